Source: an optimization exercise on an open RTL-to-GDS flow (aim: small area). Production flows keep margins and buffers that such runs may drop.
RTL that was checked went through simulation tests only; none was proved equivalent to the original.
The runs stand in the order in which they began. Some may have run side by side, so a run need not build on the results above it, and the first need not be the original design.
Not every run is shown, and edits may drop behaviour that the tests do not exercise.
The RTL of runs 5 and 6 was laid out without a check of its function.
No driver is modelled on the clock port, so clocking that relies on it looks cheaper here than on a real chip.

==> design/flow/run.sh <==
#!/bin/bash
# synth_recipe.tcl (not shown) runs the flow's synth.tcl, then flattens the netlist and writes it again
# the make line also repeats each setting of config.mk as NAME=value (left out here)
make -C /OpenROAD-flow-scripts/flow DESIGN_CONFIG=/design/flow/config.mk WORK_HOME=/design/flow/orfs CLKGATE_MAP_FILE= SYNTH_SCRIPT=/design/flow/synth_recipe.tcl finish
==> design/flow/config.mk <==
export PLATFORM = sky130hd
export DESIGN_NAME = xgmii_crossbar_n
export DESIGN_NICKNAME = xgmii_crossbar_n
export VERILOG_FILES = /design/flow/design.v
export SDC_FILE = /design/flow/constraint.sdc
export NUM_CORES = 4
export LEC_CHECK = 0
export CAP_MARGIN = 20
export CORE_MARGIN = 2
export CORE_UTILIZATION = 35
export PLACE_DENSITY = 0.6
export SLEW_MARGIN = 20
==> design/flow/constraint.sdc <==
create_clock -name core_clock -period 8.0 [get_ports {clk}]
set_input_delay 1.6000 -clock core_clock [delete_from_list [all_inputs] [get_ports {clk}]]
set_output_delay 1.6000 -clock core_clock [all_outputs]
set_load 0.01 [all_outputs]
==> design/flow/design.v <==
module xgmii_crossbar_n #(
  parameter int NUM_PORTS = 4,
  parameter int CNT_W     = 16,
  localparam int IDX_W    = (NUM_PORTS > 2) ? $clog2(NUM_PORTS) : 1
) (
  input  logic                         clk,
  input  logic                         reset,
  input  logic [8*NUM_PORTS-1:0]       eth_in_xgmii_ctrl,
  input  logic [64*NUM_PORTS-1:0]      eth_in_xgmii_data,
  input  logic [IDX_W*NUM_PORTS-1:0]   route_map,
  output logic [8*NUM_PORTS-1:0]       eth_out_xgmii_ctrl,
  output logic [64*NUM_PORTS-1:0]      eth_out_xgmii_data,
  output logic [CNT_W*NUM_PORTS-1:0]   drop_cnt,
  output logic [CNT_W*NUM_PORTS-1:0]   err_cnt,
  output logic [NUM_PORTS-1:0]         fwd_state
);
  localparam logic [7:0]  CTRL_ALL  = 8'hFF;
  localparam logic [63:0] IDLE_DATA = 64'h0707070707070707;
  localparam logic [63:0] ERR_DATA  = 64'hFEFEFEFEFEFEFEFE;
  localparam logic IDLE = 1'b0;
  localparam logic FWD  = 1'b1;
  logic [NUM_PORTS-1:0] sof, eof;
  for (genvar i = 0; i < NUM_PORTS; i++) begin : g_delim
    logic [7:0] fd;
    for (genvar k = 0; k < 8; k++) begin : g_lane
      assign fd[k] = eth_in_xgmii_ctrl[8*i+k] && (eth_in_xgmii_data[64*i+8*k +: 8] == 8'hFD);
    end
    assign sof[i] = eth_in_xgmii_ctrl[8*i] && (eth_in_xgmii_data[64*i +: 8] == 8'hFB);
    assign eof[i] = |fd;
  end
  logic [NUM_PORTS-1:0]       state_q;
  logic [IDX_W*NUM_PORTS-1:0] src_q, grant_q;
  logic [NUM_PORTS-1:0] drop_q, drop_d;
  logic [NUM_PORTS-1:0] busy, fresh, granted, lost;
  logic [NUM_PORTS-1:0] found;
  logic [IDX_W*NUM_PORTS-1:0] win;
  for (genvar i = 0; i < NUM_PORTS; i++) begin : g_busy
    logic [NUM_PORTS-1:0] hit;
    for (genvar e = 0; e < NUM_PORTS; e++) begin : g_e
      assign hit[e] = state_q[e] && (src_q[IDX_W*e +: IDX_W] == IDX_W'(i));
    end
    assign busy[i] = |hit;
  end
  assign fresh = sof & ~drop_q;
  for (genvar e = 0; e < NUM_PORTS; e++) begin : g_egress
    logic [NUM_PORTS-1:0] req;
    logic [IDX_W-1:0]     gq, sq, w;
    logic [IDX_W:0]       cand [NUM_PORTS+1];
    logic [NUM_PORTS:0]   fnd;
    logic [IDX_W-1:0]     wsel [NUM_PORTS+1];
    logic                 err_inc;
    logic [7:0]           octrl_q, octrl_d;
    logic [63:0]          odata_q, odata_d;
    logic                 st_d;
    logic [IDX_W-1:0]     src_d, grant_d;
    logic [CNT_W-1:0]     dcnt_q, ecnt_q;
    logic [3:0]           inc [NUM_PORTS+1];
    assign gq = grant_q[IDX_W*e +: IDX_W];
    assign sq = src_q[IDX_W*e +: IDX_W];
    for (genvar i = 0; i < NUM_PORTS; i++) begin : g_req
      assign req[i] = fresh[i] && !busy[i] && (route_map[IDX_W*i +: IDX_W] == IDX_W'(e));
    end
    assign fnd[0]  = 1'b0;
    assign wsel[0] = gq;
    for (genvar k = 1; k <= NUM_PORTS; k++) begin : g_rr
      logic [IDX_W:0] c0;
      logic [IDX_W-1:0] c;
      assign c0 = {1'b0, gq} + (IDX_W+1)'(k);
      assign c  = (c0 >= (IDX_W+1)'(NUM_PORTS)) ? IDX_W'(c0 - (IDX_W+1)'(NUM_PORTS)) : c0[IDX_W-1:0];
      assign fnd[k]  = fnd[k-1] | req[c];
      assign wsel[k] = fnd[k-1] ? wsel[k-1] : c;
    end
    assign found[e] = fnd[NUM_PORTS] && (state_q[e] == IDLE);
    assign w        = wsel[NUM_PORTS];
    assign win[IDX_W*e +: IDX_W] = w;
    always_comb begin
      st_d    = state_q[e];
      src_d   = sq;
      grant_d = gq;
      octrl_d = CTRL_ALL;
      odata_d = IDLE_DATA;
      err_inc = 1'b0;
      if (state_q[e] == IDLE) begin
        if (found[e]) begin
          grant_d = w;
          octrl_d = eth_in_xgmii_ctrl[8*w +: 8];
          odata_d = eth_in_xgmii_data[64*w +: 64];
          if (!eof[w]) begin
            st_d  = FWD;
            src_d = w;
          end
        end
      end else begin
        if (sof[sq]) begin
          odata_d = ERR_DATA;
          err_inc = 1'b1;
          st_d    = IDLE;
        end else begin
          octrl_d = eth_in_xgmii_ctrl[8*sq +: 8];
          odata_d = eth_in_xgmii_data[64*sq +: 64];
          if (eof[sq]) st_d = IDLE;
        end
      end
    end
    assign inc[0] = 4'd0;
    for (genvar i = 0; i < NUM_PORTS; i++) begin : g_inc
      assign inc[i+1] = inc[i] + {3'b000, (lost[i] && (route_map[IDX_W*i +: IDX_W] == IDX_W'(e)))};
    end
    always_ff @(posedge clk or negedge reset) begin
      if (!reset) begin
        state_q[e] <= IDLE;
        src_q[IDX_W*e +: IDX_W]   <= '0;
        grant_q[IDX_W*e +: IDX_W] <= IDX_W'(NUM_PORTS - 1);
        octrl_q <= CTRL_ALL;
        odata_q <= IDLE_DATA;
        dcnt_q  <= '0;
        ecnt_q  <= '0;
      end else begin
        state_q[e] <= st_d;
        src_q[IDX_W*e +: IDX_W]   <= src_d;
        grant_q[IDX_W*e +: IDX_W] <= grant_d;
        octrl_q <= octrl_d;
        odata_q <= odata_d;
        dcnt_q  <= sat_add(dcnt_q, inc[NUM_PORTS]);
        ecnt_q  <= sat_add(ecnt_q, {3'b000, err_inc});
      end
    end
    assign eth_out_xgmii_ctrl[8*e +: 8]   = octrl_q;
    assign eth_out_xgmii_data[64*e +: 64] = odata_q;
    assign drop_cnt[CNT_W*e +: CNT_W]     = dcnt_q;
    assign err_cnt[CNT_W*e +: CNT_W]      = ecnt_q;
    assign fwd_state[e] = (state_q[e] == FWD);
  end
  for (genvar i = 0; i < NUM_PORTS; i++) begin : g_grant
    logic [NUM_PORTS-1:0] hit;
    for (genvar e = 0; e < NUM_PORTS; e++) begin : g_e
      assign hit[e] = found[e] && (win[IDX_W*e +: IDX_W] == IDX_W'(i));
    end
    assign granted[i] = |hit;
  end
  assign lost   = fresh & ~granted;
  assign drop_d = (drop_q | lost) & ~eof;
  always_ff @(posedge clk or negedge reset) begin
    if (!reset) drop_q <= '0;
    else        drop_q <= drop_d;
  end
  function automatic logic [CNT_W-1:0] sat_add(input logic [CNT_W-1:0] a,
                                               input logic [3:0] b);
    logic [CNT_W:0] sum;
    sum = {1'b0, a} + {{(CNT_W-3){1'b0}}, b};
    sat_add = sum[CNT_W] ? {CNT_W{1'b1}} : sum[CNT_W-1:0];
  endfunction
endmodule
==> results.toml, run 1 <==
[run_status]
outcome = "timing/DRC/antenna clean"

[sta]
final.setup.worst_slack_ns = 0.8859
clock.fmax_mhz = 140.6
tightestPinTransition_ns = 1.130
finalSetupTns_ns = 0
post-route-period-util_pct = 88.93
slew_headroom_pct = 22.75
worst_clock_skew_ns = 0.04927
final.min_clock_period_ns = 7.114
rsz_0062_raised_after_global_routing = "false"
finalMaxSlewViolations = 0
final-hold-violation-count = 0
setup_violations = 0

[logic_synthesis]
postSynth.asyncResetShare_pct = 100.0
synthSimpleGateAreaFrac_pct = 12.99
yosys-mux-area-fraction_pct = 36.19
synth_xor_xnor_area_share_pct = 1.776
synth-edff-count = 0
mappedNetlistArea_mm2 = 0.03502
synth-adder-area-share_pct = 1.115
synth_warnings = 9
seq_area_frac_synth_pct = 31.93
number_of_cells_produced_by_synthesis = 3318
main_combinational_cell_family_by_area_after_synthesis = "multiplexers"
synth.distinct_cells = 79
synth_compound_area_share_pct = 11.39
ys_dominant_reg_cell = "dfrtp_1"
synth_area_per_cell_um2 = 10.55
synth_fp_nets = 3640
synth_seq_cells = 440

[floorplan]
design.portCount = 718
die_area_mm2 = 0.1026
die_h_um = 320.3
placement_rows = 116
chipWidth_um = 320.3
floorplan.core_area_mm2 = 0.09957
floorplan.initialDensity_pct = 35.17

[layout]
finish.cell_count_without_fillers = 5222
multi_input_comb_area_mm2 = 0.02229
finish.utilization_pct = 45.47
post_route_cells_drive_above_1_share_pct = 21.12
nFillCells = 9459
area_delta_synth_final_pct = 29.27
final-seq-area_mm2 = 0.01122
final_nets = 4185
layout.cells.most_common_list = "clkdlybuf4s50_1 (716), mux2i_1 (436), nand2_1 (302)"
most_frequent_standard_cell_in_the_layout_excluding_fill_and_tap_cells = "clkdlybuf4s50_1"

[flow_run]
max-cap-violations = 0

[cts]
postCtsResizedCells = 0
clock_tree.root_cell = "clkbuf_16"
cts_tree = "done"
numCtsBuffers = 57
clock_insertion_delay_at_the_later_pin_of_the_skew_report_ns = 0.71
htree_num_levels = 2
postCtsSetupBuffers = 0
clock_sink_count = 440
clkSlewWorstSetupHoldPaths_ns = 0.06
cts_hold_buf = 0
clk_path_buf_depth = 3

[global_routing]
grt_first_pass_wirelength_um = 246800
via_count_of_the_first_global_routing_pass = 32606
antenna_found_initial = 45
track_usage_pct = 32.96
pin_count_of_the_biggest_net_entering_global_routing = 128
grt_total_ovfl = 0

[critical_path]
worst_r2r_endpoint = "g_egress[3].dcnt_q[5]$_DFF_PN0_"
cp_max_fo = 13
cp.arrival_ns = 7.65
r2r.worst_path.cells = 20
path_class = "in2reg"
kind_of_end_point_of_the_critical_path = "flop"
worst-endpoint-required_ns = 8.54
critical_path.startpoint_type = "input pin"
crit_path_end = "g_egress[3].dcnt_q[5]$_DFF_PN0_"
worstSetupStartpoint = "eth_in_xgmii_ctrl[8]"
regToRegSetupSlack_ns = 1.72
crit-reg2reg-launch = "src_q[2]$_DFFE_PN0P_"

[detailed_routing]
detail_route.drc_violations = 0
routedWlPerCell_um = 33.10
vias = 32888
drt_pass1_iterations = 5
avgViaCountPerCell = 6.298
drt_wl_total_um = 172800
ant_nets_after_route = 0
initial_drc_count = 3296

[worst_hold_path]
worst_hold_path_type = "reg2reg"

[placement]
post-place-ws_ns = 0.2161
dpl.hpwl_um = 124000
port_buffers = 717
gp_routability_congestion = 0.9704
numPlacedInstances = 5101
flip-flops by register name (all words and copies together), names as in the netlist:
register and count:
state_q 4, g_egress.odata_q 256, g_egress.ecnt_q 64, src_q 8, drop_q 4, g_egress.dcnt_q 64, g_egress.octrl_q 32, grant_q 8
worst min path at each step:
stage	to	cells past startpoint	from
2_1_floorplan	drop_q[2]$_DFF_PN0_	2	drop_q[2]$_DFF_PN0_
3_3_place_gp	g_egress[3].ecnt_q[6]$_DFF_PN0_	2	g_egress[3].ecnt_q[6]$_DFF_PN0_
3_5_place_dp	g_egress[3].ecnt_q[6]$_DFF_PN0_	2	g_egress[3].ecnt_q[6]$_DFF_PN0_
4_1_cts	g_egress[3].ecnt_q[6]$_DFF_PN0_	2	g_egress[3].ecnt_q[6]$_DFF_PN0_
5_1_grt	g_egress[2].dcnt_q[9]$_DFF_PN0_	2	g_egress[2].dcnt_q[9]$_DFF_PN0_
6_report	g_egress[3].ecnt_q[6]$_DFF_PN0_	2	g_egress[3].ecnt_q[6]$_DFF_PN0_
critical path: stages:
cell	delay (ns)
clkdlybuf4s50_1	0.62
nand3_1	0.37
or4_1	0.65
nor2_1	0.29
a21oi_1	0.12
o31a_2	0.39
a32oi_1	0.27
and4b_1	0.42
nand3_1	0.16
fa_1	0.53
inv_1	0.05
fa_1	0.41
fa_1	0.45
and3_1	0.22
and3_1	0.20
and3_1	0.22
inv_1	0.08
nor2_1	0.07
nand3_1	0.12
or2_2	0.27
o21ai_0	0.13
final cells by class:
type / count / area share (%)
diodes: 13 / 0.07186
flip-flops and latches: 440 / 24.78
clock buffers: 74 / 3.491
inverters: 61 / 0.5058
well taps: 1298 / 3.588
clock inverters: 33 / 0.9066
multi-input cells: 2499 / 49.25
repair buffers: 804 / 17.41
stage by stage:
step,hold WS (ns),area (um2)
global placement,0.5207,43240
floorplan,0.4785,35020
global route,0.5705,45250
detailed placement,0.5221,43240
finish,0.5406,45270
CTS,0.5414,45230
synthesized netlist by cell type, types with 47 or more instances:
cell type / n / area share (%)
nand3_1: 93 / 1.3
buf_2: 49 / 0.70
nand2b_1: 50 / 0.89
clkbuf_1: 202 / 2.2
inv_1: 61 / 0.65
nor2_1: 91 / 0.98
a21oi_1: 64 / 0.91
and3_1: 73 / 1.3
o21ai_0: 225 / 3.2
mux4_2: 296 / 19
mux2_2: 144 / 4.6
dfrtp_1: 304 / 22
dfstp_2: 136 / 10
nand4_1: 58 / 1.0
and2_1: 47 / 0.84
nand2_1: 303 / 3.2
o21ai_1: 69 / 0.99
mux2i_1: 436 / 12
kinds of logic after synthesis:
logic type / count (synthesis)
xor gates and xnor gates: 71
buffers and inverters: 379
DFF: 440
and+or+nand+nor: 888
adders and majority gates: 24
muxes: 878
AOI/OAI and AO/OA: 638
metal layers:
layer | vias up | wire, um | global-route usage, %
met5 | - | 441 | 0
met4 | 68 | 9015 | 15.44
met3 | 412 | 18250 | 10.83
met2 | 1854 | 80750 | 53.21
met1 | 16844 | 64390 | 39.79
li1 | 13710 | - | -
Power of run 1 is not shown: the default activity estimate is doubtful for this run.
==> run 2: changes to the inputs <==
==> design/flow/design.v (replaced) <==
module xgmii_crossbar_n #(
  parameter int NUM_PORTS = 4,
  parameter int CNT_W     = 16,
  localparam int IDX_W    = (NUM_PORTS > 2) ? $clog2(NUM_PORTS) : 1
) (
  input  logic                         clk,
  input  logic                         reset,
  input  logic [8*NUM_PORTS-1:0]       eth_in_xgmii_ctrl,
  input  logic [64*NUM_PORTS-1:0]      eth_in_xgmii_data,
  input  logic [IDX_W*NUM_PORTS-1:0]   route_map,
  output logic [8*NUM_PORTS-1:0]       eth_out_xgmii_ctrl,
  output logic [64*NUM_PORTS-1:0]      eth_out_xgmii_data,
  output logic [CNT_W*NUM_PORTS-1:0]   drop_cnt,
  output logic [CNT_W*NUM_PORTS-1:0]   err_cnt,
  output logic [NUM_PORTS-1:0]         fwd_state
);
  logic [NUM_PORTS-1:0] sof, eof;
  for (genvar i = 0; i < NUM_PORTS; i++) begin : g_delim
    logic [7:0] fd;
    for (genvar k = 0; k < 8; k++) begin : g_lane
      assign fd[k] = eth_in_xgmii_ctrl[8*i+k] && (eth_in_xgmii_data[64*i+8*k +: 8] == 8'hFD);
    end
    assign sof[i] = eth_in_xgmii_ctrl[8*i] && (eth_in_xgmii_data[64*i +: 8] == 8'hFB);
    assign eof[i] = |fd;
  end
  logic [8*NUM_PORTS-1:0]  ictrl_q;
  logic [64*NUM_PORTS-1:0] idata_q;
  always_ff @(posedge clk) begin
    ictrl_q <= eth_in_xgmii_ctrl;
    idata_q <= eth_in_xgmii_data;
  end
  logic [2*NUM_PORTS-1:0]     mode_q;
  logic [IDX_W*NUM_PORTS-1:0] last_q;
  logic [NUM_PORTS-1:0]       fwd;
  logic [NUM_PORTS-1:0]       drop_q;
  logic [NUM_PORTS-1:0] busy, fresh, granted, lost;
  for (genvar e = 0; e < NUM_PORTS; e++) begin : g_fwd
    assign fwd[e] = mode_q[2*e+1] & mode_q[2*e];
  end
  for (genvar i = 0; i < NUM_PORTS; i++) begin : g_busy
    logic [NUM_PORTS-1:0] hit;
    for (genvar e = 0; e < NUM_PORTS; e++) begin : g_e
      assign hit[e] = fwd[e] && (last_q[IDX_W*e +: IDX_W] == IDX_W'(i));
    end
    assign busy[i] = |hit;
  end
  assign fresh = sof & ~drop_q;
  logic [NUM_PORTS*NUM_PORTS-1:0] gnt;   
  for (genvar e = 0; e < NUM_PORTS; e++) begin : g_egress
    logic [NUM_PORTS-1:0] req;
    logic [IDX_W-1:0]     lq, w;
    logic [NUM_PORTS:0]   fnd;
    logic [IDX_W-1:0]     wsel [NUM_PORTS+1];
    logic                 found, abort;
    logic [1:0]           mode_d;
    logic [IDX_W-1:0]     last_d;
    logic [CNT_W-1:0]     dcnt_q, ecnt_q;
    logic [3:0]           inc [NUM_PORTS+1];
    logic [NUM_PORTS-1:0] sel;
    logic                 f_idle, f_err, f_any;
    assign lq = last_q[IDX_W*e +: IDX_W];
    for (genvar i = 0; i < NUM_PORTS; i++) begin : g_req
      assign req[i] = fresh[i] && !busy[i] && (route_map[IDX_W*i +: IDX_W] == IDX_W'(e));
    end
    assign fnd[0]  = 1'b0;
    assign wsel[0] = lq;
    for (genvar k = 1; k <= NUM_PORTS; k++) begin : g_rr
      logic [IDX_W-1:0] c;
      assign c       = lq + IDX_W'(k);
      assign fnd[k]  = fnd[k-1] | req[c];
      assign wsel[k] = fnd[k-1] ? wsel[k-1] : c;
    end
    assign found = fnd[NUM_PORTS] && !fwd[e];
    assign w     = wsel[NUM_PORTS];
    assign abort = fwd[e] && sof[lq];
    for (genvar i = 0; i < NUM_PORTS; i++) begin : g_gnt
      assign gnt[NUM_PORTS*e+i] = found && (w == IDX_W'(i));
    end
    always_comb begin
      last_d = lq;
      mode_d = 2'b00;
      if (fwd[e]) begin
        if (sof[lq]) mode_d = 2'b01;
        else         mode_d = {1'b1, !eof[lq]};
      end else if (found) begin
        last_d = w;
        mode_d = {1'b1, !eof[w]};
      end
    end
    assign inc[0] = 4'd0;
    for (genvar i = 0; i < NUM_PORTS; i++) begin : g_inc
      assign inc[i+1] = inc[i] + {3'b000, (lost[i] && (route_map[IDX_W*i +: IDX_W] == IDX_W'(e)))};
    end
    always_ff @(posedge clk or negedge reset) begin
      if (!reset) begin
        mode_q[2*e +: 2]          <= 2'b00;
        last_q[IDX_W*e +: IDX_W]  <= IDX_W'(NUM_PORTS - 1);
        dcnt_q <= '0;
        ecnt_q <= '0;
      end else begin
        mode_q[2*e +: 2]          <= mode_d;
        last_q[IDX_W*e +: IDX_W]  <= last_d;
        dcnt_q <= sat_add(dcnt_q, inc[NUM_PORTS]);
        ecnt_q <= sat_add(ecnt_q, {3'b000, abort});
      end
    end
    for (genvar i = 0; i < NUM_PORTS; i++) begin : g_sel
      assign sel[i] = mode_q[2*e+1] && (lq == IDX_W'(i));
    end
    assign f_any  = !mode_q[2*e+1];
    assign f_err  = f_any && mode_q[2*e];
    assign f_idle = f_any && !mode_q[2*e];
    logic [7:0]  oc;
    logic [63:0] od;
    always_comb begin
      oc = {8{f_any}};
      for (int k = 0; k < 8; k++) begin
        od[8*k]       = f_idle;
        od[8*k+1]     = f_any;
        od[8*k+2]     = f_any;
        od[8*k+3 +: 5] = {5{f_err}};
      end
      for (int i = 0; i < NUM_PORTS; i++) begin
        oc = oc | ({8{sel[i]}} & ictrl_q[8*i +: 8]);
        od = od | ({64{sel[i]}} & idata_q[64*i +: 64]);
      end
    end
    assign eth_out_xgmii_ctrl[8*e +: 8]   = oc;
    assign eth_out_xgmii_data[64*e +: 64] = od;
    assign drop_cnt[CNT_W*e +: CNT_W]     = dcnt_q;
    assign err_cnt[CNT_W*e +: CNT_W]      = ecnt_q;
    assign fwd_state[e] = fwd[e];
  end
  for (genvar i = 0; i < NUM_PORTS; i++) begin : g_grant
    logic [NUM_PORTS-1:0] hit;
    for (genvar e = 0; e < NUM_PORTS; e++) begin : g_e
      assign hit[e] = gnt[NUM_PORTS*e+i];
    end
    assign granted[i] = |hit;
  end
  assign lost = fresh & ~granted;
  always_ff @(posedge clk or negedge reset) begin
    if (!reset) drop_q <= '0;
    else        drop_q <= (drop_q | lost) & ~eof;
  end
  function automatic logic [CNT_W-1:0] sat_add(input logic [CNT_W-1:0] a,
                                               input logic [3:0] b);
    logic [CNT_W:0] sum;
    sum = {1'b0, a} + {{(CNT_W-3){1'b0}}, b};
    sat_add = sum[CNT_W] ? {CNT_W{1'b1}} : sum[CNT_W-1:0];
  endfunction
endmodule
==> run 2 against run 1 <==
Net effect: still clean on timing, DRC and antenna; non-clock buffer count is 45 lower; count of clock-buffer cells in the layout is 3 lower; final area shrank 29%; sequential share of layout area up 4.8 points; global-route usage is 4.5 points higher; utilization grew 5.3 points; first-iteration DRC count rose by 11%; register-to-register slack lost 0.21 ns.
==> results.toml, run 2 <==
[run_status]
outcome = "timing/DRC/antenna clean"

[critical_path]
path_class = "in2reg"
cp.arrival_ns = 7.27
crit_chain = "clkdlybuf4s50_1, nor3b_1, and4_1, a211oi_1, o311ai_1, nand3_1, a21o_1, a221oi_1, o211a_2, nand3_1, fa_1, inv_1, fa_1, fa_1, nand2_1, nor2_1, and4_1, nand3_1, o21ai_0"
cp_slowest_cell = "and4_1"
worst-endpoint-required_ns = 8.45
kind_of_end_point_of_the_critical_path = "flop"
cpPeakStageDelay_ns = 0.67
critical_path.startpoint_type = "input pin"
cp_max_fo = 14

[layout]
reg_top3 = "idata_q: 256 flops, g_egress.dcnt_q: 64 flops, g_egress.ecnt_q: 64 flops"
area_delta_synth_final_pct = 43.46
post_route_cells_drive_above_1_share_pct = 7.150
layout.cells.most_common_list = "clkdlybuf4s50_1 (716), a22oi_1 (580), nand3_1 (378)"
max_reg_flops = 256
final_nets = 3458
most_frequent_standard_cell_in_the_layout_excluding_fill_and_tap_cells = "clkdlybuf4s50_1"
top_register = "idata_q"
nFillCells = 5887

[cts]
numCtsBuffers = 50
clock_insertion_delay_at_the_later_pin_of_the_skew_report_ns = 0.61
cts_tree = "done"
postCtsResizedCells = 0
cts_hold_buf = 0
postCtsSetupBuffers = 0
htree_num_levels = 2
clock_sink_count = 436
clkSlewWorstSetupHoldPaths_ns = 0.06
clk_path_buf_depth = 3
clock_tree.root_cell = "clkbuf_16"

[detailed_routing]
drt_pass1_iterations = 8
ant_nets_after_route = 0
routedWlPerCell_um = 31.97
avgViaCountPerCell = 6.434
drt_wl_total_um = 128400
vias = 25837
detail_route.drc_violations = 0
initial_drc_count = 3668

[global_routing]
grt_first_pass_wirelength_um = 183300
antenna_found_initial = 10
pin_count_of_the_biggest_net_entering_global_routing = 80
track_usage_pct = 37.46
via_count_of_the_first_global_routing_pass = 25124
grt_total_ovfl = 0

[logic_synthesis]
synth_common_cells = "a22oi_1 (580), nand3_1 (378), dfxtp_1 (288)"
synth.largest_area_cell = "dfxtp_1"
synth.distinct_cells = 76
seq_area_frac_synth_pct = 42.46
synth_seq_cells = 436
main_combinational_cell_family_by_area_after_synthesis = "compound AO/OA/AOI/OAI gates"
yosys-mux-area-fraction_pct = 1.777
synth_compound_area_share_pct = 24.08
synth_area_per_cell_um2 = 8.952
synth_fp_nets = 2832
postSynth.asyncResetShare_pct = 33.94
number_of_cells_produced_by_synthesis = 2494
synth_most_common_cell = "a22oi_1"
synth_xor_xnor_area_share_pct = 2.981
synth_top_area_share_pct = 25.82
ys_dominant_reg_cell = "dfxtp_1"
synth-adder-area-share_pct = 2.645
mappedNetlistArea_mm2 = 0.02233
synth_warnings = 9
synth-edff-count = 0
synthSimpleGateAreaFrac_pct = 22.09
post_synth_main_area_contributors = "dfxtp_1 (26%), a22oi_1 (20%), dfrtp_1 (16%)"

[sta]
final-hold-violation-count = 0
slew_headroom_pct = 32.39
clock.fmax_mhz = 146.6
tightestPinTransition_ns = 1.014
rsz_0062_raised_after_global_routing = "false"
worst_clock_skew_ns = 0.02522
finalSetupTns_ns = 0
post-route-period-util_pct = 85.25
finalMaxSlewViolations = 0
setup_violations = 0
final.min_clock_period_ns = 6.820

[floorplan]
chipWidth_um = 256.6
placement_rows = 92
design.portCount = 718
floorplan.initialDensity_pct = 35.39
die_h_um = 256.6
die_area_mm2 = 0.06583
floorplan.core_area_mm2 = 0.06308

[worst_hold_path]
worst_hold_path_type = "reg2reg"

[placement]
port_buffers = 717
gp_routability_congestion = 0.9997
dpl.hpwl_um = 92430

[flow_run]
max-cap-violations = 0
==> run 2: logic make-up (layout without fill, tap and decap cells) <==
family / Yosys count / count (layout)
AOI/OAI and AO/OA: 725 / 725
xor gates and xnor gates: 76 / 76
adders and majority gates: 40 / 40
buffers and inverters: 229 / 896
DFF: 436 / 436
muxes: 27 / 27
other: 0 / 9
and+or+nand+nor: 961 / 961
==> run 2: layout make-up <==
cell class	instances	area, um2	share of cell area [%]
Tap cell	846	1059	3.305
Antenna cell	9	22.52	0.07032
Inverter	44	165.2	0.5156
Multi-Input combinational cell	1829	12030	37.55
Clock buffer	71	1471	4.594
Sequential cell	436	9484	29.61
Clock inverter	22	306.5	0.9571
Timing Repair Buffer	759	7493	23.40
==> run 2: per-layer routing <==
metal	share of wire, %	vias up	track usage [%]	wire, um
li1	-	10827	-	-
met1	37	12539	45.45	47330
met2	45	1973	59.75	57730
met3	11	494	9.905	13680
met4	7.5	4	22.08	9642
met5	0.019	-	0	24
==> run 2: critical path: cells and delay by family <==
family	cells	cell delay (ns)
simple gates	8	2.10
compound gates	6	1.64
fa+ha+maj	3	1.36
buf+inv	2	0.55
==> run 2: worst paths after layout <==
path	start	end	slack, ns	cells after the start
max in group asynchronous	reset	mode_q[3]$_DFF_PN0_	5.49	2
worst max-delay path	eth_in_xgmii_data[65]	g_egress[3].dcnt_q[6]$_DFF_PN0_	1.18	19
worst min register to register	last_q[7]$_DFFE_PN1P_	last_q[7]$_DFFE_PN1P_	0.54	2
min in group asynchronous	reset	g_egress[0].ecnt_q[13]$_DFF_PN0_	1.05	1
worst min-delay path	last_q[7]$_DFFE_PN1P_	last_q[7]$_DFFE_PN1P_	0.54	2
worst max register to register	last_q[5]$_DFFE_PN1P_	g_egress[3].dcnt_q[6]$_DFF_PN0_	1.51	20
==> run 2: metrics by stage <==
stage          area [um2]  setup slack (ns)  utilization, %  std cells  hold slack [ns]
2_1_floorplan       22330             1.753               -       2494           0.4708
3_3_place_gp        30220            0.6774           47.91       3914           0.5183
3_5_place_dp        30220            0.5028           47.91       3914           0.5303
4_1_cts             32000             1.170           50.73       4007           0.5403
5_1_grt             32020            0.7388           50.76       4013           0.5520
6_report            32030             1.180           50.78       4016           0.5420
Power of run 2 is not shown: the default activity estimate is doubtful for this run.
==> run 3: changes to the inputs <==
==> design/flow/flow/run.sh (new file) <==
#!/bin/bash
set -euo pipefail
bash standard.sh "BUFFER_PORTS_ARGS=-buffer_cell sky130_fd_sc_hd__buf_1" \
  "CTS_ARGS=-sink_clustering_enable -repair_clock_nets -dont_use_dummy_load" \
  finish > flow_make.log 2>&1
==> design/flow/standard.sh (new file) <==
#!/bin/bash
# synth_recipe.tcl (not shown) runs the flow's synth.tcl, then flattens the netlist and writes it again
# the make line also repeats each setting of config.mk as NAME=value (left out here)
make -C /OpenROAD-flow-scripts/flow DESIGN_CONFIG=/design/flow/config.mk WORK_HOME=/design/flow/orfs CLKGATE_MAP_FILE= SYNTH_SCRIPT=/design/flow/synth_recipe.tcl "${@:-finish}"
removed: design/flow/run.sh
==> run 3 against run 2 <==
Net effect: synthesized cell count unchanged; sequential share of layout area rose by 5.6 points; non-clock buffer count down 9; routed wire length down 6.6%; global-route usage down 2.5 points; largest cell class unchanged.
==> results.toml, run 3 <==
[logic_synthesis]
number_of_cells_produced_by_synthesis = 2494
synth.largest_area_cell = "dfxtp_1"
post_synth_main_area_contributors = "dfxtp_1 (26%), a22oi_1 (20%), dfrtp_1 (16%)"
synth_area_per_cell_um2 = 8.952
synth_most_common_cell = "a22oi_1"
postSynth.asyncResetShare_pct = 33.94
synth_fp_nets = 2832
synth_common_cells = "a22oi_1 (580), nand3_1 (378), dfxtp_1 (288)"
seq_area_frac_synth_pct = 42.46
synth_top_area_share_pct = 25.82
synth-edff-count = 0
synth_seq_cells = 436
mappedNetlistArea_mm2 = 0.02233
ys_dominant_reg_cell = "dfxtp_1"
synth_warnings = 9
synth.distinct_cells = 76

[sta]
finalMaxSlewViolations = 0
clock.fmax_mhz = 150.2
rsz_0062_raised_after_global_routing = "false"
final.min_clock_period_ns = 6.660
finalSetupTns_ns = 0
worst_clock_skew_ns = 0.03524
final-hold-violation-count = 0
tightestPinTransition_ns = 1.063
post-route-period-util_pct = 83.25
slew_headroom_pct = 29.16
setup_violations = 0

[cts]
numCtsBuffers = 51
cts_hold_buf = 0
htree_num_levels = 2
clk_path_buf_depth = 3
postCtsSetupBuffers = 0
clock_insertion_delay_at_the_later_pin_of_the_skew_report_ns = 0.61
cts_tree = "done"
clock_sink_count = 436
clock_tree.root_cell = "clkbuf_16"
clkSlewWorstSetupHoldPaths_ns = 0.06
postCtsResizedCells = 0

[layout]
max_reg_flops = 256
multi_input_comb_area_mm2 = 0.01201
post_route_cells_drive_above_1_share_pct = 5.691
final_nets = 3450
area_delta_synth_final_pct = 20.68
final-seq-area_mm2 = 0.009484
layout.cells.most_common_list = "buf_1 (716), a22oi_1 (580), nand3_1 (378)"
top_register = "idata_q"
nFillCells = 6471
most_frequent_standard_cell_in_the_layout_excluding_fill_and_tap_cells = "buf_1"
reg_top3 = "idata_q: 256 flops, g_egress.dcnt_q: 64 flops, g_egress.ecnt_q: 64 flops"

[run_status]
outcome = "timing/DRC/antenna clean"

[floorplan]
die_area_mm2 = 0.06583
die_h_um = 256.6
placement_rows = 92
chipWidth_um = 256.6
floorplan.initialDensity_pct = 35.39
design.portCount = 718
floorplan.core_area_mm2 = 0.06308

[flow_run]
max-cap-violations = 0

[detailed_routing]
drt_pass1_iterations = 9
avgViaCountPerCell = 6.419
detail_route.drc_violations = 0
routedWlPerCell_um = 30.30
ant_nets_after_route = 0
drt_wl_total_um = 119900
vias = 25413
initial_drc_count = 3779

[critical_path]
path_class = "in2reg"
cp.arrival_ns = 7.14
critical_path.startpoint_type = "input pin"
cp_slowest_cell = "nor4_1"
crit_chain = "buf_1, nand3_1, nor4_1, a22oi_1, a2111oi_0, a21oi_1, nand2b_1, o221ai_1, o21ba_4, nand2_1, fa_1, inv_1, fa_1, fa_1, and3_1, and3_1, inv_1, nor2_1, nand3_1, or2_2, nand2_1"
worst_r2r_endpoint = "g_egress[3].dcnt_q[6]$_DFF_PN0_"
worst-endpoint-required_ns = 8.48
crit_path_end = "g_egress[1].dcnt_q[2]$_DFF_PN0_"
kind_of_end_point_of_the_critical_path = "flop"
r2r.worst_path.cells = 19
worstSetupPathDepth = 21
timing.critical_path.buf_inv = 3
cpLargestDelayFamily = "simple AND/OR/NAND/NOR gates"
cp_max_fo = 13
worstSetupStartpoint = "eth_in_xgmii_data[71]"
crit-reg2reg-launch = "last_q[2]$_DFFE_PN1P_"
timing.critical_path.mode_cell = "fa_1"
cpPeakStageDelay_ns = 0.86
regToRegSetupSlack_ns = 1.43

[global_routing]
pin_count_of_the_biggest_net_entering_global_routing = 74
grt_total_ovfl = 0
track_usage_pct = 34.93
via_count_of_the_first_global_routing_pass = 24202
antenna_found_initial = 9
grt_first_pass_wirelength_um = 171700

[placement]
dpl.hpwl_um = 84350
gp_routability_congestion = 1.014
port_buffers = 717

[worst_hold_path]
worst_hold_path_type = "reg2reg"
## run 3: cell counts after synthesis
Identical to the previous run, type by type.
## run 3: cell families after synthesis
group	share of synthesized area [%]
fa+ha+maj	2.645
simple gates	22.09
xor+xnor	2.981
compound gates	24.08
buf+inv	3.968
flops	42.46
mux	1.777
## run 3: how the worst min path moves through the flow
stage / from / end / slack (ns) / depth (start not counted)
2_1_floorplan: last_q[7]$_DFFE_PN1P_ / last_q[7]$_DFFE_PN1P_ / 0.47 / 2
3_3_place_gp: last_q[7]$_DFFE_PN1P_ / last_q[7]$_DFFE_PN1P_ / 0.51 / 2
3_5_place_dp: last_q[7]$_DFFE_PN1P_ / last_q[7]$_DFFE_PN1P_ / 0.50 / 2
4_1_cts: last_q[7]$_DFFE_PN1P_ / last_q[7]$_DFFE_PN1P_ / 0.51 / 2
5_1_grt: last_q[7]$_DFFE_PN1P_ / last_q[7]$_DFFE_PN1P_ / 0.53 / 2
6_report: last_q[7]$_DFFE_PN1P_ / last_q[7]$_DFFE_PN1P_ / 0.51 / 2
## run 3: layout make-up
class	instances	share of cell area, %
antenna	3	0.02786
tap	846	3.929
inverter	44	0.6130
multi-input combinational	1829	44.57
timing repair buffer	750	10.92
sequential	436	35.20
clock buffer	51	4.737
## run 3: per-layer routing
layer	vias up	GRT usage, %	routed length [um]
met2	2145	54.06	52310
met1	12001	43.28	43340
met5	-	0	77
li1	10748	-	-
met4	12	20.36	8790
met3	507	10.10	15430
## run 3: stage by stage
| step | worst slack (ns) | std cells | hold slack, ns | instance area, um2 | util, % |
|---|---|---|---|---|---|
| 5_1_grt | 1.080 | 3957 | 0.5315 | 26940 | 42.70 |
| 3_5_place_dp | 0.8510 | 3905 | 0.5008 | 25660 | 40.68 |
| 4_1_cts | 1.505 | 3956 | 0.5087 | 26940 | 42.70 |
| 2_1_floorplan | 1.753 | 2494 | 0.4708 | 22330 | - |
| 6_report | 1.340 | 3959 | 0.5142 | 26940 | 42.71 |
| 3_3_place_gp | 0.9402 | 3905 | 0.5054 | 25660 | 40.68 |
## run 3: worst min-delay path: stages, from the launching register on
cell and delay [ns]:
dfstp_2 0.40, nand2_1 0.06, nand2_1 0.05
Power of run 3 is not shown: the default activity estimate is doubtful for this run.
==> run 4: changes to the inputs <==
==> design/flow/flow/run.sh (replaced) <==
#!/bin/bash
set -euo pipefail
bash standard.sh "BUFFER_PORTS_ARGS=-buffer_cell sky130_fd_sc_hd__buf_1" \
  "CTS_ARGS=-sink_clustering_enable -repair_clock_nets -dont_use_dummy_load -buf_list sky130_fd_sc_hd__clkbuf_4" \
  finish > flow_make.log 2>&1
==> run 4 against run 3 <==
Net effect: synthesized cell count did not move; still clean on timing, DRC and antenna; cell count rose by 1.8%; first-iteration DRC count shrank 2.2%; via count is 1.3% higher; final area is 1.4% lower; clock skew increased by 0.035 ns; sequential cell count is the same; fmax is 1.6% higher; count of clock-buffer cells in the layout up 68; utilization is 0.59 points lower; non-clock buffer count unchanged; worst setup slack gained 0.10 ns.
==> results.toml, run 4 <==
[logic_synthesis]
postSynth.asyncResetShare_pct = 33.94
synth_top_area_share_pct = 25.82
synth_area_per_cell_um2 = 8.952
ys_dominant_reg_cell = "dfxtp_1"
post_synth_main_area_contributors = "dfxtp_1 (26%), a22oi_1 (20%), dfrtp_1 (16%)"
synth-edff-count = 0
number_of_cells_produced_by_synthesis = 2494
synth_seq_cells = 436
synth.distinct_cells = 76
synth_most_common_cell = "a22oi_1"
mappedNetlistArea_mm2 = 0.02233
synth_warnings = 9
seq_area_frac_synth_pct = 42.46
synth_fp_nets = 2832
synth_common_cells = "a22oi_1 (580), nand3_1 (378), dfxtp_1 (288)"
synth.largest_area_cell = "dfxtp_1"

[critical_path]
worst_r2r_endpoint = "g_egress[3].dcnt_q[6]$_DFF_PN0_"
crit-reg2reg-launch = "last_q[3]$_DFFE_PN1P_"
r2r.worst_path.cells = 20
cp.arrival_ns = 7.27
cp_slowest_cell = "nor4_1"
crit_chain = "clkinv_1, ha_1, and3_4, nor4_1, a22oi_1, a2111oi_0, a21oi_1, nand2b_1, o221ai_1, o21ba_4, nand3_1, fa_1, inv_1, fa_1, fa_1, nand2_1, nor2_1, and4_1, nand3_1, o21ai_0"
path_class = "reg2reg"
cp_max_fo = 13
timing.critical_path.mode_cell = "fa_1"
kind_of_end_point_of_the_critical_path = "flop"
cpPeakStageDelay_ns = 0.72
worst-endpoint-required_ns = 8.71
regToRegSetupSlack_ns = 1.44
critical_path.startpoint_type = "flop"

[sta]
tightestPinTransition_ns = 1.138
final.min_clock_period_ns = 6.555
finalSetupTns_ns = 0
rsz_0062_raised_after_global_routing = "false"
post-route-period-util_pct = 81.94
setup_violations = 0
slew_headroom_pct = 23.44
finalMaxSlewViolations = 0
final-hold-violation-count = 0
worst_clock_skew_ns = 0.07016
clock.fmax_mhz = 152.6

[floorplan]
placement_rows = 92
floorplan.initialDensity_pct = 35.39
die_h_um = 256.6
chipWidth_um = 256.6
floorplan.core_area_mm2 = 0.06308
die_area_mm2 = 0.06583
design.portCount = 718

[detailed_routing]
vias = 25741
ant_nets_after_route = 0
routedWlPerCell_um = 30.03
drt_pass1_iterations = 8
initial_drc_count = 3694
detail_route.drc_violations = 0
avgViaCountPerCell = 6.384
drt_wl_total_um = 121100

[placement]
port_buffers = 717
gp_routability_congestion = 1.014
numPlacedInstances = 3905
dpl.hpwl_um = 84350

[run_status]
outcome = "timing/DRC/antenna clean"

[layout]
finish.cell_count_without_fillers = 4032
reg_top3 = "idata_q: 256 flops, g_egress.dcnt_q: 64 flops, g_egress.ecnt_q: 64 flops"
top_register = "idata_q"
most_frequent_standard_cell_in_the_layout_excluding_fill_and_tap_cells = "buf_1"
final_nets = 3518
post_route_cells_drive_above_1_share_pct = 7.709
layout.cells.most_common_list = "buf_1 (716), a22oi_1 (580), nand3_1 (378)"
area_delta_synth_final_pct = 19.02
max_reg_flops = 256

[cts]
htree_num_levels = 3
clock_sink_count = 436
cts_hold_buf = 0
clock_insertion_delay_at_the_later_pin_of_the_skew_report_ns = 0.88
clk_path_buf_depth = 3
numCtsBuffers = 119
postCtsResizedCells = 0
postCtsSetupBuffers = 0
cts_tree = "done"
clkSlewWorstSetupHoldPaths_ns = 0.06
clock_tree.root_cell = "clkbuf_4"

[global_routing]
grt_first_pass_wirelength_um = 172600
track_usage_pct = 35.27
pin_count_of_the_biggest_net_entering_global_routing = 74
antenna_found_initial = 8
via_count_of_the_first_global_routing_pass = 24781
grt_total_ovfl = 0

[flow_run]
max-cap-violations = 0

[worst_hold_path]
number_of_instances_on_the_worst_hold_path = 2
worst_hold_path.endpoint = "last_q[7]$_DFFE_PN1P_"
worst_hold_path_type = "reg2reg"
worstHoldStart = "last_q[7]$_DFFE_PN1P_"
==> run 4: changes by cell type in the layout (fill, tap and decap cells not counted) <==
cell,delta
diode_2,+5
clkbuf_4,+119
clkbuf_16,-51
==> run 4: area by class of cell <==
type,instances,area (um2)
fillers,6545,36510
multi-input cells,1829,12010
flip-flops and latches,436,9484
repair buffers,750,2943
well taps,846,1059
clock buffers,119,893.4
inverters,44,165.2
diodes,8,20.02
==> run 4: worst max path at each step <==
stage / startpoint / endpoint / slack (ns) / cells after the start
after floorplan: eth_in_xgmii_data[194] / g_egress[1].dcnt_q[10]$_DFF_PN0_ / 1.75 / 21
after global placement: eth_in_xgmii_data[68] / g_egress[1].dcnt_q[13]$_DFF_PN0_ / 0.94 / 21
after detailed placement: eth_in_xgmii_data[71] / g_egress[3].dcnt_q[6]$_DFF_PN0_ / 0.85 / 19
after CTS: last_q[2]$_DFFE_PN1P_ / g_egress[3].dcnt_q[6]$_DFF_PN0_ / 1.53 / 20
after global routing: last_q[2]$_DFFE_PN1P_ / g_egress[3].dcnt_q[6]$_DFF_PN0_ / 1.07 / 19
final: last_q[3]$_DFFE_PN1P_ / g_egress[3].dcnt_q[6]$_DFF_PN0_ / 1.44 / 20
==> run 4: logic make-up (layout without fill, tap and decap cells) <==
group | after synthesis | after routing | share of synthesized area, %
fa+ha+maj | 40 | 40 | 2.645
simple gates | 961 | 961 | 22.09
compound gates | 725 | 725 | 24.08
xor+xnor | 76 | 76 | 2.981
other cells | 0 | 8 | 0
buf+inv | 229 | 913 | 3.968
mux | 27 | 27 | 1.777
flops | 436 | 436 | 42.46
==> run 4: metal layers <==
metal	vias to the layer above	GRT usage [%]	share of wire (%)
met5	-	0	0.055
met4	10	21.74	7.2
met3	488	11.85	13
met2	2155	53.84	44
met1	12160	42.83	36
li1	10928	-	-
==> run 4: worst max-delay path, delay by kind of cell (launching register included) <==
| family | cells | cell delay [ns] |
|---|---|---|
| adder cells (fa/ha/maj) | 4 | 1.72 |
| buffers and inverters | 2 | 0.35 |
| AO/OA/AOI/OAI | 6 | 1.63 |
| AND/OR/NAND/NOR | 8 | 2.09 |
| flip-flops | 1 | 0.61 |
==> run 4: per-stage QoR <==
step	worst slack [ns]	area (um2)	hold slack (ns)	utilization (%)
final	1.445	26570	0.5139	42.13
after global placement	0.9402	25660	0.5054	40.68
after detailed placement	0.8510	25660	0.5008	40.68
after CTS	1.525	26550	0.5075	42.09
after floorplan	1.753	22330	0.4708	-
after global routing	1.070	26560	0.5312	42.11
Power of run 4 is not shown: the default activity estimate is doubtful for this run.
==> run 5: changes to the inputs <==
--- a/design/flow/design.v
+++ b/design/flow/design.v
@@ -87,10 +87,31 @@
         mode_d = {1'b1, !eof[w]};
       end
     end
-    assign inc[0] = 4'd0;
-    for (genvar i = 0; i < NUM_PORTS; i++) begin : g_inc
-      assign inc[i+1] = inc[i] + {3'b000, (lost[i] && (route_map[IDX_W*i +: IDX_W] == IDX_W'(e)))};
+    logic [CNT_W-1:0] dcnt_d, ecnt_d;
+    logic [CNT_W:0]   et;
+    assign et[0] = abort & ~&ecnt_q;
+    for (genvar b = 0; b < CNT_W; b++) begin : g_ecnt
+      assign ecnt_d[b] = ecnt_q[b] ^ et[b];
+      assign et[b+1]   = et[b] & ecnt_q[b];
     end
+    logic [NUM_PORTS-1:0] mine;
+    for (genvar i = 0; i < NUM_PORTS; i++) begin : g_mine
+      assign mine[i] = lost[i] && (route_map[IDX_W*i +: IDX_W] == IDX_W'(e));
+    end
+    logic [2:0] dinc;
+    logic [3:0] dlo;
+    logic       dhi_full, dsat;
+    logic [CNT_W-3:0] dt;
+    assign dinc     = 3'(mine[0]) + 3'(mine[1]) + 3'(mine[2]) + 3'(mine[3]);
+    assign dlo      = {1'b0, dcnt_q[2:0]} + {1'b0, dinc};
+    assign dhi_full = &dcnt_q[CNT_W-1:3];
+    assign dsat     = dlo[3] & dhi_full;
+    assign dt[0]    = dlo[3] & ~dhi_full;
+    for (genvar b = 3; b < CNT_W; b++) begin : g_dcnt
+      assign dcnt_d[b] = dcnt_q[b] ^ dt[b-3];
+      assign dt[b-2]   = dt[b-3] & dcnt_q[b];
+    end
+    assign dcnt_d[2:0] = dlo[2:0] | {3{dsat}};
     always_ff @(posedge clk or negedge reset) begin
       if (!reset) begin
         mode_q[2*e +: 2]          <= 2'b00;
@@ -100,8 +121,8 @@
       end else begin
         mode_q[2*e +: 2]          <= mode_d;
         last_q[IDX_W*e +: IDX_W]  <= last_d;
-        dcnt_q <= sat_add(dcnt_q, inc[NUM_PORTS]);
-        ecnt_q <= sat_add(ecnt_q, {3'b000, abort});
+        dcnt_q <= dcnt_d;
+        ecnt_q <= ecnt_d;
       end
     end
     for (genvar i = 0; i < NUM_PORTS; i++) begin : g_sel
@@ -143,10 +164,4 @@
     if (!reset) drop_q <= '0;
     else        drop_q <= (drop_q | lost) & ~eof;
   end
-  function automatic logic [CNT_W-1:0] sat_add(input logic [CNT_W-1:0] a,
-                                               input logic [3:0] b);
-    logic [CNT_W:0] sum;
-    sum = {1'b0, a} + {{(CNT_W-3){1'b0}}, b};
-    sat_add = sum[CNT_W] ? {CNT_W{1'b1}} : sum[CNT_W-1:0];
-  endfunction
 endmodule
==> design/flow/flow/run.sh (replaced) <==
#!/bin/bash
# The standard layout (standard.sh) with three changes:
#  - synthesis maps logic with an area-oriented ABC script (flow/synth.tcl)
#  - port buffers are plain buf_1 cells
#  - clock tree: larger sink clusters, no dummy loads
set -euo pipefail
export MY_ABC_SCRIPT=$PWD/flow/abc_area.script
bash standard.sh "SYNTH_SCRIPT=$PWD/flow/synth.tcl" \
  "BUFFER_PORTS_ARGS=-buffer_cell sky130_fd_sc_hd__buf_1" \
  "CTS_ARGS=-sink_clustering_enable -repair_clock_nets -dont_use_dummy_load -sink_clustering_size 30 -sink_clustering_max_diameter 100" \
  finish > flow_make.log 2>&1
==> design/flow/flow/abc_area.script (new file) <==
&get -n
&st
&dch
&nf
&put
==> design/flow/flow/synth.tcl (new file) <==
# The standard flow's synthesis script, with ABC run on an area-oriented script
# (flow/abc_area.script) instead of ORFS's speed script. Registers are
# untouched: ABC only maps the combinational logic.
proc synth {args} { yosys synth -nofsm -noshare {*}$args }
proc abc {args} {
  set i [lsearch $args -script]
  if {$i >= 0} { lset args [expr {$i+1}] $::env(MY_ABC_SCRIPT) }
  yosys abc {*}$args
}
source $::env(SCRIPTS_DIR)/synth.tcl
# left out here: clear keep_hierarchy, flatten, clean up, hide names made inside functions, write 1_2_yosys.v
--- a/design/flow/config.mk
+++ b/design/flow/config.mk
@@ -7,6 +7,6 @@
 export LEC_CHECK = 0
 export CAP_MARGIN = 20
 export CORE_MARGIN = 2
-export CORE_UTILIZATION = 35
-export PLACE_DENSITY = 0.6
+export CORE_UTILIZATION = 60
+export PLACE_DENSITY = 0.75
 export SLEW_MARGIN = 20
==> run 5 against run 4 <==
Net effect: the run now fails in 3_2_place_iop; synthesized cell count decreased by 15%; area after synthesis decreased by 7.8%.
==> results.toml, run 5 <==
[run_status]
outcome = "stopped before the end"
flow.stopped_at = "3_2_place_iop"
error = "[ERROR PPL-0024] Number of IO pins (718) exceeds maximum number of available positions (678). Increase the die perimeter from 756.84um to 976.48um."

[floorplan]
die_h_um = 189.2
placement_rows = 67
floorplan.initialDensity_pct = 61.23
chipWidth_um = 189.2

[logic_synthesis]
mappedNetlistArea_mm2 = 0.02058
number_of_cells_produced_by_synthesis = 2110
synth_fp_nets = 2548
ys_dominant_reg_cell = "dfxtp_1"
synth.distinct_cells = 55
synth_most_common_cell = "nand2_1"
postSynth.asyncResetShare_pct = 33.94
synth_seq_cells = 436
seq_area_frac_synth_pct = 46.05
synth_area_per_cell_um2 = 9.755
synth_top_area_share_pct = 28.01
synth_common_cells = "nand2_1 (454), dfxtp_1 (288), a222oi_1 (192)"
synth-edff-count = 0
synth_warnings = 5
synth.largest_area_cell = "dfxtp_1"
post_synth_main_area_contributors = "dfxtp_1 (28%), dfrtp_1 (17%), a222oi_1 (9.3%)"
run 5: cell types whose count changed after synthesis, moves of 25 or more:
cell and delta:
a22oi_1 -484, clkbuf_1 -169, clkinv_1 +35, nand2_1 +240
nor2_1 -39, a21oi_1 +48, ha_1 +100, a222oi_1 +192
xnor2_1 -34, nand3_1 -201, inv_1 -39, xor2_1 -25
nand4_1 +104, and3_1 -35
run 5: cells by family after synthesis:
| group | after synthesis | share of synthesized area [%] |
|---|---|---|
| fa+ha+maj | 140 | 8.948 |
| xor+xnor | 17 | 0.7234 |
| buf+inv | 38 | 0.6930 |
| flops | 436 | 46.05 |
| compound gates | 448 | 17.34 |
| simple gates | 987 | 23.45 |
| mux | 44 | 2.790 |
==> run 6: changes to the inputs <==
--- a/design/flow/flow/run.sh
+++ b/design/flow/flow/run.sh
@@ -7,5 +7,5 @@
 export MY_ABC_SCRIPT=$PWD/flow/abc_area.script
 bash standard.sh "SYNTH_SCRIPT=$PWD/flow/synth.tcl" \
   "BUFFER_PORTS_ARGS=-buffer_cell sky130_fd_sc_hd__buf_1" \
-  "CTS_ARGS=-sink_clustering_enable -repair_clock_nets -dont_use_dummy_load -sink_clustering_size 30 -sink_clustering_max_diameter 100" \
+  "CTS_ARGS=-sink_clustering_enable -repair_clock_nets -dont_use_dummy_load -sink_clustering_size 20 -sink_clustering_max_diameter 150" \
   finish > flow_make.log 2>&1
--- a/design/flow/config.mk
+++ b/design/flow/config.mk
@@ -7,6 +7,6 @@
 export LEC_CHECK = 0
 export CAP_MARGIN = 20
 export CORE_MARGIN = 2
-export CORE_UTILIZATION = 60
-export PLACE_DENSITY = 0.75
+export CORE_UTILIZATION = 35
+export PLACE_DENSITY = 0.6
 export SLEW_MARGIN = 20
==> run 6 against run 5 <==
Net effect: the run now finishes clean; synthesized cell count did not move; area after synthesis did not move.
==> results.toml, run 6 <==
[logic_synthesis]
main_combinational_cell_family_by_area_after_synthesis = "simple AND/OR/NAND/NOR gates"
synth_fp_nets = 2548
synthSimpleGateAreaFrac_pct = 23.45
synth_xor_xnor_area_share_pct = 0.7234
synth_most_common_cell = "nand2_1"
number_of_cells_produced_by_synthesis = 2110
synth.distinct_cells = 55
synth_top_area_share_pct = 28.01
ys_dominant_reg_cell = "dfxtp_1"
synth_compound_area_share_pct = 17.34
post_synth_main_area_contributors = "dfxtp_1 (28%), dfrtp_1 (17%), a222oi_1 (9.3%)"
yosys-mux-area-fraction_pct = 2.790
synth-adder-area-share_pct = 8.948
synth_warnings = 5
synth.largest_area_cell = "dfxtp_1"
synth_common_cells = "nand2_1 (454), dfxtp_1 (288), a222oi_1 (192)"
seq_area_frac_synth_pct = 46.05
synth_area_per_cell_um2 = 9.755
synth_seq_cells = 436
mappedNetlistArea_mm2 = 0.02058
postSynth.asyncResetShare_pct = 33.94
synth-edff-count = 0

[cts]
clk_path_buf_depth = 3
numCtsBuffers = 25
clock_insertion_delay_at_the_later_pin_of_the_skew_report_ns = 0.59
clock_sink_count = 436
clkSlewWorstSetupHoldPaths_ns = 0.08
cts_tree = "done"
htree_num_levels = 1
clock_tree.root_cell = "clkbuf_16"

[sta]
finalMaxSlewViolations = 0
tightestPinTransition_ns = 1.212
clock.fmax_mhz = 129.0
final-hold-violation-count = 0
fin_hold_ws_ns = 0.5108
final.min_clock_period_ns = 7.753
slew_headroom_pct = 19.21
post-route-period-util_pct = 96.91
setup_violations = 0
worst_clock_skew_ns = 0.02614

[floorplan]
floorplan.initialDensity_pct = 35.54
die_area_mm2 = 0.06076
placement_rows = 88
design.portCount = 718
die_h_um = 246.5
chipWidth_um = 246.5
floorplan.core_area_mm2 = 0.05792

[run_status]
outcome = "timing/DRC/antenna clean"

[placement]
port_buffers = 717
gp_routability_congestion = 1.008
dpl.hpwl_um = 84940

[critical_path]
cpPeakStageDelay_ns = 0.55
cp_max_fo = 4
path_class = "in2reg"
cp.arrival_ns = 8.21
cp_slowest_cell = "fa_2"
timing.critical_path.mode_cell = "ha_1"
kind_of_end_point_of_the_critical_path = "flop"
worst-endpoint-required_ns = 8.46
critical_path.startpoint_type = "input pin"

[global_routing]
grt_total_ovfl = 0
grt_first_pass_wirelength_um = 167900
pin_count_of_the_biggest_net_entering_global_routing = 74
via_count_of_the_first_global_routing_pass = 23968
antenna_found_initial = 8
track_usage_pct = 37.66

[detailed_routing]
ant_nets_after_route = 0
avgViaCountPerCell = 6.574
vias = 24732
initial_drc_count = 4593
drt_pass1_iterations = 12
routedWlPerCell_um = 32.16
detail_route.drc_violations = 0
drt_wl_total_um = 121000

[layout]
final_nets = 3431
most_frequent_standard_cell_in_the_layout_excluding_fill_and_tap_cells = "buf_1"
reg_top3 = "idata_q: 256 flops, g_egress.dcnt_q: 64 flops, g_egress.ecnt_q: 64 flops"
layout.cells.most_common_list = "buf_1 (714), nand2_1 (454), dfxtp_1 (288)"
area_delta_synth_final_pct = 26.63
top_register = "idata_q"
max_reg_flops = 256
nFillCells = 5823
post_route_cells_drive_above_1_share_pct = 7.589

[worst_hold_path]
worst_hold_path_type = "reg2reg"

[flow_run]
max-cap-violations = 0
[run 6: final timing paths]
check	from	to	slack [ns]	depth (start not counted)
min in group asynchronous	reset	g_egress[1].dcnt_q[14]$_DFF_PN0_	1.01	1
setup / recovery	eth_in_xgmii_data[198]	g_egress[3].dcnt_q[15]$_DFF_PN0_	0.25	32
hold reg to reg	g_egress[1].ecnt_q[15]$_DFF_PN0_	g_egress[1].ecnt_q[15]$_DFF_PN0_	0.51	1
hold / removal	g_egress[1].ecnt_q[15]$_DFF_PN0_	g_egress[1].ecnt_q[15]$_DFF_PN0_	0.51	1
setup reg to reg	last_q[7]$_DFFE_PN1P_	g_egress[3].dcnt_q[15]$_DFF_PN0_	0.59	32
max in group asynchronous	reset	mode_q[1]$_DFF_PN0_	5.64	2
[run 6: cell families (layout without fill, tap and decap cells)]
logic type / count (synthesis) / in the layout
DFF: 436 / 436
AOI/OAI and AO/OA: 448 / 448
and+or+nand+nor: 987 / 987
other: 0 / 6
buffers and inverters: 38 / 919
xor gates and xnor gates: 17 / 17
adders and majority gates: 140 / 140
muxes: 44 / 44
[run 6: stage by stage]
step	instances	setup TNS (ns)	util (%)	area (um2)	setup slack (ns)
6_report	3762	0	45.00	26060	0.2475
3_5_place_dp	3729	-7.522	43.77	25350	-0.7571
4_1_cts	3755	0	44.88	25990	0.06550
3_3_place_gp	3729	-6.903	43.77	25350	-0.7211
5_1_grt	3761	-0.03361	45.00	26060	-0.02635
2_1_floorplan	2110	0	-	20580	0.007643
[run 6: what timing repair did]
action / CTS / global route
setup endpoints to repair: 5 / 11
hold buffers: 0 / 0
setup buffers: 1 / 1
gates resized for setup: 3 / 16
pin swaps: 0 / 4
[run 6: cell type report]
type / count / area, um2 / area share (%)
sequential: 436 / 9484 / 36.39
inverter: 38 / 142.6 / 0.5473
clock buffer: 25 / 625.6 / 2.400
antenna: 6 / 15.01 / 0.05761
tap: 765 / 957.2 / 3.673
timing repair buffer: 856 / 3754 / 14.40
multi-input combinational: 1636 / 11080 / 42.53
[run 6: worst max-delay path, delay by kind of cell]
kind,cells,cell delay (ns)
AOI/OAI and AO/OA,3,0.59
and+or+nand+nor,9,1.84
buffers and inverters,4,0.54
adders and majority gates,14,2.98
muxes,1,0.50
xor gates and xnor gates,1,0.14
[run 6: routing by layer]
| metal | vias to the layer above | track usage, % | share of wire (%) |
|---|---|---|---|
| met5 | - | 0 | 0.030 |
| met4 | 6 | 24.66 | 8.0 |
| met3 | 528 | 10.51 | 13 |
| met2 | 2206 | 57.03 | 43 |
| met1 | 11841 | 46.85 | 36 |
| li1 | 10151 | - | - |
Power of run 6 is not shown: the default activity estimate is doubtful for this run.
==> run 7: changes to the inputs <==
==> design/flow/design.v (replaced) <==
module xgmii_crossbar_n #(
  parameter int NUM_PORTS = 4,
  parameter int CNT_W     = 16,
  localparam int IDX_W    = (NUM_PORTS > 2) ? $clog2(NUM_PORTS) : 1
) (
  input  logic                         clk,
  input  logic                         reset,
  input  logic [8*NUM_PORTS-1:0]       eth_in_xgmii_ctrl,
  input  logic [64*NUM_PORTS-1:0]      eth_in_xgmii_data,
  input  logic [IDX_W*NUM_PORTS-1:0]   route_map,
  output logic [8*NUM_PORTS-1:0]       eth_out_xgmii_ctrl,
  output logic [64*NUM_PORTS-1:0]      eth_out_xgmii_data,
  output logic [CNT_W*NUM_PORTS-1:0]   drop_cnt,
  output logic [CNT_W*NUM_PORTS-1:0]   err_cnt,
  output logic [NUM_PORTS-1:0]         fwd_state
);
  logic [NUM_PORTS-1:0] sof, eof;
  for (genvar i = 0; i < NUM_PORTS; i++) begin : g_delim
    logic [7:0] fd;
    for (genvar k = 0; k < 8; k++) begin : g_lane
      assign fd[k] = eth_in_xgmii_ctrl[8*i+k] && (eth_in_xgmii_data[64*i+8*k +: 8] == 8'hFD);
    end
    assign sof[i] = eth_in_xgmii_ctrl[8*i] && (eth_in_xgmii_data[64*i +: 8] == 8'hFB);
    assign eof[i] = |fd;
  end
  logic [8*NUM_PORTS-1:0]  ictrl_q;
  logic [64*NUM_PORTS-1:0] idata_q;
  always_ff @(posedge clk) begin
    ictrl_q <= eth_in_xgmii_ctrl;
    idata_q <= eth_in_xgmii_data;
  end
  logic [2*NUM_PORTS-1:0]     mode_q;
  logic [IDX_W*NUM_PORTS-1:0] last_q;
  logic [NUM_PORTS-1:0]       fwd;
  logic [NUM_PORTS-1:0]       drop_q;
  logic [NUM_PORTS-1:0] busy, fresh, granted, lost;
  for (genvar e = 0; e < NUM_PORTS; e++) begin : g_fwd
    assign fwd[e] = mode_q[2*e+1] & mode_q[2*e];
  end
  logic [NUM_PORTS-1:0] loh [NUM_PORTS];    
  logic [NUM_PORTS-1:0] roh [NUM_PORTS];    
  for (genvar e = 0; e < NUM_PORTS; e++) begin : g_loh
    for (genvar i = 0; i < NUM_PORTS; i++) begin : g_i
      assign loh[e][i] = (last_q[IDX_W*e +: IDX_W] == IDX_W'(i));
      assign roh[e][i] = (route_map[IDX_W*e +: IDX_W] == IDX_W'(i));
    end
  end
  for (genvar i = 0; i < NUM_PORTS; i++) begin : g_busy
    logic [NUM_PORTS-1:0] hit;
    for (genvar e = 0; e < NUM_PORTS; e++) begin : g_e
      assign hit[e] = fwd[e] & loh[e][i];
    end
    assign busy[i] = |hit;
  end
  assign fresh = sof & ~drop_q;
  logic [NUM_PORTS*NUM_PORTS-1:0] gnt;   
  for (genvar e = 0; e < NUM_PORTS; e++) begin : g_egress
    logic [NUM_PORTS-1:0] req, g, lo;
    logic [IDX_W-1:0]     lq, w;
    logic                 found, abort, sof_l, eof_l, eof_w;
    logic [1:0]           mode_d;
    logic [IDX_W-1:0]     last_d;
    logic [CNT_W-1:0]     dcnt_q, ecnt_q;
    logic [NUM_PORTS-1:0] sel;
    logic                 f_idle, f_err, f_any;
    assign lq = last_q[IDX_W*e +: IDX_W];
    assign lo = loh[e];
    for (genvar i = 0; i < NUM_PORTS; i++) begin : g_req
      assign req[i] = fresh[i] & ~busy[i] & roh[i][e];
    end
    always_comb begin
      for (int i = 0; i < NUM_PORTS; i++) begin
        g[i] = req[i];
        for (int l = 0; l < NUM_PORTS; l++) begin
          for (int j = 0; j < NUM_PORTS; j++) begin
            if (j != i && ((j - l - 1 + 2*NUM_PORTS) % NUM_PORTS) < ((i - l - 1 + 2*NUM_PORTS) % NUM_PORTS))
              if (lo[l] && req[j]) g[i] = 1'b0;
          end
        end
      end
    end
    assign found = |req;
    assign w     = {g[3] | g[2], g[3] | g[1]};
    assign sof_l = |(lo & sof);
    assign eof_l = |(lo & eof);
    assign eof_w = |(g & eof);
    assign abort = fwd[e] & sof_l;
    for (genvar i = 0; i < NUM_PORTS; i++) begin : g_gnt
      assign gnt[NUM_PORTS*e+i] = g[i] & ~fwd[e];
    end
    always_comb begin
      last_d = lq;
      mode_d = 2'b00;
      if (fwd[e]) begin
        if (sof_l) mode_d = 2'b01;
        else       mode_d = {1'b1, !eof_l};
      end else if (found) begin
        last_d = w;
        mode_d = {1'b1, !eof_w};
      end
    end
    logic [CNT_W-1:0] dcnt_d, ecnt_d;
    logic [NUM_PORTS-1:0] mine;
    for (genvar i = 0; i < NUM_PORTS; i++) begin : g_mine
      assign mine[i] = lost[i] & roh[i][e];
    end
    xgmii_xbar_ecnt #(.W(CNT_W)) u_ecnt (.q(ecnt_q), .inc(abort), .d(ecnt_d));
    xgmii_xbar_dcnt #(.W(CNT_W)) u_dcnt (.q(dcnt_q), .inc(mine), .d(dcnt_d));
    always_ff @(posedge clk or negedge reset) begin
      if (!reset) begin
        mode_q[2*e +: 2]          <= 2'b00;
        last_q[IDX_W*e +: IDX_W]  <= IDX_W'(NUM_PORTS - 1);
        dcnt_q <= '0;
        ecnt_q <= '0;
      end else begin
        mode_q[2*e +: 2]          <= mode_d;
        last_q[IDX_W*e +: IDX_W]  <= last_d;
        dcnt_q <= dcnt_d;
        ecnt_q <= ecnt_d;
      end
    end
    for (genvar i = 0; i < NUM_PORTS; i++) begin : g_sel
      assign sel[i] = mode_q[2*e+1] & lo[i];
    end
    assign f_any  = !mode_q[2*e+1];
    assign f_err  = f_any && mode_q[2*e];
    assign f_idle = f_any && !mode_q[2*e];
    logic [7:0]  oc;
    logic [63:0] od;
    xgmii_xbar_omux u_omux (
      .sel(sel), .f_idle(f_idle), .f_err(f_err), .f_any(f_any),
      .ictrl(ictrl_q), .idata(idata_q), .octrl(oc), .odata(od)
    );
    assign eth_out_xgmii_ctrl[8*e +: 8]   = oc;
    assign eth_out_xgmii_data[64*e +: 64] = od;
    assign drop_cnt[CNT_W*e +: CNT_W]     = dcnt_q;
    assign err_cnt[CNT_W*e +: CNT_W]      = ecnt_q;
    assign fwd_state[e] = fwd[e];
  end
  for (genvar i = 0; i < NUM_PORTS; i++) begin : g_grant
    logic [NUM_PORTS-1:0] hit;
    for (genvar e = 0; e < NUM_PORTS; e++) begin : g_e
      assign hit[e] = gnt[NUM_PORTS*e+i];
    end
    assign granted[i] = |hit;
  end
  assign lost = fresh & ~granted;
  always_ff @(posedge clk or negedge reset) begin
    if (!reset) drop_q <= '0;
    else        drop_q <= (drop_q | lost) & ~eof;
  end
endmodule
module xgmii_xbar_omux (
  input  logic [3:0]   sel,
  input  logic         f_idle,
  input  logic         f_err,
  input  logic         f_any,
  input  logic [31:0]  ictrl,
  input  logic [255:0] idata,
  output logic [7:0]   octrl,
  output logic [63:0]  odata
);
  always_comb begin
    octrl = {8{f_any}};
    for (int k = 0; k < 8; k++) begin
      odata[8*k]        = f_idle;
      odata[8*k+1]      = f_any;
      odata[8*k+2]      = f_any;
      odata[8*k+3 +: 5] = {5{f_err}};
    end
    for (int i = 0; i < 4; i++) begin
      octrl = octrl | ({8{sel[i]}} & ictrl[8*i +: 8]);
      odata = odata | ({64{sel[i]}} & idata[64*i +: 64]);
    end
  end
endmodule
module xgmii_xbar_ecnt #(parameter int W = 16) (
  input  logic [W-1:0] q,
  input  logic         inc,
  output logic [W-1:0] d
);
  logic [W:0] t;
  assign t[0] = inc & ~&q;
  for (genvar b = 0; b < W; b++) begin : g_b
    assign d[b]   = q[b] ^ t[b];
    assign t[b+1] = t[b] & q[b];
  end
endmodule
module xgmii_xbar_dcnt #(parameter int W = 16) (
  input  logic [W-1:0] q,
  input  logic [3:0]   inc,
  output logic [W-1:0] d
);
  logic [2:0]   n;
  logic [3:0]   lo;
  logic         full, sat;
  logic [W-3:0] t;
  assign n    = 3'(inc[0]) + 3'(inc[1]) + 3'(inc[2]) + 3'(inc[3]);
  assign lo   = {1'b0, q[2:0]} + {1'b0, n};
  assign full = &q[W-1:3];
  assign sat  = lo[3] & full;
  assign t[0] = lo[3] & ~full;
  for (genvar b = 3; b < W; b++) begin : g_b
    assign d[b]   = q[b] ^ t[b-3];
    assign t[b-2] = t[b-3] & q[b];
  end
  assign d[2:0] = lo[2:0] | {3{sat}};
endmodule
==> design/flow/flow/run.sh (replaced) <==
#!/bin/bash
# The standard layout (standard.sh) with these changes:
#  - synthesis keeps the combinational submodules apart while ABC maps them
#    (SYNTH_HIERARCHICAL=1; flow/synth.tcl flattens afterwards, as the standard flow's
#    script does) and maps with an area-oriented ABC script
#  - port buffers are plain buf_1 cells
#  - clock tree: larger sink clusters, no dummy loads
set -euo pipefail
export MY_ABC_SCRIPT=$PWD/flow/abc_area.script
bash standard.sh "SYNTH_SCRIPT=$PWD/flow/synth.tcl" SYNTH_HIERARCHICAL=1 \
  "BUFFER_PORTS_ARGS=-buffer_cell sky130_fd_sc_hd__buf_1" \
  "CTS_ARGS=-sink_clustering_enable -repair_clock_nets -dont_use_dummy_load -sink_clustering_size 20 -sink_clustering_max_diameter 150" \
  finish > flow_make.log 2>&1
==> design/flow/flow/abc_area.script (replaced) <==
&get -n
&st
&dc2
&dch -f
&nf -p
&put
==> run 7 against run 6 <==
Net effect: still clean; die area fell by 4.7%; worst hold slack worse by 0.0042 ns; fmax is 8.7% higher; cell count down 7.3%; register-to-register slack better by 0.57 ns; routed wire length shrank 5.5%.
==> results.toml, run 7 <==
[run_status]
outcome = "timing/DRC/antenna clean"

[floorplan]
floorplan.initialDensity_pct = 35.52
design.portCount = 718
placement_rows = 86
die_area_mm2 = 0.05793
die_h_um = 240.7
chipWidth_um = 240.7
floorplan.core_area_mm2 = 0.05520

[global_routing]
grt_total_ovfl = 0
via_count_of_the_first_global_routing_pass = 22038
antenna_found_initial = 19
track_usage_pct = 37.39
pin_count_of_the_biggest_net_entering_global_routing = 73
top_usage_layer = "met2"
gr-usage-met3_pct = 14.18
met2_usage_pct = 56.14
grt_first_pass_wirelength_um = 157500
met1_usage_pct = 45.34

[detailed_routing]
routedWlPerCell_um = 32.79
drt_wl_total_um = 114300
drt_pass1_iterations = 15
detail_route.drc_violations = 0
vias = 23036
avgViaCountPerCell = 6.608
initial_drc_count = 4721
ant_nets_after_route = 0

[logic_synthesis]
ys_dominant_reg_cell = "dfxtp_1"
synth.largest_area_cell = "dfxtp_1"
mappedNetlistArea_mm2 = 0.01961
synth_fp_nets = 2361
seq_area_frac_synth_pct = 48.34
synth_area_per_cell_um2 = 10.11
post_synth_main_area_contributors = "dfxtp_1 (29%), dfrtp_1 (18%), a222oi_1 (15%)"
synth_top_area_share_pct = 29.40
number_of_cells_produced_by_synthesis = 1939
synth_seq_cells = 436
synth-edff-count = 0
synth_common_cells = "nand2_1 (322), a21oi_1 (309), a222oi_1 (290)"
synth_warnings = 10
postSynth.asyncResetShare_pct = 33.94
synth.distinct_cells = 53
synth_most_common_cell = "nand2_1"

[cts]
clk_path_buf_depth = 3
clkSlewWorstSetupHoldPaths_ns = 0.09
clock_sink_count = 436
cts_hold_buf = 0
postCtsSetupBuffers = 0
clock_insertion_delay_at_the_later_pin_of_the_skew_report_ns = 0.60
numCtsBuffers = 25
postCtsResizedCells = 0
htree_num_levels = 1
cts_tree = "done"
clock_tree.root_cell = "clkbuf_16"

[sta]
setup_violations = 0
finalMaxSlewViolations = 0
finalSetupTns_ns = 0
rsz_0062_raised_after_global_routing = "false"
post-route-period-util_pct = 89.17
fin_hold_ws_ns = 0.5066
tightestPinTransition_ns = 1.255
final.setup.worst_slack_ns = 0.8661
final-hold-violation-count = 0
slew_headroom_pct = 16.32
clock.fmax_mhz = 140.2
final.min_clock_period_ns = 7.134
worst_clock_skew_ns = 0.04029

[worst_hold_path]
worst_hold_path_type = "reg2reg"

[critical_path]
kind_of_end_point_of_the_critical_path = "flop"
cp_max_fo = 8
cp.arrival_ns = 7.61
cpPeakStageDelay_ns = 0.49
cp_slowest_cell = "or4b_1"
timing.critical_path.mode_cell = "ha_1"
path_class = "in2reg"
critical_path.startpoint_type = "input pin"
worst-endpoint-required_ns = 8.47

[layout]
area_delta_synth_final_pct = 24.80
layout.cells.most_common_list = "buf_1 (716), nand2_1 (322), a21oi_1 (309)"
nFillCells = 5519
final_nets = 3156
max_reg_flops = 256
most_frequent_standard_cell_in_the_layout_excluding_fill_and_tap_cells = "buf_1"
multi_input_comb_area_mm2 = 0.01017
final-seq-area_mm2 = 0.009479
reg_top3 = "idata_q: 256 flops, g_egress.dcnt_q: 64 flops, g_egress.ecnt_q: 64 flops"
post_route_cells_drive_above_1_share_pct = 4.246
top_register = "idata_q"
final_area_mm2 = 0.02447

[placement]
post-place-ws_ns = 0.3097
gp_routability_congestion = 0.9963
placed_area_mm2 = 0.02382
port_buffers = 717
dpl.hpwl_um = 78960

[flow_run]
max-cap-violations = 0
==> run 7: cell count changes in the layout (fill, tap and decap cells not counted), sizes merged, moves of 27 or more <==
cell / change
a21oi: +227
nand3: -136
nand2: -132
nand4: -101
a222oi: +98
a22oi: -94
buf: -86
mux2i: -27
==> run 7: modules after synthesis (local to each module, per instance), a selection <==
module	cells	area [um2]	flip-flops and latches	copies in the design
xgmii_crossbar_n	855	11990	436	1
xgmii_xbar_omux	216	1351	0	4
==> run 7: logic make-up after synthesis <==
group,count (synthesis),synth area share (%)
AO/OA/AOI/OAI,676,25.53
AND/OR/NAND/NOR,656,16.55
buffers and inverters,35,0.6700
XOR/XNOR,12,0.5360
flip-flops,436,48.34
adder cells (fa/ha/maj),124,8.372
==> run 7: worst paths after layout <==
kind | start | to | slack [ns] | cells past startpoint
max in group asynchronous | reset | g_egress[1].dcnt_q[14]$_DFF_PN0_ | 5.80 | 2
min | g_egress[1].dcnt_q[15]$_DFF_PN0_ | g_egress[1].dcnt_q[15]$_DFF_PN0_ | 0.51 | 1
max | eth_in_xgmii_ctrl[8] | g_egress[0].dcnt_q[15]$_DFF_PN0_ | 0.87 | 30
max reg2reg | last_q[5]$_DFFE_PN1P_ | g_egress[0].dcnt_q[15]$_DFF_PN0_ | 1.16 | 26
min reg2reg | g_egress[1].dcnt_q[15]$_DFF_PN0_ | g_egress[1].dcnt_q[15]$_DFF_PN0_ | 0.51 | 1
min in group asynchronous | reset | mode_q[1]$_DFF_PN0_ | 0.93 | 1
==> run 7: critical path: cells and delay by family <==
kind	cells	cell delay, ns
fa+ha+maj	14	2.88
xor+xnor	1	0.14
buf+inv	5	0.75
simple gates	8	1.80
compound gates	2	0.42
==> run 7: final cells by class <==
type | instances | share of cell area, %
multi-input cells | 1468 | 41.54
flip-flops and latches | 436 | 38.74
repair buffers | 768 | 12.74
well taps | 748 | 3.825
clock buffers | 25 | 2.556
inverters | 35 | 0.5369
diodes | 6 | 0.06136
==> run 7: routing by layer <==
metal	wire length [um]	share of wire (%)
met3	16370	14
met4	8416	7.4
met2	49240	43
met5	184	0.16
met1	40110	35
==> run 7: stage by stage <==
step | utilization (%) | std cells
4_1_cts | 44.29 | 3480
5_1_grt | 44.32 | 3484
6_report | 44.33 | 3486
3_3_place_gp | 43.05 | 3453
2_1_floorplan | - | 1939
3_5_place_dp | 43.16 | 3455
Power of run 7 is not shown: the default activity estimate is doubtful for this run.
==> run 8: changes to the inputs <==
==> design/flow/design.v (replaced) <==
module xgmii_crossbar_n #(
  parameter int NUM_PORTS = 4,
  parameter int CNT_W     = 16,
  localparam int IDX_W    = (NUM_PORTS > 2) ? $clog2(NUM_PORTS) : 1
) (
  input  logic                         clk,
  input  logic                         reset,
  input  logic [8*NUM_PORTS-1:0]       eth_in_xgmii_ctrl,
  input  logic [64*NUM_PORTS-1:0]      eth_in_xgmii_data,
  input  logic [IDX_W*NUM_PORTS-1:0]   route_map,
  output logic [8*NUM_PORTS-1:0]       eth_out_xgmii_ctrl,
  output logic [64*NUM_PORTS-1:0]      eth_out_xgmii_data,
  output logic [CNT_W*NUM_PORTS-1:0]   drop_cnt,
  output logic [CNT_W*NUM_PORTS-1:0]   err_cnt,
  output logic [NUM_PORTS-1:0]         fwd_state
);
  logic [NUM_PORTS-1:0] sof, eof;
  for (genvar i = 0; i < NUM_PORTS; i++) begin : g_delim
    logic [7:0] fd;
    for (genvar k = 0; k < 8; k++) begin : g_lane
      assign fd[k] = eth_in_xgmii_ctrl[8*i+k] && (eth_in_xgmii_data[64*i+8*k +: 8] == 8'hFD);
    end
    assign sof[i] = eth_in_xgmii_ctrl[8*i] && (eth_in_xgmii_data[64*i +: 8] == 8'hFB);
    assign eof[i] = |fd;
  end
  logic [8*NUM_PORTS-1:0]  ictrl_q;
  logic [64*NUM_PORTS-1:0] idata_q;
  always_ff @(posedge clk) begin
    ictrl_q <= eth_in_xgmii_ctrl;
    idata_q <= eth_in_xgmii_data;
  end
  logic [2*NUM_PORTS-1:0]     mode_q;
  logic [IDX_W*NUM_PORTS-1:0] last_q;
  logic [NUM_PORTS-1:0]       fwd;
  logic [NUM_PORTS-1:0]       drop_q;
  logic [NUM_PORTS-1:0]       drop_d, abort;
  logic [2*NUM_PORTS-1:0]     mode_d;
  logic [IDX_W*NUM_PORTS-1:0] last_d;
  logic [NUM_PORTS*NUM_PORTS-1:0] mine;    
  xgmii_xbar_ctl u_ctl (
    .sof(sof), .eof(eof), .drop_q(drop_q), .route_map(route_map),
    .mode_q(mode_q), .last_q(last_q),
    .mode_d(mode_d), .last_d(last_d), .drop_d(drop_d), .abort(abort), .mine(mine)
  );
  for (genvar e = 0; e < NUM_PORTS; e++) begin : g_egress
    logic [CNT_W-1:0]     dcnt_q, ecnt_q, dcnt_d, ecnt_d;
    logic [NUM_PORTS-1:0] sel;
    logic                 f_idle, f_err, f_any;
    logic [IDX_W-1:0]     lq;
    assign lq     = last_q[IDX_W*e +: IDX_W];
    assign fwd[e] = mode_q[2*e+1] & mode_q[2*e];
    xgmii_xbar_ecnt #(.W(CNT_W)) u_ecnt (.q(ecnt_q), .inc(abort[e]), .d(ecnt_d));
    xgmii_xbar_dcnt #(.W(CNT_W)) u_dcnt (.q(dcnt_q), .inc(mine[NUM_PORTS*e +: NUM_PORTS]), .d(dcnt_d));
    always_ff @(posedge clk or negedge reset) begin
      if (!reset) begin
        mode_q[2*e +: 2]          <= 2'b00;
        last_q[IDX_W*e +: IDX_W]  <= IDX_W'(NUM_PORTS - 1);
        dcnt_q <= '0;
        ecnt_q <= '0;
      end else begin
        mode_q[2*e +: 2]          <= mode_d[2*e +: 2];
        last_q[IDX_W*e +: IDX_W]  <= last_d[IDX_W*e +: IDX_W];
        dcnt_q <= dcnt_d;
        ecnt_q <= ecnt_d;
      end
    end
    for (genvar i = 0; i < NUM_PORTS; i++) begin : g_sel
      assign sel[i] = mode_q[2*e+1] && (lq == IDX_W'(i));
    end
    assign f_any  = !mode_q[2*e+1];
    assign f_err  = f_any && mode_q[2*e];
    assign f_idle = f_any && !mode_q[2*e];
    logic [7:0]  oc;
    logic [63:0] od;
    xgmii_xbar_omux u_omux (
      .sel(sel), .f_idle(f_idle), .f_err(f_err), .f_any(f_any),
      .ictrl(ictrl_q), .idata(idata_q), .octrl(oc), .odata(od)
    );
    assign eth_out_xgmii_ctrl[8*e +: 8]   = oc;
    assign eth_out_xgmii_data[64*e +: 64] = od;
    assign drop_cnt[CNT_W*e +: CNT_W]     = dcnt_q;
    assign err_cnt[CNT_W*e +: CNT_W]      = ecnt_q;
    assign fwd_state[e] = fwd[e];
  end
  always_ff @(posedge clk or negedge reset) begin
    if (!reset) drop_q <= '0;
    else        drop_q <= drop_d;
  end
endmodule
module xgmii_xbar_omux (
  input  logic [3:0]   sel,
  input  logic         f_idle,
  input  logic         f_err,
  input  logic         f_any,
  input  logic [31:0]  ictrl,
  input  logic [255:0] idata,
  output logic [7:0]   octrl,
  output logic [63:0]  odata
);
  always_comb begin
    octrl = {8{f_any}};
    for (int k = 0; k < 8; k++) begin
      odata[8*k]        = f_idle;
      odata[8*k+1]      = f_any;
      odata[8*k+2]      = f_any;
      odata[8*k+3 +: 5] = {5{f_err}};
    end
    for (int i = 0; i < 4; i++) begin
      octrl = octrl | ({8{sel[i]}} & ictrl[8*i +: 8]);
      odata = odata | ({64{sel[i]}} & idata[64*i +: 64]);
    end
  end
endmodule
module xgmii_xbar_ecnt #(parameter int W = 16) (
  input  logic [W-1:0] q,
  input  logic         inc,
  output logic [W-1:0] d
);
  logic [W:0] t;
  assign t[0] = inc & ~&q;
  for (genvar b = 0; b < W; b++) begin : g_b
    assign d[b]   = q[b] ^ t[b];
    assign t[b+1] = t[b] & q[b];
  end
endmodule
module xgmii_xbar_dcnt #(parameter int W = 16) (
  input  logic [W-1:0] q,
  input  logic [3:0]   inc,
  output logic [W-1:0] d
);
  logic [2:0]   n;
  logic [3:0]   lo;
  logic         full, sat;
  logic [W-3:0] t;
  assign n    = 3'(inc[0]) + 3'(inc[1]) + 3'(inc[2]) + 3'(inc[3]);
  assign lo   = {1'b0, q[2:0]} + {1'b0, n};
  assign full = &q[W-1:3];
  assign sat  = lo[3] & full;
  assign t[0] = lo[3] & ~full;
  for (genvar b = 3; b < W; b++) begin : g_b
    assign d[b] = q[b] ^ t[b-3];
    if (b == 8) assign t[b-2] = t[0] & (&q[8:3]);
    else        assign t[b-2] = t[b-3] & q[b];
  end
  assign d[2:0] = lo[2:0] | {3{sat}};
endmodule
module xgmii_xbar_ctl (
  input  logic [3:0]  sof,
  input  logic [3:0]  eof,
  input  logic [3:0]  drop_q,
  input  logic [7:0]  route_map,
  input  logic [7:0]  mode_q,
  input  logic [7:0]  last_q,
  output logic [7:0]  mode_d,
  output logic [7:0]  last_d,
  output logic [3:0]  drop_d,
  output logic [3:0]  abort,
  output logic [15:0] mine
);
  localparam int NUM_PORTS = 4;
  localparam int IDX_W = 2;
  logic [NUM_PORTS-1:0] fwd, busy, fresh, granted, lost;
  for (genvar e = 0; e < NUM_PORTS; e++) begin : g_fwd
    assign fwd[e] = mode_q[2*e+1] & mode_q[2*e];
  end
  logic [NUM_PORTS-1:0] loh [NUM_PORTS];    
  logic [NUM_PORTS-1:0] roh [NUM_PORTS];    
  for (genvar e = 0; e < NUM_PORTS; e++) begin : g_loh
    for (genvar i = 0; i < NUM_PORTS; i++) begin : g_i
      assign loh[e][i] = (last_q[IDX_W*e +: IDX_W] == IDX_W'(i));
      assign roh[e][i] = (route_map[IDX_W*e +: IDX_W] == IDX_W'(i));
    end
  end
  for (genvar i = 0; i < NUM_PORTS; i++) begin : g_busy
    logic [NUM_PORTS-1:0] hit;
    for (genvar e = 0; e < NUM_PORTS; e++) begin : g_e
      assign hit[e] = fwd[e] & loh[e][i];
    end
    assign busy[i] = |hit;
  end
  assign fresh = sof & ~drop_q;
  logic [NUM_PORTS*NUM_PORTS-1:0] gnt;   
  for (genvar e = 0; e < NUM_PORTS; e++) begin : g_egress
    logic [NUM_PORTS-1:0] req, g, lo;
    logic [IDX_W-1:0]     lq, w;
    logic                 found, sof_l, eof_l, eof_w;
    logic [1:0]           md;
    logic [IDX_W-1:0]     ld;
    assign lq = last_q[IDX_W*e +: IDX_W];
    assign lo = loh[e];
    for (genvar i = 0; i < NUM_PORTS; i++) begin : g_req
      assign req[i] = fresh[i] & ~busy[i] & roh[i][e];
    end
    always_comb begin
      for (int i = 0; i < NUM_PORTS; i++) begin
        g[i] = req[i];
        for (int l = 0; l < NUM_PORTS; l++) begin
          for (int j = 0; j < NUM_PORTS; j++) begin
            if (j != i && ((j - l - 1 + 2*NUM_PORTS) % NUM_PORTS) < ((i - l - 1 + 2*NUM_PORTS) % NUM_PORTS))
              if (lo[l] && req[j]) g[i] = 1'b0;
          end
        end
      end
    end
    assign found = |req;
    assign w     = {g[3] | g[2], g[3] | g[1]};
    assign sof_l = |(lo & sof);
    assign eof_l = |(lo & eof);
    assign eof_w = |(g & eof);
    assign abort[e] = fwd[e] & sof_l;
    for (genvar i = 0; i < NUM_PORTS; i++) begin : g_gnt
      assign gnt[NUM_PORTS*e+i] = g[i] & ~fwd[e];
    end
    always_comb begin
      ld = lq;
      md = 2'b00;
      if (fwd[e]) begin
        if (sof_l) md = 2'b01;
        else       md = {1'b1, !eof_l};
      end else if (found) begin
        ld = w;
        md = {1'b1, !eof_w};
      end
    end
    assign mode_d[2*e +: 2]         = md;
    assign last_d[IDX_W*e +: IDX_W] = ld;
    for (genvar i = 0; i < NUM_PORTS; i++) begin : g_mine
      assign mine[NUM_PORTS*e+i] = lost[i] & roh[i][e];
    end
  end
  for (genvar i = 0; i < NUM_PORTS; i++) begin : g_grant
    logic [NUM_PORTS-1:0] hit;
    for (genvar e = 0; e < NUM_PORTS; e++) begin : g_e
      assign hit[e] = gnt[NUM_PORTS*e+i];
    end
    assign granted[i] = |hit;
  end
  assign lost   = fresh & ~granted;
  assign drop_d = (drop_q | lost) & ~eof;
endmodule
--- a/design/flow/config.mk
+++ b/design/flow/config.mk
@@ -6,6 +6,7 @@
 export NUM_CORES = 4
 export LEC_CHECK = 0
 export CAP_MARGIN = 20
+export CELL_PAD_IN_SITES_DETAIL_PLACEMENT = 1
 export CORE_MARGIN = 2
 export CORE_UTILIZATION = 35
 export PLACE_DENSITY = 0.6
==> run 8 against run 7 <==
Net effect: count of clock-buffer cells in the layout is the same; die area decreased by 0.45%; sequential cell count unchanged; routed wire length rose by 2.3%; final area is 0.75% lower; register-to-register slack improved by 0.66 ns; cell count did not move; critical path depth fell by 7; fmax increased by 0.47%; area after synthesis is 0.45% lower; still clean on timing, DRC and antenna; global-route usage up 1.2 points; largest cell class unchanged; first-iteration DRC count is 14% lower.
==> results.toml, run 8 <==
[critical_path]
cp_max_fo = 6
crit-reg2reg-launch = "mode_q[7]$_DFF_PN0_"
regToRegSetupSlack_ns = 1.82
critical_path.startpoint_type = "input pin"
worst-endpoint-required_ns = 8.50
path_class = "in2reg"
worstSetupStartpoint = "eth_in_xgmii_data[71]"
crit_path_end = "g_egress[2].dcnt_q[15]$_DFF_PN0_"
cp.arrival_ns = 7.60
kind_of_end_point_of_the_critical_path = "flop"
worst_r2r_endpoint = "g_egress[3].dcnt_q[15]$_DFF_PN0_"
r2r.worst_path.cells = 20

[cts]
clock_insertion_delay_at_the_later_pin_of_the_skew_report_ns = 0.61
cts_hold_buf = 0
htree_num_levels = 1
clock_tree.root_cell = "clkbuf_16"
postCtsResizedCells = 0
clk_path_buf_depth = 3
postCtsSetupBuffers = 0
numCtsBuffers = 25
clock_sink_count = 436
clkSlewWorstSetupHoldPaths_ns = 0.10
cts_tree = "done"

[logic_synthesis]
number_of_cells_produced_by_synthesis = 1933
synth_area_per_cell_um2 = 10.10
synth_fp_nets = 2351
synth.distinct_cells = 48
synth-edff-count = 0
synth_warnings = 11
mappedNetlistArea_mm2 = 0.01952
ys_dominant_reg_cell = "dfxtp_1"
postSynth.asyncResetShare_pct = 33.94
synth_top_area_share_pct = 29.54
post_synth_main_area_contributors = "dfxtp_1 (30%), dfrtp_1 (18%), a222oi_1 (15%)"
seq_area_frac_synth_pct = 48.56
synth_common_cells = "nand2_1 (325), a21oi_1 (304), a222oi_1 (291)"
synth.largest_area_cell = "dfxtp_1"
synth_seq_cells = 436
synth_most_common_cell = "nand2_1"

[floorplan]
die_area_mm2 = 0.05767
chipWidth_um = 240.2
placement_rows = 86
floorplan.core_area_mm2 = 0.05509
die_h_um = 240.2
design.portCount = 718
floorplan.initialDensity_pct = 35.43

[layout]
final_nets = 3136
layout.cells.most_common_list = "buf_1 (716), nand2_1 (325), a21oi_1 (304)"
reg_top3 = "idata_q: 256 flops, g_egress.dcnt_q: 64 flops, g_egress.ecnt_q: 64 flops"
max_reg_flops = 256
top_register = "idata_q"
post_route_cells_drive_above_1_share_pct = 3.682
area_delta_synth_final_pct = 24.44
most_frequent_standard_cell_in_the_layout_excluding_fill_and_tap_cells = "buf_1"

[sta]
setup_violations = 0
post-route-period-util_pct = 88.76
fin_hold_ws_ns = 0.5071
tightestPinTransition_ns = 1.252
final-hold-violation-count = 0
finalSetupTns_ns = 0
worst_clock_skew_ns = 0.02999
clock.fmax_mhz = 140.8
rsz_0062_raised_after_global_routing = "false"
slew_headroom_pct = 16.52
final.min_clock_period_ns = 7.100
finalMaxSlewViolations = 0

[placement]
dpl.hpwl_um = 82230
port_buffers = 717
gp_routability_congestion = 0.9630

[detailed_routing]
routedWlPerCell_um = 33.54
ant_nets_after_route = 0
detailroute.wirelength.met3_um = 15450
top_signal_layer_used = "met5"
initial_drc_count = 4081
vias = 23337
detail_route.drc_violations = 0
wl_met2_um = 50950
avgViaCountPerCell = 6.694
drt_pass1_iterations = 14
drt_wl_total_um = 116900
wl_met1_um = 40870

[worst_hold_path]
worst_hold_path_type = "reg2reg"
number_of_instances_on_the_worst_hold_path = 1

[global_routing]
track_usage_pct = 38.55
antenna_found_initial = 26
pin_count_of_the_biggest_net_entering_global_routing = 73
grt_first_pass_wirelength_um = 163300
via_count_of_the_first_global_routing_pass = 23334
grt_total_ovfl = 0

[flow_run]
max-cap-violations = 0

[run_status]
outcome = "timing/DRC/antenna clean"
-- run 8: cell count changes in the layout (fill, tap and decap cells not counted), sizes merged, moves of 7 or more --
| cell | change |
|---|---|
| a211oi | -7 |
| nor2 | -14 |
| nor3b | +14 |
| nand3 | +7 |
| a31oi | +9 |
| diode | +16 |
| buf | -10 |
-- run 8: kinds of logic (layout without fill, tap and decap cells) --
family | count (synthesis) | after routing | share of synthesized area (%)
AOI/OAI and AO/OA | 675 | 675 | 25.56
xor gates and xnor gates | 16 | 16 | 0.7179
adders and majority gates | 120 | 120 | 8.154
buffers and inverters | 30 | 813 | 0.5769
DFF | 436 | 436 | 48.56
other | 0 | 22 | 0
and+or+nand+nor | 656 | 656 | 16.43
-- run 8: worst min-delay path by stage --
stage                                           from                               end  slack, ns
floorplan                        drop_q[0]$_DFF_PN0_               drop_q[0]$_DFF_PN0_       0.48
global placement    g_egress[1].dcnt_q[15]$_DFF_PN0_  g_egress[1].dcnt_q[15]$_DFF_PN0_       0.48
detailed placement  g_egress[0].ecnt_q[15]$_DFF_PN0_  g_egress[0].ecnt_q[15]$_DFF_PN0_       0.49
CTS                 g_egress[0].ecnt_q[15]$_DFF_PN0_  g_egress[0].ecnt_q[15]$_DFF_PN0_       0.50
global route        g_egress[3].ecnt_q[15]$_DFF_PN0_  g_egress[3].ecnt_q[15]$_DFF_PN0_       0.53
finish              g_egress[0].ecnt_q[15]$_DFF_PN0_  g_egress[0].ecnt_q[15]$_DFF_PN0_       0.51
-- run 8: final cells by class --
type / instances / area, um2
flip-flops and latches: 436 / 9479
diodes: 22 / 55.05
inverters: 30 / 112.6
fillers: 6615 / 30800
repair buffers: 758 / 3023
multi-input cells: 1467 / 10060
well taps: 748 / 935.9
clock buffers: 25 / 625.6
-- run 8: per-layer routing --
layer,vias to the layer above,GRT usage [%]
met5,-,0.6926
met4,22,25.30
met3,541,12.74
met2,1894,59.30
met1,11350,45.96
li1,9530,-
-- run 8: modules after synthesis, one instance, submodules excluded, excerpt --
module | cells inside | cell area [um2] | flops+latches | copies in the design
xgmii_xbar_omux | 216 | 1351 | 0 | 4
xgmii_crossbar_n | 588 | 10430 | 436 | 1
xgmii_xbar_ctl | 257 | 1451 | 0 | 1
-- run 8: critical path, cell delays in order --
cell	delay, ns
buf_1	0.13
nand3_1	0.11
nor3_1	0.78
nand2b_1	0.20
a2111o_1	0.55
nor3_1	0.52
o21ai_0	0.29
nand4_1	0.23
nand4_1	0.31
nor2_1	0.25
fa_1	0.45
clkinv_1	0.07
fa_1	0.20
nor2b_1	0.06
o21ai_0	0.46
nor4b_1	0.12
ha_1	0.22
ha_1	0.18
ha_1	0.18
ha_1	0.18
ha_1	0.19
ha_1	0.19
xor2_1	0.14
-- run 8: metrics by stage --
step	area, um2	std cells	util, %	setup slack [ns]
detailed placement	23580	3438	42.80	0.3727
CTS	24210	3463	43.94	1.032
floorplan	19520	1933	-	0.8430
global placement	23580	3438	42.80	0.5467
global route	24270	3478	44.05	0.5096
finish	24290	3486	44.09	0.8996
Power of run 8 is not shown: the default activity estimate is doubtful for this run.
==> run 9: changes to the inputs <==
==> design/flow/flow/abc_area.script (replaced) <==
&get -n
&st
&dc2
&dch -f
&nf -p -R 1000
&put
==> run 9 against run 8 <==
Net effect: critical path depth up 4; sequential cell count unchanged; sequential share of layout area rose by 0.33 points; non-clock buffer count stayed put; die area fell by 0.82%; area after synthesis is 0.84% lower; fmax up 3.8%; worst hold slack worse by 0.0077 ns; routed wire length fell by 0.91%; clock skew up 0.0048 ns; final area down 0.83%; via count shrank 0.32%; highest routed layer unchanged.
==> results.toml, run 9 <==
[sta]
worst_clock_skew_ns = 0.03474
slew_headroom_pct = 16.60
setup_violations = 0
finalSetupTns_ns = 0
rsz_0062_raised_after_global_routing = "false"
tightestPinTransition_ns = 1.251
final.min_clock_period_ns = 6.840
post-route-period-util_pct = 85.50
final-hold-violation-count = 0
clock.fmax_mhz = 146.2
final.setup.worst_slack_ns = 1.160
finalMaxSlewViolations = 0

[detailed_routing]
detail_route.drc_violations = 0
initial_drc_count = 4752
drt_pass1_iterations = 15
vias = 23262
drt_wl_total_um = 115900
avgViaCountPerCell = 6.796
ant_nets_after_route = 0
routedWlPerCell_um = 33.85

[cts]
clock_insertion_delay_at_the_later_pin_of_the_skew_report_ns = 0.60
postCtsResizedCells = 0
numCtsBuffers = 25
clk_path_buf_depth = 3
clkSlewWorstSetupHoldPaths_ns = 0.09
htree_num_levels = 1
postCtsSetupBuffers = 0
cts_hold_buf = 0
clock_tree.root_cell = "clkbuf_16"
clock_sink_count = 436
cts_tree = "done"

[critical_path]
cp.arrival_ns = 7.32
path_class = "in2reg"
r2r.worst_path.cells = 24
critical_path.startpoint_type = "input pin"
cp_slowest_cell = "nor4b_1"
kind_of_end_point_of_the_critical_path = "flop"
cp_max_fo = 6
cpPeakStageDelay_ns = 0.55
worst-endpoint-required_ns = 8.48
timing.critical_path.mode_cell = "ha_1"

[logic_synthesis]
ys_dominant_reg_cell = "dfxtp_1"
postSynth.asyncResetShare_pct = 33.94
synth_common_cells = "nand2_1 (350), a21oi_1 (308), a222oi_1 (294)"
seq_area_frac_synth_pct = 48.98
post_synth_main_area_contributors = "dfxtp_1 (30%), dfrtp_1 (18%), a222oi_1 (15%)"
synth_fp_nets = 2336
synth.largest_area_cell = "dfxtp_1"
mappedNetlistArea_mm2 = 0.01935
synth_top_area_share_pct = 29.79
synth_seq_cells = 436
synth_warnings = 11
number_of_cells_produced_by_synthesis = 1918
synth_area_per_cell_um2 = 10.09
synth.distinct_cells = 45
synth-edff-count = 0
synth_most_common_cell = "nand2_1"

[floorplan]
die_h_um = 239.2
floorplan.initialDensity_pct = 35.27
die_area_mm2 = 0.05720
design.portCount = 718
chipWidth_um = 239.2
floorplan.core_area_mm2 = 0.05488
placement_rows = 86

[global_routing]
grt_total_ovfl = 0
via_count_of_the_first_global_routing_pass = 22968
pin_count_of_the_biggest_net_entering_global_routing = 73
grt_first_pass_wirelength_um = 162800
track_usage_pct = 38.68
antenna_found_initial = 22

[layout]
max_reg_flops = 256
post_route_cells_drive_above_1_share_pct = 3.702
layout.cells.most_common_list = "buf_1 (716), nand2_1 (350), a21oi_1 (308)"
area_delta_synth_final_pct = 24.44
reg_top3 = "idata_q: 256 flops, g_egress.dcnt_q: 64 flops, g_egress.ecnt_q: 64 flops"
top_register = "idata_q"
nFillCells = 6590
most_frequent_standard_cell_in_the_layout_excluding_fill_and_tap_cells = "buf_1"
final_nets = 3121

[placement]
post-place-ws_ns = 0.6164
port_buffers = 717
gp_routability_congestion = 0.9730
dpl.hpwl_um = 81360

[flow_run]
max-cap-violations = 0

[run_status]
outcome = "timing/DRC/antenna clean"

[worst_hold_path]
number_of_instances_on_the_worst_hold_path = 1
worst_hold_path_type = "reg2reg"
## run 9: cell count changes in the layout (fill, tap and decap cells not counted), sizes merged, moves of 5 or more
cell / previous run / this run
nand2b: 14 / 21
nand4b: 9 / 2
nand2: 325 / 350
nor3: 28 / 14
nand3: 48 / 41
nor2: 42 / 56
or4: 7 / 0
o21ai: 24 / 12
o21bai: 6 / 0
nor2b: 21 / 26
a41oi: 5 / 0
nand4: 80 / 66
## run 9: layer usage
metal,track usage [%],share of wire [%],vias to the layer above
met5,0,0.078,-
met4,23.03,7.2,14
met3,12.34,13,545
met2,61.14,45,1993
met1,46.00,35,11323
li1,-,-,9387
## run 9: cells by family after synthesis
family | after synthesis | share of synthesized area [%]
AND/OR/NAND/NOR | 662 | 16.31
AO/OA/AOI/OAI | 658 | 25.26
flip-flops | 436 | 48.98
adder cells (fa/ha/maj) | 120 | 8.223
buffers and inverters | 26 | 0.5042
XOR/XNOR | 16 | 0.7240
## run 9: layout make-up
| type | count | area, um2 | area share, % |
|---|---|---|---|
| inverters | 26 | 97.59 | 0.4052 |
| well taps | 704 | 880.8 | 3.657 |
| flip-flops and latches | 436 | 9479 | 39.36 |
| clock buffers | 25 | 625.6 | 2.597 |
| diodes | 18 | 45.04 | 0.1870 |
| repair buffers | 758 | 3043 | 12.63 |
| multi-input cells | 1456 | 9915 | 41.16 |
## run 9: final timing paths
check / endpoint / from / slack (ns)
hold reg to reg: g_egress[3].dcnt_q[8]$_DFF_PN0_ / g_egress[3].dcnt_q[8]$_DFF_PN0_ / 0.50
max in group asynchronous: g_egress[1].ecnt_q[7]$_DFF_PN0_ / reset / 5.59
setup reg to reg: g_egress[2].dcnt_q[15]$_DFF_PN0_ / mode_q[7]$_DFF_PN0_ / 1.99
hold / removal: g_egress[3].dcnt_q[8]$_DFF_PN0_ / g_egress[3].dcnt_q[8]$_DFF_PN0_ / 0.50
min in group asynchronous: drop_q[2]$_DFF_PN0_ / reset / 1.03
setup / recovery: g_egress[2].dcnt_q[15]$_DFF_PN0_ / eth_in_xgmii_data[192] / 1.16
## run 9: worst max-delay path, delay by kind of cell
kind            cells  cell delay (ns)
buf+inv             4             0.66
xor+xnor            1             0.14
compound gates      3             0.64
simple gates       11             2.48
fa+ha+maj           8             1.78
## run 9: per-module statistics from Yosys (local to each module, per instance), a selection
module	copies in the design	cell area [um2]
xgmii_xbar_omux	4	1351
xgmii_xbar_ctl	1	1313
xgmii_crossbar_n	1	10420
## run 9: per-stage QoR
step	area, um2	utilization, %	cells	hold WS, ns
after detailed placement	23390	42.62	3379	0.4843
final	24090	43.89	3423	0.4994
after CTS	24010	43.76	3404	0.5018
after global routing	24060	43.84	3413	0.5187
after floorplan	19350	-	1918	0.4824
after global placement	23350	42.56	3378	0.4803
Power of run 9 is not shown: the default activity estimate is doubtful for this run.
==> run 10: changes to the inputs <==
==> design/flow/flow/run.sh (replaced) <==
#!/bin/bash
# The standard layout (standard.sh) with these changes:
#  - synthesis keeps the combinational submodules apart while ABC maps them
#    (SYNTH_HIERARCHICAL=1; flow/synth.tcl flattens afterwards, as the standard flow's
#    script does) and maps with an area-oriented ABC script
#  - port buffers are plain buf_1 cells
#  - clock tree: no dummy loads, and the sink clustering is picked per
#    layout: after placement, each candidate below is tried on the placed
#    design (flow/cts_probe.tcl) and the one with the least clock-tree area
#    whose worst flip-flop clock-pin slew stays under 110 ps is used.
set -euo pipefail
export MY_ABC_SCRIPT=$PWD/flow/abc_area.script
COMMON=("SYNTH_SCRIPT=$PWD/flow/synth.tcl" SYNTH_HIERARCHICAL=1
        "BUFFER_PORTS_ARGS=-buffer_cell sky130_fd_sc_hd__buf_1")
CTS_BASE="-sink_clustering_enable -repair_clock_nets -dont_use_dummy_load"
CHOSEN="-sink_clustering_size 20 -sink_clustering_max_diameter 100"

bash standard.sh "${COMMON[@]}" place > flow_place.log 2>&1

export PLATFORM_DIR=$FLOW_HOME/platforms/sky130hd
export PROBE_RESULTS=$PWD/orfs/results/sky130hd/xgmii_crossbar_n/base
T8="-root_buf sky130_fd_sc_hd__clkbuf_8 -tree_buf sky130_fd_sc_hd__clkbuf_8"
best_area=""
n=0
for cand in "-sink_clustering_size 30 -sink_clustering_max_diameter 150" \
            "-sink_clustering_size 25 -sink_clustering_max_diameter 200" \
            "-sink_clustering_size 25 -sink_clustering_max_diameter 150 $T8" \
            "-sink_clustering_size 24 -sink_clustering_max_diameter 150" \
            "-sink_clustering_size 22 -sink_clustering_max_diameter 150" \
            "-sink_clustering_size 22 -sink_clustering_max_diameter 150 $T8" \
            "-sink_clustering_size 20 -sink_clustering_max_diameter 150" \
            "-sink_clustering_size 20 -sink_clustering_max_diameter 150 $T8" \
            "-sink_clustering_size 20 -sink_clustering_max_diameter 100"; do
  n=$((n+1))
  res=$(PROBE_CTS_ARGS="$CTS_BASE $cand" openroad -no_init -exit flow/cts_probe.tcl \
          > cts_probe_$n.log 2>&1 && grep '^PROBE_RESULT' cts_probe_$n.log | tail -1) || res=""
  echo "candidate $n: $cand -> ${res:-failed}" >> cts_choice.log
  [[ -z "$res" ]] && continue
  area=$(echo "$res" | awk '{print $2}')
  slew=$(echo "$res" | awk '{print $3}')
  if awk -v s="$slew" 'BEGIN{exit !(s < 110)}'; then
    if [[ -z "$best_area" ]] || awk -v a="$area" -v b="$best_area" 'BEGIN{exit !(a < b)}'; then
      best_area=$area; CHOSEN=$cand
    fi
  fi
done
echo "chosen: $CHOSEN" >> cts_choice.log

bash standard.sh "${COMMON[@]}" "CTS_ARGS=$CTS_BASE $CHOSEN" finish > flow_make.log 2>&1
==> design/flow/flow/cts_probe.tcl (new file) <==
# Builds a clock tree on the placed design with the CTS arguments in
# $::env(PROBE_CTS_ARGS) and prints the clock-tree cell area and the worst
# flip-flop clock-pin slew. Nothing is written back.
read_lef $::env(PLATFORM_DIR)/lef/sky130_fd_sc_hd.tlef
read_lef $::env(PLATFORM_DIR)/lef/sky130_fd_sc_hd_merged.lef
read_liberty $::env(PLATFORM_DIR)/lib/sky130_fd_sc_hd__tt_025C_1v80.lib
read_db $::env(PROBE_RESULTS)/3_place.odb
read_sdc $::env(PROBE_RESULTS)/3_place.sdc
source $::env(PLATFORM_DIR)/setRC.tcl
set a0 [rsz::design_area]
clock_tree_synthesis {*}$::env(PROBE_CTS_ARGS)
set_propagated_clock [all_clocks]
estimate_parasitics -placement
set a1 [rsz::design_area]
set worst 0
foreach p [get_pins -hierarchical */CLK] {
  foreach pr {slew_max_rise slew_max_fall} {
    set s [get_property $p $pr]
    if {$s > $worst} { set worst $s }
  }
}
puts "PROBE_RESULT [expr {($a1 - $a0) * 1e12}] [expr {$worst * 1e3}]"
==> run 10 against run 9 <==
Net effect: utilization decreased by 0.13 points; area after synthesis unchanged; count of clock-buffer cells in the layout decreased by 3; worst setup slack improved by 0.019 ns; die area unchanged; via count decreased by 0.16%; clock skew increased by 0.026 ns; global-route usage decreased by 0.18 points; sequential cell count unchanged; critical path type unchanged.
==> results.toml, run 10 <==
[cts]
clkSlewWorstSetupHoldPaths_ns = 0.11
clock_insertion_delay_at_the_later_pin_of_the_skew_report_ns = 0.57
postCtsResizedCells = 0
cts_hold_buf = 0
numCtsBuffers = 22
cts_tree = "done"
postCtsSetupBuffers = 0
clock_sink_count = 436

[floorplan]
die_area_mm2 = 0.05720
floorplan.core_area_mm2 = 0.05488
design.portCount = 718
die_h_um = 239.2
chipWidth_um = 239.2
placement_rows = 86
floorplan.initialDensity_pct = 35.27

[critical_path]
timing.critical_path.mode_cell = "ha_1"
cp_slowest_cell = "nor4b_1"
cpPeakStageDelay_ns = 0.50
kind_of_end_point_of_the_critical_path = "flop"
worst-endpoint-required_ns = 8.47
worstSetupPathDepth = 27
cpLargestDelayFamily = "simple AND/OR/NAND/NOR gates"
critical_path.startpoint_type = "input pin"
cp.arrival_ns = 7.29
path_class = "in2reg"
cp_max_fo = 6
timing.critical_path.buf_inv = 4
r2r.worst_path.cells = 23

[detailed_routing]
ant_nets_after_route = 0
initial_drc_count = 4279
routedWlPerCell_um = 33.89
vias = 23224
avgViaCountPerCell = 6.789
drt_wl_total_um = 115900
drt_pass1_iterations = 15
detail_route.drc_violations = 0

[logic_synthesis]
ys_dominant_reg_cell = "dfxtp_1"
post_synth_main_area_contributors = "dfxtp_1 (30%), dfrtp_1 (18%), a222oi_1 (15%)"
synth-edff-count = 0
synth_most_common_cell = "nand2_1"
seq_area_frac_synth_pct = 48.98
synth_common_cells = "nand2_1 (350), a21oi_1 (308), a222oi_1 (294)"
mappedNetlistArea_mm2 = 0.01935
synth_area_per_cell_um2 = 10.09
postSynth.asyncResetShare_pct = 33.94
synth_top_area_share_pct = 29.79
number_of_cells_produced_by_synthesis = 1918
synth_warnings = 11
synth.largest_area_cell = "dfxtp_1"
synth_fp_nets = 2336
synth.distinct_cells = 45
synth_seq_cells = 436

[worst_hold_path]
number_of_instances_on_the_worst_hold_path = 1
worst_hold_path_type = "reg2reg"

[sta]
finalSetupTns_ns = 0
finalMaxSlewViolations = 0
tightestPinTransition_ns = 1.240
fin_hold_ws_ns = 0.5006
slew_headroom_pct = 17.36
final-hold-violation-count = 0
worst_clock_skew_ns = 0.06082
clock.fmax_mhz = 146.6
setup_violations = 0
rsz_0062_raised_after_global_routing = "false"
post-route-period-util_pct = 85.27
final.min_clock_period_ns = 6.822

[layout]
area_delta_synth_final_pct = 24.06
top_register = "idata_q"
final_area_mm2 = 0.02401
most_frequent_standard_cell_in_the_layout_excluding_fill_and_tap_cells = "buf_1"
layout.cells.most_common_list = "buf_1 (716), nand2_1 (350), a21oi_1 (308)"
reg_top3 = "idata_q: 256 flops, g_egress.dcnt_q: 64 flops, g_egress.ecnt_q: 64 flops"
max_reg_flops = 256
post_route_cells_drive_above_1_share_pct = 3.632
final_nets = 3118

[global_routing]
pin_count_of_the_biggest_net_entering_global_routing = 73
via_count_of_the_first_global_routing_pass = 22827
antenna_found_initial = 17
track_usage_pct = 38.49
grt_first_pass_wirelength_um = 162300
grt_total_ovfl = 0

[placement]
port_buffers = 717
placed_area_mm2 = 0.02339
dpl.hpwl_um = 81360
gp_routability_congestion = 0.9730

[flow_run]
max-cap-violations = 0

[run_status]
outcome = "timing/DRC/antenna clean"
run 10: worst paths after layout:
path / start / end / slack [ns]
min in group asynchronous: reset / g_egress[3].dcnt_q[14]$_DFF_PN0_ / 1.06
max in group asynchronous: reset / g_egress[2].ecnt_q[4]$_DFF_PN0_ / 5.52
hold / removal: g_egress[3].dcnt_q[8]$_DFF_PN0_ / g_egress[3].dcnt_q[8]$_DFF_PN0_ / 0.50
hold reg to reg: g_egress[3].dcnt_q[8]$_DFF_PN0_ / g_egress[3].dcnt_q[8]$_DFF_PN0_ / 0.50
setup / recovery: eth_in_xgmii_data[192] / g_egress[2].dcnt_q[15]$_DFF_PN0_ / 1.18
setup reg to reg: last_q[5]$_DFF_PN1_ / g_egress[3].dcnt_q[15]$_DFF_PN0_ / 2.04
run 10: logic make-up (layout without fill, tap and decap cells):
logic type / count (synthesis) / in the layout / synth area share [%]
adder cells (fa/ha/maj): 120 / 120 / 8.223
AND/OR/NAND/NOR: 662 / 662 / 16.31
XOR/XNOR: 16 / 16 / 0.7240
flip-flops: 436 / 436 / 48.98
AO/OA/AOI/OAI: 658 / 658 / 25.26
buffers and inverters: 26 / 806 / 0.5042
other: 0 / 19 / 0
run 10: layout make-up:
class                      instances  area, um2
antenna                           19      47.55
clock buffer                      22      550.5
fill                            6598      30870
inverter                          26      97.59
multi-input combinational       1456       9921
sequential                       436       9479
tap                              704      880.8
timing repair buffer             758       3035
run 10: through the flow:
stage                     std cells  setup slack, ns  util (%)
after floorplan                1918           0.8656         -
after global placement         3378           0.8394     42.56
after detailed placement       3379           0.6164     42.62
after CTS                      3401            1.208     43.62
after global routing           3407           0.6888     43.69
final                          3421            1.178     43.76
run 10: per-module statistics from Yosys (local to each module, per instance), a selection:
module | cells | times used | cell area [um2]
xgmii_xbar_omux | 216 | 4 | 1351
xgmii_crossbar_n | 592 | 1 | 10420
xgmii_xbar_ctl | 234 | 1 | 1313
run 10: per-layer routing:
layer	GRT usage (%)	part of all wire, %	routed length [um]	vias up
li1	-	-	-	9378
met4	23.24	7.3	8496	12
met3	11.26	12	14360	506
met2	61.04	45	52290	1958
met5	0	0.072	84	-
met1	46.15	35	40720	11370
Power of run 10 is not shown: the default activity estimate is doubtful for this run.
==> run 11: changes to the inputs <==
--- a/design/flow/flow/run.sh
+++ b/design/flow/flow/run.sh
@@ -25,7 +25,9 @@
 for cand in "-sink_clustering_size 30 -sink_clustering_max_diameter 150" \
             "-sink_clustering_size 25 -sink_clustering_max_diameter 200" \
             "-sink_clustering_size 25 -sink_clustering_max_diameter 150 $T8" \
+            "-sink_clustering_size 26 -sink_clustering_max_diameter 150" \
             "-sink_clustering_size 24 -sink_clustering_max_diameter 150" \
+            "-sink_clustering_size 24 -sink_clustering_max_diameter 150 $T8" \
             "-sink_clustering_size 22 -sink_clustering_max_diameter 150" \
             "-sink_clustering_size 22 -sink_clustering_max_diameter 150 $T8" \
             "-sink_clustering_size 20 -sink_clustering_max_diameter 150" \
--- a/design/flow/config.mk
+++ b/design/flow/config.mk
@@ -5,9 +5,9 @@
 export SDC_FILE = /design/flow/constraint.sdc
 export NUM_CORES = 4
 export LEC_CHECK = 0
-export CAP_MARGIN = 20
+export CAP_MARGIN = 10
 export CELL_PAD_IN_SITES_DETAIL_PLACEMENT = 1
 export CORE_MARGIN = 2
 export CORE_UTILIZATION = 35
 export PLACE_DENSITY = 0.6
-export SLEW_MARGIN = 20
+export SLEW_MARGIN = 10
==> run 11 against run 10 <==
Net effect: synthesized cell count is the same; sequential cell count unchanged; fmax is 1.8% higher; worst setup slack gained 0.12 ns; non-clock buffer count shrank 1; register-to-register slack got worse by 0.06 ns; utilization fell by 0.16 points; cell count is 0.26% lower; area after synthesis unchanged; worst hold slack better by 0.0050 ns; sequential share of layout area up 0.14 points; global-route usage increased by 0.084 points; critical endpoint is now g_egress[3].dcnt_q[15]$_DFF_PN0_.
==> results.toml, run 11 <==
[flow_run]
max-cap-violations = 0

[placement]
placed_area_mm2 = 0.02335
post-place-ws_ns = 0.6448
gp_routability_congestion = 0.9730
port_buffers = 717
dpl.hpwl_um = 81110

[detailed_routing]
ant_nets_after_route = 0
routedWlPerCell_um = 34.02
drt_wl_total_um = 116100
detail_route.drc_violations = 0
drt_pass1_iterations = 17
avgViaCountPerCell = 6.758
initial_drc_count = 4459
vias = 23057

[logic_synthesis]
main_combinational_cell_family_by_area_after_synthesis = "compound AO/OA/AOI/OAI gates"
synth_compound_area_share_pct = 25.26
post_synth_main_area_contributors = "dfxtp_1 (30%), dfrtp_1 (18%), a222oi_1 (15%)"
ys_dominant_reg_cell = "dfxtp_1"
seq_area_frac_synth_pct = 48.98
synth_common_cells = "nand2_1 (350), a21oi_1 (308), a222oi_1 (294)"
mappedNetlistArea_mm2 = 0.01935
synth_most_common_cell = "nand2_1"
synth_xor_xnor_area_share_pct = 0.7240
synth_warnings = 11
synth_top_area_share_pct = 29.79
synthSimpleGateAreaFrac_pct = 16.31
yosys-mux-area-fraction_pct = 0
synth_area_per_cell_um2 = 10.09
synth_fp_nets = 2336
synth_seq_cells = 436
postSynth.asyncResetShare_pct = 33.94
synth-edff-count = 0
number_of_cells_produced_by_synthesis = 1918
synth-adder-area-share_pct = 8.223
synth.largest_area_cell = "dfxtp_1"
synth.distinct_cells = 45

[cts]
clock_sink_count = 436
clock_insertion_delay_at_the_later_pin_of_the_skew_report_ns = 0.69
cts_hold_buf = 0
postCtsResizedCells = 0
numCtsBuffers = 22
postCtsSetupBuffers = 0
clkSlewWorstSetupHoldPaths_ns = 0.09
cts_tree = "done"

[global_routing]
antenna_found_initial = 16
grt_first_pass_wirelength_um = 162800
pin_count_of_the_biggest_net_entering_global_routing = 73
grt_total_ovfl = 0
via_count_of_the_first_global_routing_pass = 22924
track_usage_pct = 38.58

[sta]
finalMaxSlewViolations = 0
clock.fmax_mhz = 149.3
worst_clock_skew_ns = 0.06014
setup_violations = 0
final.setup.worst_slack_ns = 1.301
tightestPinTransition_ns = 1.316
final.min_clock_period_ns = 6.699
finalSetupTns_ns = 0
post-route-period-util_pct = 83.74
final-hold-violation-count = 0
slew_headroom_pct = 12.27
rsz_0062_raised_after_global_routing = "false"

[critical_path]
regToRegSetupSlack_ns = 1.98
cp_max_fo = 5
worstSetupStartpoint = "eth_in_xgmii_data[64]"
worst-endpoint-required_ns = 8.57
cp_slowest_cell = "or3_1"
crit-reg2reg-launch = "last_q[1]$_DFF_PN1_"
cpPeakStageDelay_ns = 0.45
timing.critical_path.mode_cell = "ha_1"
critical_path.startpoint_type = "input pin"
kind_of_end_point_of_the_critical_path = "flop"
cp.arrival_ns = 7.27
path_class = "in2reg"

[layout]
reg_top3 = "idata_q: 256 flops, g_egress.dcnt_q: 64 flops, g_egress.ecnt_q: 64 flops"
top_register = "idata_q"
final_nets = 3117
final-seq-area_mm2 = 0.009479
area_delta_synth_final_pct = 23.61
finish.utilization_pct = 43.60
nFillCells = 6592
layout.cells.most_common_list = "buf_1 (716), nand2_1 (350), a21oi_1 (308)"
multi_input_comb_area_mm2 = 0.009908
most_frequent_standard_cell_in_the_layout_excluding_fill_and_tap_cells = "buf_1"
post_route_cells_drive_above_1_share_pct = 3.522
max_reg_flops = 256
final_area_mm2 = 0.02393

[floorplan]
design.portCount = 718
floorplan.core_area_mm2 = 0.05488
die_h_um = 239.2
floorplan.initialDensity_pct = 35.27
die_area_mm2 = 0.05720
chipWidth_um = 239.2
placement_rows = 86

[worst_hold_path]
worst_hold_path_type = "reg2reg"
worstHoldStart = "g_egress[3].dcnt_q[8]$_DFF_PN0_"

[run_status]
outcome = "timing/DRC/antenna clean"
## run 11: final cells by class
type / instances / area share (%)
repair buffers: 757 / 12.60
inverters: 26 / 0.4079
multi-input cells: 1456 / 41.41
flip-flops and latches: 436 / 39.62
clock buffers: 22 / 2.160
well taps: 704 / 3.682
diodes: 11 / 0.1151
## run 11: final timing paths
kind,to,cells past startpoint
max,g_egress[3].dcnt_q[15]$_DFF_PN0_,27
min,g_egress[3].dcnt_q[8]$_DFF_PN0_,1
max reg2reg,g_egress[3].dcnt_q[15]$_DFF_PN0_,22
min reg2reg,g_egress[3].dcnt_q[8]$_DFF_PN0_,1
max in group asynchronous,g_egress[2].ecnt_q[4]$_DFF_PN0_,2
min in group asynchronous,g_egress[0].dcnt_q[1]$_DFF_PN0_,1
## run 11: layer usage
layer	GRT usage, %	share of wire, %
met5	0.08658	0.053
met4	23.47	7.4
met3	11.89	12
met2	60.89	45
met1	46.02	35
## run 11: cells by family after synthesis
kind of cell,count (synthesis)
XOR/XNOR,16
AO/OA/AOI/OAI,658
buffers and inverters,26
adder cells (fa/ha/maj),120
AND/OR/NAND/NOR,662
flip-flops,436
## run 11: metrics by stage
step	instances	hold slack, ns
floorplan	1918	0.4824
global placement	3378	0.4803
detailed placement	3378	0.4944
CTS	3400	0.5052
global route	3406	0.5209
finish	3412	0.5057
## run 11: per-module statistics from Yosys, one instance, submodules excluded, excerpt
module,cells,copies in the design,area (um2)
xgmii_crossbar_n,592,1,10420
xgmii_xbar_omux,216,4,1351
xgmii_xbar_ctl,234,1,1313
## run 11: worst max-delay path: cells and delay by family
family	cells	cell delay [ns]
adders and majority gates	8	1.77
AOI/OAI and AO/OA	4	0.98
xor gates and xnor gates	1	0.14
buffers and inverters	4	0.56
and+or+nand+nor	10	2.22
Power of run 11 is not shown: the default activity estimate is doubtful for this run.
==> run 12: changes to the inputs <==
--- a/design/flow/flow/run.sh
+++ b/design/flow/flow/run.sh
@@ -7,7 +7,8 @@
 #  - clock tree: no dummy loads, and the sink clustering is picked per
 #    layout: after placement, each candidate below is tried on the placed
 #    design (flow/cts_probe.tcl) and the one with the least clock-tree area
-#    whose worst flip-flop clock-pin slew stays under 110 ps is used.
+#    whose worst flip-flop clock-pin slew stays under 100 ps is used (the
+#    routed layout has shown up to 15 ps more than this estimate).
 set -euo pipefail
 export MY_ABC_SCRIPT=$PWD/flow/abc_area.script
 COMMON=("SYNTH_SCRIPT=$PWD/flow/synth.tcl" SYNTH_HIERARCHICAL=1
@@ -40,7 +41,7 @@
   [[ -z "$res" ]] && continue
   area=$(echo "$res" | awk '{print $2}')
   slew=$(echo "$res" | awk '{print $3}')
-  if awk -v s="$slew" 'BEGIN{exit !(s < 110)}'; then
+  if awk -v s="$slew" 'BEGIN{exit !(s < 100)}'; then
     if [[ -z "$best_area" ]] || awk -v a="$area" -v b="$best_area" 'BEGIN{exit !(a < b)}'; then
       best_area=$area; CHOSEN=$cand
     fi
==> run 12 against run 11 <==
Net effect: still clean; synthesized cell count unchanged; utilization grew 0.35 points; clock skew fell by 0.0097 ns.
==> results.toml, run 12 <==
[run_status]
outcome = "timing/DRC/antenna clean"

[detailed_routing]
drt_pass1_iterations = 15
detail_route.drc_violations = 0
ant_nets_after_route = 0
drt_wl_total_um = 116300
vias = 23216
initial_drc_count = 4283
routedWlPerCell_um = 34.00
avgViaCountPerCell = 6.784

[global_routing]
grt_total_ovfl = 0
via_count_of_the_first_global_routing_pass = 22963
track_usage_pct = 38.71
grt_first_pass_wirelength_um = 163100
pin_count_of_the_biggest_net_entering_global_routing = 73
antenna_found_initial = 18

[logic_synthesis]
synth_fp_nets = 2336
synth_area_per_cell_um2 = 10.09
synth_common_cells = "nand2_1 (350), a21oi_1 (308), a222oi_1 (294)"
number_of_cells_produced_by_synthesis = 1918
seq_area_frac_synth_pct = 48.98
synth_top_area_share_pct = 29.79
post_synth_main_area_contributors = "dfxtp_1 (30%), dfrtp_1 (18%), a222oi_1 (15%)"
synth_most_common_cell = "nand2_1"
synth_seq_cells = 436
postSynth.asyncResetShare_pct = 33.94
ys_dominant_reg_cell = "dfxtp_1"
synth.distinct_cells = 45
synth_warnings = 11
synth-edff-count = 0
mappedNetlistArea_mm2 = 0.01935
synth.largest_area_cell = "dfxtp_1"

[cts]
clock_sink_count = 436
postCtsSetupBuffers = 0
postCtsResizedCells = 0
numCtsBuffers = 28
cts_tree = "done"
clkSlewWorstSetupHoldPaths_ns = 0.08
cts_hold_buf = 0
clock_insertion_delay_at_the_later_pin_of_the_skew_report_ns = 0.60

[critical_path]
cp_max_fo = 5
r2r.worst_path.cells = 23
path_class = "in2reg"
worst-endpoint-required_ns = 8.48
critical_path.startpoint_type = "input pin"
kind_of_end_point_of_the_critical_path = "flop"
cp.arrival_ns = 7.31

[sta]
final.min_clock_period_ns = 6.827
slew_headroom_pct = 14.56
tightestPinTransition_ns = 1.282
final-hold-violation-count = 0
finalSetupTns_ns = 0
post-route-period-util_pct = 85.33
worst_clock_skew_ns = 0.05046
rsz_0062_raised_after_global_routing = "false"
setup_violations = 0
clock.fmax_mhz = 146.5
finalMaxSlewViolations = 0

[layout]
top_register = "idata_q"
post_route_cells_drive_above_1_share_pct = 3.737
area_delta_synth_final_pct = 24.62
max_reg_flops = 256
most_frequent_standard_cell_in_the_layout_excluding_fill_and_tap_cells = "buf_1"
reg_top3 = "idata_q: 256 flops, g_egress.dcnt_q: 64 flops, g_egress.ecnt_q: 64 flops"
final_nets = 3123
nFillCells = 6578
final-seq-area_mm2 = 0.009479
layout.cells.most_common_list = "buf_1 (716), nand2_1 (350), a21oi_1 (308)"
multi_input_comb_area_mm2 = 0.009908

[placement]
dpl.hpwl_um = 81110
gp_routability_congestion = 0.9730
port_buffers = 717

[floorplan]
die_area_mm2 = 0.05720
chipWidth_um = 239.2
floorplan.core_area_mm2 = 0.05488
placement_rows = 86
design.portCount = 718
die_h_um = 239.2
floorplan.initialDensity_pct = 35.27

[worst_hold_path]
worst_hold_path_type = "reg2reg"
number_of_instances_on_the_worst_hold_path = 1

[flow_run]
max-cap-violations = 0
[run 12: cell types whose count changed in the layout (fill, tap and decap cells not counted), sizes merged]
cell	previous run	this run
clkbuf	23	29
diode	11	15
[run 12: cells by family after synthesis]
group                    after synthesis  share of synthesized area [%]
adder cells (fa/ha/maj)              120                          8.223
buffers and inverters                 26                         0.5042
AND/OR/NAND/NOR                      662                          16.31
AO/OA/AOI/OAI                        658                          25.26
flip-flops                           436                          48.98
XOR/XNOR                              16                         0.7240
[run 12: worst paths after layout]
path,start,endpoint,slack (ns)
min,g_egress[1].ecnt_q[15]$_DFF_PN0_,g_egress[1].ecnt_q[15]$_DFF_PN0_,0.51
min in group asynchronous,reset,g_egress[3].dcnt_q[14]$_DFF_PN0_,1.03
max,eth_in_xgmii_data[64],g_egress[2].dcnt_q[15]$_DFF_PN0_,1.17
max reg2reg,last_q[1]$_DFF_PN1_,g_egress[3].dcnt_q[15]$_DFF_PN0_,1.98
max in group asynchronous,reset,g_egress[1].ecnt_q[0]$_DFF_PN0_,5.60
min reg2reg,g_egress[1].ecnt_q[15]$_DFF_PN0_,g_egress[1].ecnt_q[15]$_DFF_PN0_,0.51
[run 12: layer usage]
layer	vias up	wire length [um]	GRT usage [%]
met4	16	8856	24.15
met5	-	107	0
li1	9409	-	-
met2	1920	52170	60.91
met1	11350	41010	46.45
met3	521	14200	11.42
[run 12: area by class of cell]
class | instances | area share, %
flip-flops and latches | 436 | 39.30
clock buffers | 28 | 2.905
well taps | 704 | 3.652
inverters | 26 | 0.4046
repair buffers | 757 | 12.50
multi-input cells | 1456 | 41.08
diodes | 15 | 0.1556
[run 12: worst max-delay path, stage by stage]
cell and delay (ns):
buf_1 0.15, nand2_1 0.07, nor2_1 0.25, nor4bb_1 0.41, buf_4 0.21, nor2b_1 0.18
nand3_1 0.19, or3_1 0.45, nor3_1 0.33, nor3_1 0.09, o21ai_0 0.12, o21ai_0 0.15
a21oi_1 0.16, nand2_1 0.20, nor3b_1 0.31, fa_1 0.47, clkinv_1 0.07, fa_1 0.19
nor2b_1 0.05, o21ai_0 0.28, nor4_1 0.10, ha_1 0.21, ha_1 0.18, ha_1 0.19
ha_1 0.19, ha_1 0.18, ha_1 0.18, xor2_1 0.14
[run 12: Yosys stat by module, one instance, submodules excluded, a selection]
module	flops+latches	cells inside	cell area [um2]
xgmii_crossbar_n	436	592	10420
xgmii_xbar_omux	0	216	1351
xgmii_xbar_ctl	0	234	1313
[run 12: metrics by stage]
| stage | hold slack, ns | util [%] | area (um2) | worst slack [ns] | cells |
|---|---|---|---|---|---|
| global placement | 0.4803 | 42.56 | 23350 | 0.8394 | 3378 |
| finish | 0.5099 | 43.95 | 24120 | 1.173 | 3422 |
| floorplan | 0.4824 | - | 19350 | 0.8656 | 1918 |
| detailed placement | 0.4944 | 42.56 | 23350 | 0.6448 | 3378 |
| global route | 0.5191 | 43.91 | 24100 | 0.6878 | 3413 |
| CTS | 0.5116 | 43.83 | 24050 | 1.247 | 3406 |
Power of run 12 is not shown: the default activity estimate is doubtful for this run.

==> what the ideal ports hide <==
Ports are ideal in the flow. The routed layouts listed here were re-timed in OpenROAD.
Step 1 sets driving cells, clkbuf_16 on the clock port and buf_2 on the other inputs (assumed; they add their load-dependent delay and slew).
Step 2 times the ports against the registers' clock, not the clock port: input delays grow and output delays shrink by t, the midpoint of the rising clock arrivals with the driver on.
a / b / c = ideal / step 1 / step 2; a / b = the first two.
| run | t (ns) | setup slack, ns | clock arrival spread, ns | worst slew at a driven data input, ns |
|---|---|---|---|---|
| run 1 | 0.750 | 0.886 / 0.888 / 0.138 | 0.050 / 0.050 | 0.21 |
| run 2 | 0.663 | 1.180 / 1.187 / 0.524 | 0.027 / 0.027 | 0.12 |
| run 3 | 0.651 | 1.340 / 1.377 / 0.726 | 0.042 / 0.042 | 0.12 |
| run 4 | 0.933 | 1.445 / 1.445 / 0.689 | 0.157 / 0.157 | 0.12 |
| run 6 | 0.633 | 0.247 / 0.277 / -0.356 | 0.032 / 0.032 | 0.20 |
| run 7 | 0.643 | 0.866 / 0.903 / 0.260 | 0.042 / 0.042 | 0.27 |
| run 8 | 0.659 | 0.900 / 0.935 / 0.277 | 0.038 / 0.039 | 0.19 |
| run 9 | 0.639 | 1.160 / 1.192 / 0.552 | 0.035 / 0.035 | 0.21 |
| run 10 | 0.609 | 1.178 / 1.209 / 0.601 | 0.078 / 0.079 | 0.23 |
| run 11 | 0.718 | 1.301 / 1.329 / 0.611 | 0.079 / 0.078 | 0.25 |
| run 12 | 0.643 | 1.173 / 1.207 / 0.564 | 0.060 / 0.060 | 0.24 |
With both steps, setup timing fails in run 6, where it was met with ideal ports. The setup slack of run 4, which loses most, moves by 0.000 ns with the drivers and by -0.756 ns with both steps.
